From an optimization exercise on the open Yosys and OpenROAD flow, aimed at small area, a short achievable clock period and few clock cycles per item; shortcuts taken in it are not production practice.
Where RTL was checked, it was by simulation tests only, not by an equivalence proof against the original.
Runs are listed by start time; runs that overlapped did not see each other's results, and the first one shown may already differ from the original design.
Not every run is shown, and edits may drop behaviour that the tests do not exercise.
The RTL of run 1 was laid out without a check of its function.

--- flow/design.v ---
module xjs_seq (
	input  logic       clk,
	input  logic       arst_n,
	input  logic       req_valid,
	input  logic       req_op,
	output logic       req_ready,
	input  logic       cfg_we,
	input  logic       cfg_wdata,
	input  logic       out_free,
	output logic       out_load,
	output logic       ctrl_load,     
	output logic       ctrl_adv,      
	output logic       ctrl_acc_clr,  
	output logic       ctrl_acc_en,   
	output logic       ctrl_commit    
);
	localparam int unsigned MaskW = 256;
	localparam int unsigned BitIdxW = 8;
	localparam logic [MaskW-1:0] SHORT_MASK = {
		64'h39abdc4529b1661c, 64'ha9582618e03fc9aa,
		64'hd5a61266f0c9392c, 64'h180ec6d33cfd0aba
	};
	localparam logic [MaskW-1:0] LONG_MASK = {
		64'h39109bb02acbe635, 64'h77710069854ee241,
		64'hc5004e441c522fb3, 64'h76e15d3efefdcbbf
	};
	localparam logic OP_RESEED = 1'b0;
	localparam logic [2:0] COUNT_LAST = 3'd5;
	localparam logic [2:0] ST_IDLE = 3'b001;
	localparam logic [2:0] ST_JUMP = 3'b010;
	localparam logic [2:0] ST_DRAW = 3'b100;
	logic [2:0]         state_q;
	logic [2:0]         state_d;
	logic               sched_on_q;
	logic [2:0]         count_q;
	logic [2:0]         count_d;
	logic [2:0]         count_inc;
	logic [BitIdxW-1:0] bit_idx_q;
	logic               long_q;
	logic               long_d;
	logic               req_acc;
	logic               want_long;
	logic               want_short;
	logic               mask_bit;
	assign req_ready  = (state_q == ST_IDLE);
	assign req_acc    = req_valid && req_ready;
	assign count_inc  = (count_q == COUNT_LAST) ? 3'd0 : count_q + 3'd1;
	assign want_long  = (count_inc == 3'd0) || (count_inc == 3'd3);
	assign want_short = (count_inc == 3'd2) || (count_inc == 3'd4);
	assign mask_bit   = long_q ? LONG_MASK[bit_idx_q] : SHORT_MASK[bit_idx_q];
	always_comb begin
		state_d      = state_q;
		count_d      = count_q;
		long_d       = long_q;
		ctrl_load    = 1'b0;
		ctrl_adv     = 1'b0;
		ctrl_acc_clr = 1'b0;
		ctrl_acc_en  = 1'b0;
		ctrl_commit  = 1'b0;
		out_load     = 1'b0;
		case (state_q)
			ST_IDLE: begin
				if (req_acc) begin
					if (req_op == OP_RESEED) begin
						ctrl_load = 1'b1;
						count_d   = 3'd0;
					end else begin
						count_d = count_inc;
						if (sched_on_q && (want_long || want_short)) begin
							long_d       = want_long;
							ctrl_acc_clr = 1'b1;
							state_d      = ST_JUMP;
						end else begin
							state_d = ST_DRAW;
						end
					end
				end
			end
			ST_JUMP: begin
				ctrl_adv    = 1'b1;
				ctrl_acc_en = mask_bit;
				if (bit_idx_q == '1) begin
					ctrl_commit = 1'b1;
					state_d     = ST_DRAW;
				end
			end
			ST_DRAW: begin
				if (out_free) begin
					ctrl_adv = 1'b1;
					out_load = 1'b1;
					state_d  = ST_IDLE;
				end
			end
			default: begin
				state_d = ST_IDLE;
			end
		endcase
	end
	always_ff @(posedge clk or negedge arst_n) begin
		if (!arst_n) begin
			state_q    <= ST_IDLE;
			count_q    <= 3'd0;
			long_q     <= 1'b0;
			bit_idx_q  <= '0;
			sched_on_q <= 1'b1;
		end else begin
			state_q <= state_d;
			count_q <= count_d;
			long_q  <= long_d;
			if (state_q == ST_JUMP) begin
				bit_idx_q <= bit_idx_q + 1'b1;
			end else begin
				bit_idx_q <= '0;
			end
			if (cfg_we) begin
				sched_on_q <= cfg_wdata;
			end
		end
	end
endmodule
module xjs_step_unit (
	input  logic        clk,
	input  logic        arst_n,
	input  logic        ctrl_load,
	input  logic        ctrl_adv,
	input  logic        ctrl_acc_clr,
	input  logic        ctrl_acc_en,
	input  logic        ctrl_commit,
	input  logic [63:0] seed,
	output logic [63:0] sum
);
	localparam logic [63:0] SEED_XOR_A = 64'hdeadbeefdeadbeef;
	localparam logic [63:0] SEED_XOR_B = 64'hfeedbeeffeedbeef;
	logic [255:0] state_q;
	logic [255:0] acc_q;
	logic [255:0] acc_next;
	logic [255:0] state_adv;
	logic [63:0]  s0, s1, s2, s3;
	logic [63:0]  t2, t3;
	assign s0 = state_q[63:0];
	assign s1 = state_q[127:64];
	assign s2 = state_q[191:128];
	assign s3 = state_q[255:192];
	assign t2 = s2 ^ s0;
	assign t3 = s3 ^ s1;
	assign state_adv[63:0]    = s0 ^ t3;
	assign state_adv[127:64]  = s1 ^ t2;
	assign state_adv[191:128] = t2 ^ {s1[46:0], 17'd0};
	assign state_adv[255:192] = {t3[18:0], t3[63:19]};
	assign sum = s0 + s3;
	always_comb begin
		acc_next = acc_q;
		if (ctrl_acc_en) begin
			acc_next = acc_q ^ state_q;
		end
	end
	always_ff @(posedge clk or negedge arst_n) begin
		if (!arst_n) begin
			state_q <= '0;
		end else if (ctrl_load) begin
			state_q <= {seed ^ SEED_XOR_B, ~seed, seed ^ SEED_XOR_A, seed};
		end else if (ctrl_commit) begin
			state_q <= acc_next;
		end else if (ctrl_adv) begin
			state_q <= state_adv;
		end
	end
	always_ff @(posedge clk) begin
		if (ctrl_acc_clr) begin
			acc_q <= '0;
		end else begin
			acc_q <= acc_next;
		end
	end
endmodule
module xoshiro256plus_with_jump_schedule
(
	input  logic        clk,
	input  logic        arst_n,
	input  logic        req_valid,
	output logic        req_ready,
	input  logic        req_op,
	input  logic [63:0] req_seed,
	output logic        rsp_valid,
	input  logic        rsp_ready,
	output logic [63:0] rsp_value,
	input  logic        cfg_we,
	input  logic        cfg_wdata
);
	logic        ctrl_load;
	logic        ctrl_adv;
	logic        ctrl_acc_clr;
	logic        ctrl_acc_en;
	logic        ctrl_commit;
	logic [63:0] sum;
	logic [63:0] value_q;
	logic        valid_q;
	logic        out_load;
	logic        out_free;
	assign out_free  = !valid_q || rsp_ready;
	assign rsp_valid = valid_q;
	assign rsp_value = value_q;
	xjs_seq u_seq (
		.clk       (clk),
		.arst_n    (arst_n),
		.req_valid (req_valid),
		.req_op    (req_op),
		.req_ready (req_ready),
		.cfg_we    (cfg_we),
		.cfg_wdata (cfg_wdata),
		.out_free  (out_free),
		.out_load  (out_load),
		.ctrl_load    (ctrl_load),
		.ctrl_adv     (ctrl_adv),
		.ctrl_acc_clr (ctrl_acc_clr),
		.ctrl_acc_en  (ctrl_acc_en),
		.ctrl_commit  (ctrl_commit)
	);
	xjs_step_unit u_step (
		.clk    (clk),
		.arst_n (arst_n),
		.ctrl_load    (ctrl_load),
		.ctrl_adv     (ctrl_adv),
		.ctrl_acc_clr (ctrl_acc_clr),
		.ctrl_acc_en  (ctrl_acc_en),
		.ctrl_commit  (ctrl_commit),
		.seed   (req_seed),
		.sum    (sum)
	);
	always_ff @(posedge clk or negedge arst_n) begin
		if (!arst_n) begin
			valid_q <= 1'b0;
		end else if (out_load) begin
			valid_q <= 1'b1;
		end else if (rsp_ready) begin
			valid_q <= 1'b0;
		end
	end
	always_ff @(posedge clk) begin
		if (out_load) begin
			value_q <= sum;
		end
	end
endmodule
--- flow/run.sh ---
#!/bin/bash
# synth_recipe.tcl (not shown) runs the flow's synth.tcl, then flattens the netlist and writes it again
# the make line also repeats each setting of config.mk as NAME=value (left out here)
make -C /OpenROAD-flow-scripts/flow DESIGN_CONFIG=/design/flow/config.mk WORK_HOME=/design/flow/orfs CLKGATE_MAP_FILE= SYNTH_SCRIPT=/design/flow/synth_recipe.tcl finish
--- flow/config.mk ---
export PLATFORM = sky130hd
export DESIGN_NAME = xoshiro256plus_with_jump_schedule
export DESIGN_NICKNAME = xoshiro256plus_with_jump_schedule
export VERILOG_FILES = /design/flow/design.v
export SDC_FILE = /design/flow/constraint.sdc
export NUM_CORES = 4
export LEC_CHECK = 0
export CAP_MARGIN = 20
export CORE_MARGIN = 2
export CORE_UTILIZATION = 40
export SLEW_MARGIN = 20
--- flow/constraint.sdc ---
create_clock -name core_clock -period 5.0 [get_ports {clk}]
set_input_delay 1.0000 -clock core_clock [delete_from_list [all_inputs] [get_ports {clk}]]
set_output_delay 1.0000 -clock core_clock [all_outputs]
set_load 0.01 [all_outputs]
==> flow_summary.json, run 1 <==
{
  "outcome": "complete, no violations",
  "setup_viol": 0,
  "final_nets": 3594,
  "final_antenna_net_count": 0,
  "fin_crit_sh_pct": 83.5,
  "period_needed_ns": 4.18,
  "track_usage_pct": 23.9,
  "drt_iter0_markers": 2179,
  "setup_slack_ns": 0.824,
  "max_cap_viol_count": 0,
  "io_pins": 137,
  "dp_slack_ns": 0.927,
  "synth-seq-area-share_pct": 43.2,
  "hold_ws_ns": 0.419,
  "finalHoldViolCount": 0,
  "cp_slowest_cell": "or4b_2",
  "synth_edf_count": 64,
  "dr.pass1.iters": 7,
  "rsz0062_at_grt": "no",
  "fin_setup_tns_ns": 0,
  "die_area_um2": 82500,
  "areaGrowthSynthToFinish_pct": 14.6,
  "via_per_inst": 5.59,
  "fmax_ghz": 0.239,
  "r2r_cells": 13,
  "cts_tree": "built",
  "max_slew_margin_pct": 24.3,
  "crit_type": "register to register",
  "slowest_delay_ns": 0.70,
  "worstPathArrival_ns": 4.66,
  "hold_path_class": "input pin to asynchronous set/reset pin",
  "start_util_pct": 40.5,
  "place.detailed.hpwl_um": 66100,
  "drc": 0,
  "ys.flop_type": "dfrtp_1",
  "synth.avg_cell_area_um2": 9.30,
  "grt_pass1_wl_um": 152000,
  "crit_chain": "ha_1 -> fa_1 -> a21o_1 -> a221oi_1 -> buf_4 -> or3_1 -> a21oi_1 -> a21oi_1 -> o41a_1 -> o31ai_1 -> a31oi_1 -> or4b_2 -> nand3_1",
  "rows": 103,
  "synth-async-reset-ratio_pct": 46.0,
  "wl_um": 99200,
  "overflow": 0,
  "required_ns": 5.48,
  "hold_buffers": 0,
  "postCtsResizedCells": 0,
  "dr_total_vias": 25417,
  "worst_setup_path_start_kind": "register",
  "die_w_um": 287,
  "die_height_um": 287,
  "final_common_cell": "nor2_1",
  "layout_common_cells": "nor2_1 (428), xnor2_1 (343), nand2_1 (339), xor2_1 (299), dfrtp_1 (271)",
  "grt_max_degree": 150,
  "avgRoutedWirePerCell_um": 21.8,
  "r2r-start": "u_step.state_q[0]$_DFFE_PN0P_",
  "grt_pass1_vias": 24130,
  "cts.sinks": 593,
  "numCtsBuffers": 67,
  "cp_max_fo": 5,
  "syn_area_um2": 32100,
  "cts-htree-levels": 3,
  "ys_ff_latch": 593,
  "coreArea_um2": 79300,
  "synthCells": 3453,
  "fin_skew_ns": 0.0255,
  "portBuffers": 136,
  "antenna_found_initial": 3,
  "syn_nets": 3602,
  "ys_warn_count": 3,
  "synth.distinct_cells": 70,
  "crit_start": "u_step.state_q[0]$_DFFE_PN0P_",
  "clk_latency_ns": 0.61,
  "post-route-util_pct": 46.4,
  "drive_above_1_share_pct": 5.46,
  "gp_congestion": 0.916,
  "root_buffer": "clkbuf_16",
  "path_clk_slew_ns": 0.06,
  "crit_path_end_kind": "register",
  "tightestPinTransition_ns": 1.13,
  "cpMostUsedCell": "a21oi_1",
  "clockBufferDepth": 3,
  "maxSlewViolCount": 0,
  "post-cts-setup-buffer-count": 0
}
==> metal layers <==
layer,global-route usage [%],share of wire (%),up-vias
met5,0,0.013,-
met4,9.86,4.0,2
met3,3.75,5.9,161
met2,36.5,45,752
met1,33.7,45,12540
li1,-,-,11962
==> worst paths after layout <==
kind | endpoint | slack [ns]
worst max-delay path | value_q[60]$_DFFE_PP_ | 0.82
worst min-delay path | u_step.state_q[181]$_DFFE_PN0P_ | 0.42
worst max register to register | value_q[60]$_DFFE_PP_ | 0.82
worst min register to register | u_step.acc_q[224]$_SDFF_PP0_ | 0.50
max in group asynchronous | u_seq.sched_on_q$_DFFE_PN1P_ | 3.43
min in group core_clock | u_step.acc_q[224]$_SDFF_PP0_ | 0.50
==> cell type report <==
class | count | area, um^2
well taps | 1050 | 1310
repair buffers | 182 | 1960
inverters | 23 | 86.3
diodes | 2 | 5.00
multi-input cells | 2578 | 17200
fillers | 7525 | 42500
clock inverters | 24 | 363
flip-flops and latches | 593 | 13900
clock buffers | 96 | 1970
==> cells by family (layout without fill, tap and decap cells) <==
logic type / after synthesis / in the layout / synth area share [%]
AOI/OAI and AO/OA: 934 / 934 / 20.2
and+or+nand+nor: 901 / 901 / 11.5
xor gates and xnor gates: 643 / 643 / 17.5
DFF: 593 / 593 / 43.2
buffers and inverters: 282 / 325 / 3.49
adders and majority gates: 78 / 78 / 3.06
muxes: 22 / 22 / 0.998
other: 0 / 2 / 0
==> critical path: cells and delay by family, from the launching register on <==
kind,cells,cell delay (ns)
AND/OR/NAND/NOR,3,1.22
buffers and inverters,1,0.17
flip-flops,1,0.45
AO/OA/AOI/OAI,7,1.72
adder cells (fa/ha/maj),2,0.49
==> cell usage after synthesis, drive strengths merged, types with 8 or more instances <==
cell type / instances / area (um^2)
mux2: 10 / 113
a21o: 108 / 811
a21oi: 189 / 946
nand2b: 22 / 138
xnor2: 344 / 3010
o221ai: 36 / 315
nand2: 341 / 1280
o21a: 185 / 1390
buf: 42 / 220
o21ai: 144 / 721
dfrtp: 271 / 6780
nor2: 432 / 1620
inv: 21 / 78.8
nand3: 25 / 125
nand4: 12 / 75.1
dfxtp: 256 / 5120
o31ai: 13 / 97.6
a31oi: 13 / 81.3
ha: 77 / 963
edfxtp: 64 / 1920
xor2: 299 / 2620
a211oi: 13 / 97.6
clkbuf: 217 / 815
and2: 8 / 50.1
a221oi: 158 / 1380
and3: 13 / 81.3
o21bai: 9 / 67.6
nor2b: 16 / 100
o211ai: 9 / 67.6
==> stage by stage <==
step | area (um^2) | std cells
after global placement | 34400 | 4426
final | 36800 | 4548
after CTS | 36800 | 4546
after floorplan | 32100 | 3453
after global routing | 36800 | 4546
after detailed placement | 34400 | 4426
==> registers in the layout, indices dropped and copies added, names as in the netlist <==
register	count
u_step.acc_q	256
u_seq.bit_idx_q	8
u_step.state_q	256
u_seq.state_q	3
u_seq.long_q	1
valid_q	1
value_q	64
u_seq.sched_on_q	1
u_seq.count_q	3
Power of run 1 is not shown: the default activity estimate is doubtful for this run.
## Run 2: large edit since run 1, in outline
flow/design.v: 244 -> 6922 lines; modules unchanged: 0
  xjs_seq: edited, 120 -> 48 lines
  xjs_step_unit: edited, 55 -> 6812 lines, shown in part
  xoshiro256plus_with_jump_schedule: edited, 69 -> 62 lines
==> module xjs_seq as of run 2 <==
module xjs_seq (
	input  logic clk,
	input  logic arst_n,
	input  logic req_valid,
	input  logic req_op,
	output logic req_ready,
	input  logic rsp_ready,
	output logic rsp_valid,
	input  logic cfg_we,
	input  logic cfg_wdata,
	output logic take,       
	output logic sel_long,   
	output logic sel_short   
);
	localparam logic OP_RESEED = 1'b0;
	localparam logic [2:0] COUNT_LAST = 3'd5;
	logic       valid_q;
	logic       sched_on_q;
	logic [2:0] count_q;
	logic [2:0] count_inc;
	logic       draw;
	assign req_ready = !valid_q || rsp_ready;
	assign take      = req_valid && req_ready;
	assign draw      = take && (req_op != OP_RESEED);
	assign rsp_valid = valid_q;
	assign count_inc = (count_q == COUNT_LAST) ? 3'd0 : count_q + 3'd1;
	assign sel_long  = sched_on_q && ((count_inc == 3'd0) || (count_inc == 3'd3));
	assign sel_short = sched_on_q && ((count_inc == 3'd2) || (count_inc == 3'd4));
	always_ff @(posedge clk or negedge arst_n) begin
		if (!arst_n) begin
			valid_q    <= 1'b0;
			count_q    <= 3'd0;
			sched_on_q <= 1'b1;
		end else begin
			if (draw) begin
				valid_q <= 1'b1;
			end else if (rsp_ready) begin
				valid_q <= 1'b0;
			end
			if (take) begin
				count_q <= (req_op == OP_RESEED) ? 3'd0 : count_inc;
			end
			if (cfg_we) begin
				sched_on_q <= cfg_wdata;
			end
		end
	end
endmodule
==> module xjs_step_unit, changes in run 2, first 57 of 6863 lines <==
@@ -1,55 +1,6812 @@
 module xjs_step_unit (
-	input  logic        clk,
-	input  logic        arst_n,
-	input  logic        ctrl_load,
-	input  logic        ctrl_adv,
-	input  logic        ctrl_acc_clr,
-	input  logic        ctrl_acc_en,
-	input  logic        ctrl_commit,
-	input  logic [63:0] seed,
-	output logic [63:0] sum
+	input  logic [255:0] r,
+	input  logic [63:0]  seed,
+	output logic [255:0] ya,
+	output logic [255:0] ys,
+	output logic [255:0] yl,
+	output logic [255:0] yr
 );
-	localparam logic [63:0] SEED_XOR_A = 64'hdeadbeefdeadbeef;
-	localparam logic [63:0] SEED_XOR_B = 64'hfeedbeeffeedbeef;
-	logic [255:0] state_q;
-	logic [255:0] acc_q;
-	logic [255:0] acc_next;
-	logic [255:0] state_adv;
-	logic [63:0]  s0, s1, s2, s3;
-	logic [63:0]  t2, t3;
-	assign s0 = state_q[63:0];
-	assign s1 = state_q[127:64];
-	assign s2 = state_q[191:128];
-	assign s3 = state_q[255:192];
+	logic [6277:0] v;
+	assign v[255:0] = r;
+	assign v[256] = v[8] ^ v[114];
+	assign v[257] = v[60] ^ v[172];
+	assign v[258] = v[147] ^ v[139];
+	assign v[259] = v[185] ^ v[231];
+	assign v[260] = v[181] ^ v[188];
+	assign v[261] = v[207] ^ v[57];
+	assign v[262] = v[214] ^ v[129];
+	assign v[263] = v[226] ^ v[104];
+	assign v[264] = v[223] ^ v[51];
+	assign v[265] = v[183] ^ v[19];
+	assign v[266] = v[82] ^ v[24];
+	assign v[267] = v[116] ^ v[93];
+	assign v[268] = v[91] ^ v[159];
+	assign v[269] = v[21] ^ v[150];
+	assign v[270] = v[128] ^ v[75];
+	assign v[271] = v[120] ^ v[83];
+	assign v[272] = v[246] ^ v[34];
+	assign v[273] = v[229] ^ v[95];
+	assign v[274] = v[218] ^ v[132];
+	assign v[275] = v[78] ^ v[13];
+	assign v[276] = v[77] ^ v[103];
+	assign v[277] = v[70] ^ v[155];
+	assign v[278] = v[248] ^ v[35];
+	assign v[279] = v[240] ^ v[73];
+	assign v[280] = v[212] ^ v[124];
==> module xoshiro256plus_with_jump_schedule as of run 2 <==
module xoshiro256plus_with_jump_schedule
(
	input  logic        clk,
	input  logic        arst_n,
	input  logic        req_valid,
	output logic        req_ready,
	input  logic        req_op,
	input  logic [63:0] req_seed,
	output logic        rsp_valid,
	input  logic        rsp_ready,
	output logic [63:0] rsp_value,
	input  logic        cfg_we,
	input  logic        cfg_wdata
);
	logic         take;
	logic         sel_long;
	logic         sel_short;
	logic [255:0] r_q;
	logic [255:0] r_d;
	logic [255:0] ya, ys, yl, yr;
	xjs_seq u_seq (
		.clk       (clk),
		.arst_n    (arst_n),
		.req_valid (req_valid),
		.req_op    (req_op),
		.req_ready (req_ready),
		.rsp_ready (rsp_ready),
		.rsp_valid (rsp_valid),
		.cfg_we    (cfg_we),
		.cfg_wdata (cfg_wdata),
		.take      (take),
		.sel_long  (sel_long),
		.sel_short (sel_short)
	);
	xjs_step_unit u_step (
		.r    (r_q),
		.seed (req_seed),
		.ya   (ya),
		.ys   (ys),
		.yl   (yl),
		.yr   (yr)
	);
	always_comb begin
		if (!req_op) begin
			r_d = yr;
		end else if (sel_long) begin
			r_d = yl;
		end else if (sel_short) begin
			r_d = ys;
		end else begin
			r_d = ya;
		end
	end
	always_ff @(posedge clk or negedge arst_n) begin
		if (!arst_n) begin
			r_q <= '0;
		end else if (take) begin
			r_q <= r_d;
		end
	end
	assign rsp_value = r_q[63:0] + r_q[255:192];
endmodule
==> run 2 against run 1 <==
Net effect: the flow now stops in 5_1_grt; synthesized cell count grew to 6.9 times the previous value; area after synthesis grew to 6.6 times the previous value.
==> flow_summary.json, run 2 <==
{
  "ys_ff_latch": 261,
  "hold_buffers": 0,
  "cts.sinks": 261,
  "synth-seq-area-share_pct": 3.09,
  "root_buffer": "clkbuf_16",
  "synth.distinct_cells": 78,
  "die_height_um": 731,
  "rows": 267,
  "yosysTopAreaCell": "xnor2_1",
  "dp_slack_ns": -1.52,
  "ys_warn_count": 2,
  "grt_max_degree": 165,
  "syn_area_um2": 212000,
  "start_util_pct": 40.1,
  "synthCells": 23679,
  "yosysTopAreaCellShare_pct": 60.9,
  "place.detailed.hpwl_um": 3030000,
  "portBuffers": 136,
  "numCtsBuffers": 38,
  "ys.flop_type": "dfrtp_1",
  "syn_nets": 23814,
  "gp_congestion": 2.70,
  "die_w_um": 731,
  "synth_common_cells": "xnor2_1 (14717), xor2_1 (4362), buf_2 (714), xnor3_1 (476), nand2_1 (431)",
  "synth_edf_count": 0,
  "clockBufferDepth": 3,
  "lastStage": "5_1_grt",
  "synth-async-reset-ratio_pct": 100,
  "stop_error": "[ERROR GRT-0116] Global routing finished with congestion. Check the congestion regions in the DRC Viewer.",
  "synth.most_common_cell": "xnor2_1",
  "outcome": "did not finish",
  "io_pins": 137,
  "yosys-top-cells-area": "xnor2_1 (61%), xor2_1 (18%), xnor3_1 (5.1%), dfrtp_1 (3.1%), xnor2_2 (2.0%)",
  "cts-htree-levels": 2,
  "synth.avg_cell_area_um2": 8.93
}
[run 2: cell count changes after synthesis, sizes merged, moves of 174 or more]
cell,delta
dfxtp,-256
buf,+981
xor2,+4178
xnor2,+14715
xnor3,+477
o21a,-174
[run 2: cell families after synthesis]
| logic type | Yosys count | share of synthesized area [%] |
|---|---|---|
| XOR/XNOR | 20042 | 88.5 |
| buffers and inverters | 1390 | 3.10 |
| AO/OA/AOI/OAI | 1036 | 3.12 |
| AND/OR/NAND/NOR | 870 | 1.71 |
| flip-flops | 261 | 3.09 |
| adder cells (fa/ha/maj) | 64 | 0.382 |
| multiplexers | 16 | 0.0763 |
[run 2: worst max path at each step]
stage / cells past startpoint / from / end
CTS: 17 / r_q[8]$_DFFE_PN0P_ / rsp_value[45]
floorplan: 13 / r_q[192]$_DFFE_PN0P_ / rsp_value[62]
global placement: 15 / r_q[120]$_DFFE_PN0P_ / r_q[7]$_DFFE_PN0P_
detailed placement: 19 / r_q[209]$_DFFE_PN0P_ / r_q[224]$_DFFE_PN0P_
[run 2: metrics by stage]
stage / TNS (ns) / area [um^2] / cells / util [%]
2_1_floorplan: 0 / 212000 / 23679 / -
3_3_place_gp: -220.63 / 314000 / 39665 / 59.5
3_5_place_dp: -157.13 / 316000 / 39723 / 59.9
4_1_cts: -2.24 / 331000 / 40079 / 62.7
[run 2: what timing repair did]
action,in CTS
setup endpoints to repair,297
setup buffers,299
pin swaps,189
resized for setup,1563
gates cloned,0
Testbench counts for the RTL of run 2, summed over its fixed seeds: cycles 1,208, draws 1,160.
--- run 3: outline of the changes from run 2 ---
flow/design.v: 6922 -> 2673 lines; modules unchanged: 0
  xjs_seq: edited, 48 -> 103 lines
  xjs_step_unit: edited, 6812 -> 2486 lines, shown in part
  xoshiro256plus_with_jump_schedule: edited, 62 -> 84 lines
==> module xjs_seq as of run 3 <==
module xjs_seq #(
	parameter int NCHUNK = 4,
	parameter int PW     = 2    
) (
	input  logic              clk,
	input  logic              arst_n,
	input  logic              req_valid,
	input  logic              req_op,
	output logic              req_ready,
	input  logic              rsp_ready,
	output logic              rsp_valid,
	input  logic              cfg_we,
	input  logic              cfg_wdata,
	output logic              load_seed,   
	output logic              load_y,      
	output logic              out_load,    
	output logic [NCHUNK-1:0] chunk_sel,   
	output logic              x_u,         
	output logic              x_acc,       
	output logic              g_short,     
	output logic              g_long       
);
	localparam logic OP_RESEED = 1'b0;
	localparam logic [2:0] COUNT_LAST = 3'd5;
	logic          pend_q;
	logic          valid_q;
	logic          sched_on_q;
	logic [2:0]    count_q;
	logic [2:0]    count_inc;
	logic          busy_q;
	logic [PW-1:0] phase_q;     
	logic          long_q;
	logic          out_free;
	logic          take;
	logic          draw;
	logic          sel_long;
	logic          sel_short;
	logic          jump_next;
	logic          last;
	assign out_free  = !valid_q || rsp_ready;
	assign out_load  = pend_q && out_free;
	assign req_ready = !busy_q && (!pend_q || out_free);
	assign take      = req_valid && req_ready;
	assign draw      = take && (req_op != OP_RESEED);
	assign rsp_valid = valid_q;
	assign count_inc = (count_q == COUNT_LAST) ? 3'd0 : count_q + 3'd1;
	assign sel_long  = sched_on_q && ((count_inc == 3'd0) || (count_inc == 3'd3));
	assign sel_short = sched_on_q && ((count_inc == 3'd2) || (count_inc == 3'd4));
	assign jump_next = sel_long || sel_short;
	assign last      = busy_q && (phase_q == PW'(NCHUNK - 1));
	assign x_u     = !busy_q && !jump_next;
	assign x_acc   = busy_q;
	assign g_long  = busy_q ? long_q : sel_long;
	assign g_short = busy_q ? !long_q : sel_short;
	always_comb begin
		chunk_sel = '0;
		if (!busy_q) begin
			chunk_sel[NCHUNK-1] = 1'b1;
		end else begin
			chunk_sel[PW'(NCHUNK - 1) - phase_q] = 1'b1;
		end
	end
	assign load_seed = take && (req_op == OP_RESEED);
	assign load_y    = (draw && !jump_next) || last;
	always_ff @(posedge clk or negedge arst_n) begin
		if (!arst_n) begin
			pend_q     <= 1'b0;
			valid_q    <= 1'b0;
			count_q    <= 3'd0;
			sched_on_q <= 1'b1;
			busy_q     <= 1'b0;
			phase_q    <= '0;
			long_q     <= 1'b0;
		end else begin
			if (load_y) begin
				pend_q <= 1'b1;
			end else if (out_load) begin
				pend_q <= 1'b0;
			end
			if (out_load) begin
				valid_q <= 1'b1;
			end else if (rsp_ready) begin
				valid_q <= 1'b0;
			end
			if (take) begin
				count_q <= (req_op == OP_RESEED) ? 3'd0 : count_inc;
			end
			if (cfg_we) begin
				sched_on_q <= cfg_wdata;
			end
			if (draw && jump_next) begin
				busy_q  <= 1'b1;
				phase_q <= PW'(1);
				long_q  <= sel_long;
			end else if (last) begin
				busy_q  <= 1'b0;
				phase_q <= '0;
			end else if (busy_q) begin
				phase_q <= phase_q + PW'(1);
			end
		end
	end
endmodule
==> module xjs_step_unit, changes in run 3, first 57 of 9268 lines <==
@@ -1,6622 +1,2168 @@
 module xjs_step_unit (
-	input  logic [255:0] r,
+	input  logic [255:0] u,
+	input  logic [255:0] acc,
 	input  logic [63:0]  seed,
-	output logic [255:0] ya,
-	output logic [255:0] ys,
-	output logic [255:0] yl,
-	output logic [255:0] yr
+	input  logic [3:0]   chunk_sel,   
+	input  logic         x_u,
+	input  logic         x_acc,
+	input  logic         g_short,
+	input  logic         g_long,
+	output logic [255:0] y,
+	output logic [255:0] yr,
+	output logic [63:0]  w0,
+	output logic [63:0]  w3
 );
-	logic [6277:0] v;
-	assign v[255:0] = r;
-	assign v[256] = v[8] ^ v[114];
-	assign v[257] = v[60] ^ v[172];
-	assign v[258] = v[147] ^ v[139];
-	assign v[259] = v[185] ^ v[231];
-	assign v[260] = v[181] ^ v[188];
-	assign v[261] = v[207] ^ v[57];
-	assign v[262] = v[214] ^ v[129];
-	assign v[263] = v[226] ^ v[104];
-	assign v[264] = v[223] ^ v[51];
-	assign v[265] = v[183] ^ v[19];
-	assign v[266] = v[82] ^ v[24];
-	assign v[267] = v[116] ^ v[93];
-	assign v[268] = v[91] ^ v[159];
-	assign v[269] = v[21] ^ v[150];
-	assign v[270] = v[128] ^ v[75];
-	assign v[271] = v[120] ^ v[83];
-	assign v[272] = v[246] ^ v[34];
-	assign v[273] = v[229] ^ v[95];
-	assign v[274] = v[218] ^ v[132];
-	assign v[275] = v[78] ^ v[13];
-	assign v[276] = v[77] ^ v[103];
-	assign v[277] = v[70] ^ v[155];
-	assign v[278] = v[248] ^ v[35];
-	assign v[279] = v[240] ^ v[73];
-	assign v[280] = v[212] ^ v[124];
-	assign v[281] = v[196] ^ v[5];
-	assign v[282] = v[25] ^ v[46];
-	assign v[283] = v[138] ^ v[22];
-	assign v[284] = v[230] ^ v[149];
-	assign v[285] = v[179] ^ v[113];
-	assign v[286] = v[244] ^ v[81];
-	assign v[287] = v[11] ^ v[122];
-	assign v[288] = v[252] ^ v[102];
-	assign v[289] = v[235] ^ v[9];
-	assign v[290] = v[232] ^ v[224];
==> module xoshiro256plus_with_jump_schedule as of run 3 <==
module xoshiro256plus_with_jump_schedule
(
	input  logic        clk,
	input  logic        arst_n,
	input  logic        req_valid,
	output logic        req_ready,
	input  logic        req_op,
	input  logic [63:0] req_seed,
	output logic        rsp_valid,
	input  logic        rsp_ready,
	output logic [63:0] rsp_value,
	input  logic        cfg_we,
	input  logic        cfg_wdata
);
	localparam int NCHUNK = 4;
	localparam int PW     = 2;
	logic              load_seed;
	logic              load_y;
	logic              out_load;
	logic [NCHUNK-1:0] chunk_sel;
	logic              x_u;
	logic              x_acc;
	logic              g_short;
	logic              g_long;
	logic [255:0]      u_q;
	logic [255:0]      acc_q;
	logic [255:0]      y, yr;
	logic [63:0]       w0, w3;
	logic [63:0]       value_q;
	xjs_seq #(
		.NCHUNK (NCHUNK),
		.PW     (PW)
	) u_seq (
		.clk       (clk),
		.arst_n    (arst_n),
		.req_valid (req_valid),
		.req_op    (req_op),
		.req_ready (req_ready),
		.rsp_ready (rsp_ready),
		.rsp_valid (rsp_valid),
		.cfg_we    (cfg_we),
		.cfg_wdata (cfg_wdata),
		.load_seed (load_seed),
		.load_y    (load_y),
		.out_load  (out_load),
		.chunk_sel (chunk_sel),
		.x_u       (x_u),
		.x_acc     (x_acc),
		.g_short   (g_short),
		.g_long    (g_long)
	);
	xjs_step_unit u_step (
		.u         (u_q),
		.acc       (acc_q),
		.seed      (req_seed),
		.chunk_sel (chunk_sel),
		.x_u       (x_u),
		.x_acc     (x_acc),
		.g_short   (g_short),
		.g_long    (g_long),
		.y         (y),
		.yr        (yr),
		.w0        (w0),
		.w3        (w3)
	);
	always_ff @(posedge clk or negedge arst_n) begin
		if (!arst_n) begin
			u_q <= '0;
		end else if (load_seed) begin
			u_q <= yr;
		end else if (load_y) begin
			u_q <= y;
		end
	end
	always_ff @(posedge clk) begin
		acc_q <= y;
	end
	always_ff @(posedge clk) begin
		if (out_load) begin
			value_q <= w0 + w3;
		end
	end
	assign rsp_value = value_q;
endmodule
==> run 3 against run 2 <==
Net effect: area after synthesis down 56%; the flow again stops in 5_1_grt; synthesized cell count down 58%.
==> flow_summary.json, run 3 <==
{
  "gp_congestion": 1.50,
  "stop_error": "[ERROR GRT-0116] Global routing finished with congestion. Check the congestion regions in the DRC Viewer.",
  "synth.most_common_cell": "xnor2_1",
  "cts-htree-levels": 2,
  "syn_nets": 10041,
  "ys_ff_latch": 586,
  "placed_cell_area_um2": 138000,
  "synth_edf_count": 64,
  "rows": 177,
  "die_height_um": 489,
  "synthCells": 9902,
  "ys_warn_count": 3,
  "root_buffer": "clkbuf_16",
  "synth.distinct_cells": 86,
  "synth-seq-area-share_pct": 14.6,
  "numCtsBuffers": 51,
  "portBuffers": 136,
  "lastStage": "5_1_grt",
  "cts.sinks": 586,
  "synth-async-reset-ratio_pct": 45.4,
  "syn_area_um2": 93900,
  "yosys-top-cells-area": "xnor2_1 (38%), xnor3_1 (13%), xor2_1 (10%), dfrtp_1 (7.1%), dfxtp_1 (5.5%)",
  "yosysTopAreaCell": "xnor2_1",
  "place.detailed.hpwl_um": 812000,
  "io_pins": 137,
  "outcome": "did not finish",
  "yosysTopAreaCellShare_pct": 38.3,
  "start_util_pct": 40.3,
  "synth_common_cells": "xnor2_1 (4107), xor2_1 (1094), xnor3_1 (561), nand2_1 (440), clkbuf_1 (326)",
  "die_w_um": 489,
  "ys.flop_type": "dfrtp_1",
  "synth.avg_cell_area_um2": 9.49,
  "grt_max_degree": 117,
  "clockBufferDepth": 3
}
==> run 3: cell families after synthesis <==
family          Yosys count  synth area share (%)
compound gates         1426                  10.8
xor+xnor               5864                  64.0
fa+ha+maj                68                 0.914
buf+inv                 808                  3.74
flops                   586                  14.6
mux                     118                  1.26
simple gates           1032                  4.67
==> run 3: what timing repair did <==
action	4_1_cts
pin swaps	177
hold buffers	0
resized for setup	789
setup buffers	100
gates cloned	2
endpoints found under the setup margin	511
==> run 3: through the flow <==
step                hold WS (ns)  instances  setup WS (ns)  setup TNS, ns
floorplan                  0.466       9902          0.286              0
global placement           0.487      16859          -1.99        -278.39
detailed placement         0.506      16860          -1.50        -277.79
CTS                        0.313      17055         -0.406         -78.66
==> run 3: worst max-delay path by stage <==
stage	start	end	slack [ns]	depth (start not counted)
CTS	u_seq.phase_q[1]$_DFFE_PN0P_	u_q[35]$_DFFE_PN0P_	-0.41	22
detailed placement	u_seq.phase_q[1]$_DFFE_PN0P_	u_q[35]$_DFFE_PN0P_	-1.50	22
global placement	u_seq.phase_q[1]$_DFFE_PN0P_	u_q[35]$_DFFE_PN0P_	-1.99	22
floorplan	u_seq.phase_q[0]$_DFFE_PN0P_	u_q[200]$_DFFE_PN0P_	0.29	16
Testbench counts for the RTL of run 3, summed over its fixed seeds: cycles 3,511, draws 1,160.
==> run 4: too many edits to list; what changed since run 3 <==
flow/design.v: 2673 -> 2543 lines; modules unchanged: 0
  xjs_seq: edited, 103 -> 116 lines
  xjs_step_unit: edited, 2486 -> 2345 lines, shown in part
  xoshiro256plus_with_jump_schedule: edited, 84 -> 82 lines
==> module xjs_seq as of run 4 <==
module xjs_seq #(
	parameter int NCHUNK = 4
) (
	input  logic              clk,
	input  logic              arst_n,
	input  logic              req_valid,
	input  logic              req_op,
	output logic              req_ready,
	input  logic              rsp_ready,
	output logic              rsp_valid,
	input  logic              cfg_we,
	input  logic              cfg_wdata,
	output logic              load_seed,   
	output logic              load_y,      
	output logic              out_load,    
	output logic [NCHUNK-1:0] chunk_sel,   
	output logic              x_u,         
	output logic              x_acc,       
	output logic              g_short,     
	output logic              g_long       
);
	localparam logic OP_RESEED = 1'b0;
	localparam logic [2:0] COUNT_LAST = 3'd5;
	logic              pend_q;
	logic              valid_q;
	logic              sched_on_q, sched_on_d;
	logic [2:0]        count_q, count_d;
	logic [2:0]        count_inc;
	logic              busy_q, busy_d;
	logic              long_q, long_d;
	logic [NCHUNK-1:0] chunk_q, chunk_d;   
	logic              jl_q, js_q;         
	logic              jl_d, js_d;
	logic [2:0]        inc_d;
	logic              out_free;
	logic              take;
	logic              draw;
	logic              last;
	assign out_free  = !valid_q || rsp_ready;
	assign out_load  = pend_q && out_free;
	assign req_ready = !busy_q && (!pend_q || out_free);
	assign take      = req_valid && req_ready;
	assign draw      = take && (req_op != OP_RESEED);
	assign rsp_valid = valid_q;
	assign last      = busy_q && chunk_q[0];
	assign load_seed = take && (req_op == OP_RESEED);
	assign load_y    = (draw && !(jl_q || js_q)) || last;
	assign count_inc = (count_q == COUNT_LAST) ? 3'd0 : count_q + 3'd1;
	always_comb begin
		count_d    = count_q;
		sched_on_d = sched_on_q;
		busy_d     = busy_q;
		long_d     = long_q;
		chunk_d    = chunk_q;
		if (take) begin
			count_d = (req_op == OP_RESEED) ? 3'd0 : count_inc;
		end
		if (cfg_we) begin
			sched_on_d = cfg_wdata;
		end
		if (draw && (jl_q || js_q)) begin
			busy_d  = 1'b1;
			long_d  = jl_q;
			chunk_d = chunk_q >> 1;
		end else if (last) begin
			busy_d  = 1'b0;
			chunk_d = '0;
			chunk_d[NCHUNK-1] = 1'b1;
		end else if (busy_q) begin
			chunk_d = chunk_q >> 1;
		end
	end
	assign inc_d = (count_d == COUNT_LAST) ? 3'd0 : count_d + 3'd1;
	assign jl_d  = sched_on_d && ((inc_d == 3'd0) || (inc_d == 3'd3));
	assign js_d  = sched_on_d && ((inc_d == 3'd2) || (inc_d == 3'd4));
	always_ff @(posedge clk or negedge arst_n) begin
		if (!arst_n) begin
			pend_q     <= 1'b0;
			valid_q    <= 1'b0;
			count_q    <= 3'd0;
			sched_on_q <= 1'b1;
			busy_q     <= 1'b0;
			long_q     <= 1'b0;
			chunk_q    <= {1'b1, {(NCHUNK-1){1'b0}}};
			jl_q       <= 1'b0;
			js_q       <= 1'b0;
			x_u        <= 1'b1;
			x_acc      <= 1'b0;
			g_long     <= 1'b0;
			g_short    <= 1'b0;
		end else begin
			if (load_y) begin
				pend_q <= 1'b1;
			end else if (out_load) begin
				pend_q <= 1'b0;
			end
			if (out_load) begin
				valid_q <= 1'b1;
			end else if (rsp_ready) begin
				valid_q <= 1'b0;
			end
			count_q    <= count_d;
			sched_on_q <= sched_on_d;
			busy_q     <= busy_d;
			long_q     <= long_d;
			chunk_q    <= chunk_d;
			jl_q       <= jl_d;
			js_q       <= js_d;
			x_u        <= !busy_d && !(jl_d || js_d);
			x_acc      <= busy_d;
			g_long     <= busy_d ? long_d : jl_d;
			g_short    <= busy_d ? !long_d : js_d;
		end
	end
	assign chunk_sel = chunk_q;
endmodule
==> module xjs_step_unit, changes in run 4, first 56 of 2812 lines <==
@@ -14,7 +14,7 @@
 );
 	logic [63:0] uc;
 	logic [255:0] x, cx, es, el;
-	logic [1370:0] v;
+	logic [1229:0] v;
 	always_comb begin
 		uc = '0;
 		for (int j = 0; j < 4; j++) begin
@@ -368,1480 +368,1339 @@
 	assign v[406] = v[4] ^ v[13];
 	assign v[407] = v[6] ^ v[11];
 	assign v[408] = v[208] ^ v[88];
-	assign v[409] = v[213] ^ v[22];
-	assign v[410] = v[201] ^ v[148];
-	assign v[411] = v[198] ^ v[191];
-	assign v[412] = v[192] ^ v[109];
+	assign v[409] = v[201] ^ v[148];
+	assign v[410] = v[198] ^ v[22];
+	assign v[411] = v[189] ^ v[41];
+	assign v[412] = v[188] ^ v[8];
 	assign v[413] = v[186] ^ v[105];
-	assign v[414] = v[189] ^ v[41];
-	assign v[415] = v[188] ^ v[8];
-	assign v[416] = v[184] ^ v[30];
-	assign v[417] = v[178] ^ v[68];
-	assign v[418] = v[173] ^ v[0];
-	assign v[419] = v[171] ^ v[64];
-	assign v[420] = v[161] ^ v[111];
-	assign v[421] = v[173] ^ v[20];
-	assign v[422] = v[169] ^ v[48];
+	assign v[414] = v[184] ^ v[30];
+	assign v[415] = v[192] ^ v[109];
+	assign v[416] = v[178] ^ v[68];
+	assign v[417] = v[174] ^ v[95];
+	assign v[418] = v[171] ^ v[64];
+	assign v[419] = v[157] ^ v[25];
+	assign v[420] = v[173] ^ v[0];
+	assign v[421] = v[169] ^ v[48];
+	assign v[422] = v[173] ^ v[20];
 	assign v[423] = v[167] ^ v[38];
 	assign v[424] = v[162] ^ v[82];
-	assign v[425] = v[160] ^ v[49];
-	assign v[426] = v[174] ^ v[95];
-	assign v[427] = v[156] ^ v[33];
-	assign v[428] = v[157] ^ v[25];
-	assign v[429] = v[155] ^ v[24];
-	assign v[430] = v[147] ^ v[105];
-	assign v[431] = v[152] ^ v[121];
-	assign v[432] = v[154] ^ v[72];
-	assign v[433] = v[148] ^ v[115];
+	assign v[425] = v[156] ^ v[33];
+	assign v[426] = v[161] ^ v[111];
+	assign v[427] = v[154] ^ v[72];
+	assign v[428] = v[155] ^ v[24];
+	assign v[429] = v[160] ^ v[49];
==> module xoshiro256plus_with_jump_schedule, changes in run 4 <==
@@ -13,7 +13,6 @@
 	input  logic        cfg_wdata
 );
 	localparam int NCHUNK = 4;
-	localparam int PW     = 2;
 	logic              load_seed;
 	logic              load_y;
 	logic              out_load;
@@ -28,8 +27,7 @@
 	logic [63:0]       w0, w3;
 	logic [63:0]       value_q;
 	xjs_seq #(
-		.NCHUNK (NCHUNK),
-		.PW     (PW)
+		.NCHUNK (NCHUNK)
 	) u_seq (
 		.clk       (clk),
 		.arst_n    (arst_n),
--- a/flow/config.mk
+++ b/flow/config.mk
@@ -7,5 +7,5 @@
 export LEC_CHECK = 0
 export CAP_MARGIN = 20
 export CORE_MARGIN = 2
-export CORE_UTILIZATION = 40
+export CORE_UTILIZATION = 33
 export SLEW_MARGIN = 20
==> run 4 against run 3 <==
Net effect: the flow again stops in 5_1_grt; synthesized cell count is 4.7% lower; area after synthesis up 4.2%.
==> flow_summary.json, run 4 <==
{
  "syn_area_um2": 97900,
  "yosys-top-cells-area": "xnor2_1 (33%), xnor3_1 (22%), xor2_1 (9.6%), dfrtp_1 (6.9%), dfxtp_1 (5.2%)",
  "synth.avg_cell_area_um2": 10.4,
  "grt_max_degree": 109,
  "die_height_um": 549,
  "die_w_um": 549,
  "ys.flop_type": "dfrtp_1",
  "synth-async-reset-ratio_pct": 46.0,
  "gp_congestion": 1.49,
  "synth.distinct_cells": 80,
  "portBuffers": 136,
  "synth_edf_count": 64,
  "hold_buffers": 0,
  "ys_warn_count": 3,
  "clockBufferDepth": 3,
  "place.detailed.hpwl_um": 908000,
  "synthCells": 9441,
  "cts.sinks": 593,
  "placed_cell_area_um2": 139000,
  "start_util_pct": 33.2,
  "root_buffer": "clkbuf_16",
  "synth-seq-area-share_pct": 14.2,
  "cts-htree-levels": 2,
  "synth.most_common_cell": "xnor2_1",
  "yosysTopAreaCell": "xnor2_1",
  "ys_ff_latch": 593,
  "io_pins": 137,
  "synth_common_cells": "xnor2_1 (3738), xor2_1 (1070), xnor3_1 (955), nand2_1 (610), a22oi_1 (335)",
  "syn_nets": 9576,
  "lastStage": "5_1_grt",
  "stop_error": "[ERROR GRT-0116] Global routing finished with congestion. Check the congestion regions in the DRC Viewer.",
  "numCtsBuffers": 57,
  "rows": 199,
  "outcome": "did not finish",
  "yosysTopAreaCellShare_pct": 33.4
}
run 4: cell types whose count changed after synthesis, moves of 47 or more:
cell,before,now
a22oi_1,85,335
inv_1,97,26
o22ai_1,215,11
nand2_1,440,610
and2_1,24,71
nor2_1,321,254
clkbuf_1,326,244
o21ai_0,214,151
xnor3_1,561,955
xnor2_2,66,124
a21oi_1,254,120
a2bb2oi_1,47,0
o31ai_1,117,18
xnor2_1,4107,3738
run 4: kinds of logic after synthesis:
logic type / after synthesis / synth area share [%]
multiplexers: 110 / 1.13
XOR/XNOR: 5957 / 68.8
buffers and inverters: 645 / 3.15
adder cells (fa/ha/maj): 64 / 0.826
AO/OA/AOI/OAI: 1000 / 7.34
AND/OR/NAND/NOR: 1072 / 4.59
flip-flops: 593 / 14.2
run 4: through the flow:
stage,std cells,worst slack [ns]
after global placement,16822,-0.964
after CTS,16939,-0.00386
after floorplan,9441,1.16
after detailed placement,16823,-0.826
run 4: worst max-delay path by stage:
stage	endpoint	slack, ns	cells after the start
CTS	u_q[199]$_DFFE_PN0P_	-0.004	21
detailed placement	u_q[100]$_DFFE_PN0P_	-0.83	21
global placement	u_q[100]$_DFFE_PN0P_	-0.96	21
floorplan	u_q[138]$_DFFE_PN0P_	1.16	14
run 4: timing repair:
action / 4_1_cts
pin swaps: 10
resized for setup: 167
setup endpoints to repair: 154
setup buffers: 8
endpoints found under the hold margin: 0
Testbench counts for the RTL of run 4, summed over its fixed seeds: cycles 3,511, draws 1,160.
==> run 5, diff against run 4 <==
--- a/flow/config.mk
+++ b/flow/config.mk
@@ -8,4 +8,5 @@
 export CAP_MARGIN = 20
 export CORE_MARGIN = 2
 export CORE_UTILIZATION = 33
+export GPL_TIMING_DRIVEN = 0
 export SLEW_MARGIN = 20
==> run 5 against run 4 <==
Net effect: the flow again stops in 5_1_grt; area after synthesis did not move; synthesized cell count did not move.
==> flow_summary.json, run 5 <==
{
  "synth-async-reset-ratio_pct": 46.0,
  "grt_max_degree": 81,
  "die_height_um": 549,
  "synthCells": 9441,
  "yosysTopAreaCellShare_pct": 33.4,
  "synth.distinct_cells": 80,
  "rows": 199,
  "synth-seq-area-share_pct": 14.2,
  "clockBufferDepth": 3,
  "die_w_um": 549,
  "yosys-top-cells-area": "xnor2_1 (33%), xnor3_1 (22%), xor2_1 (9.6%), dfrtp_1 (6.9%), dfxtp_1 (5.2%)",
  "root_buffer": "clkbuf_16",
  "gp_congestion": 1.49,
  "place.detailed.hpwl_um": 932000,
  "ys_warn_count": 3,
  "hold_buffers": 0,
  "cts.sinks": 593,
  "cts-htree-levels": 2,
  "synth.avg_cell_area_um2": 10.4,
  "io_pins": 137,
  "syn_nets": 9576,
  "start_util_pct": 33.2,
  "stop_error": "[ERROR GRT-0116] Global routing finished with congestion. Check the congestion regions in the DRC Viewer.",
  "numCtsBuffers": 54,
  "portBuffers": 107,
  "synth_common_cells": "xnor2_1 (3738), xor2_1 (1070), xnor3_1 (955), nand2_1 (610), a22oi_1 (335)",
  "ys.flop_type": "dfrtp_1",
  "outcome": "did not finish",
  "yosysTopAreaCell": "xnor2_1",
  "ys_ff_latch": 593,
  "lastStage": "5_1_grt",
  "syn_area_um2": 97900,
  "synth_edf_count": 64,
  "synth.most_common_cell": "xnor2_1"
}
run 5: cell counts after synthesis:
Identical to the previous run, type by type.
run 5: worst max-delay path by stage:
stage / to / slack [ns]
2_1_floorplan: u_q[138]$_DFFE_PN0P_ / 1.16
3_3_place_gp: u_q[27]$_DFFE_PN0P_ / -11.17
3_5_place_dp: u_q[117]$_DFFE_PN0P_ / -3.65
4_1_cts: value_q[63]$_DFFE_PP_ / -0.16
run 5: cells by family after synthesis:
logic type,synth area share [%]
AO/OA/AOI/OAI,7.34
XOR/XNOR,68.8
adder cells (fa/ha/maj),0.826
buffers and inverters,3.15
flip-flops,14.2
multiplexers,1.13
AND/OR/NAND/NOR,4.59
run 5: metrics by stage:
step	instance area, um^2	instances	setup TNS, ns	worst slack [ns]
after floorplan	97900	9441	0	1.16
after detailed placement	115000	13872	-1134.91	-3.65
after CTS	140000	14632	-0.774	-0.158
after global placement	104000	13467	-4981.72	-11.17
run 5: timing repair:
item                                     CTS
gates cloned                               2
setup buffers                            667
endpoints found under the setup margin   549
resized for setup                       2858
pin swaps                                492
==> run 6, diff against run 5 <==
--- a/flow/design.v
+++ b/flow/design.v
@@ -16,6 +16,7 @@
 	output logic [NCHUNK-1:0] chunk_sel,   
 	output logic              x_u,         
 	output logic              x_acc,       
+	output logic              e_on,        
 	output logic              g_short,     
 	output logic              g_long       
 );
@@ -36,13 +37,15 @@
 	logic              take;
 	logic              draw;
 	logic              last;
+	logic              tail_q, tail_d;     
+	logic              first_q, first_d;   
 	assign out_free  = !valid_q || rsp_ready;
 	assign out_load  = pend_q && out_free;
 	assign req_ready = !busy_q && (!pend_q || out_free);
 	assign take      = req_valid && req_ready;
 	assign draw      = take && (req_op != OP_RESEED);
 	assign rsp_valid = valid_q;
-	assign last      = busy_q && chunk_q[0];
+	assign last      = busy_q && tail_q;
 	assign load_seed = take && (req_op == OP_RESEED);
 	assign load_y    = (draw && !(jl_q || js_q)) || last;
 	assign count_inc = (count_q == COUNT_LAST) ? 3'd0 : count_q + 3'd1;
@@ -52,6 +55,8 @@
 		busy_d     = busy_q;
 		long_d     = long_q;
 		chunk_d    = chunk_q;
+		tail_d     = tail_q;
+		first_d    = 1'b0;
 		if (take) begin
 			count_d = (req_op == OP_RESEED) ? 3'd0 : count_inc;
 		end
@@ -60,14 +65,17 @@
 		end
 		if (draw && (jl_q || js_q)) begin
 			busy_d  = 1'b1;
+			first_d = 1'b1;
 			long_d  = jl_q;
 			chunk_d = chunk_q >> 1;
 		end else if (last) begin
 			busy_d  = 1'b0;
+			tail_d  = 1'b0;
 			chunk_d = '0;
 			chunk_d[NCHUNK-1] = 1'b1;
 		end else if (busy_q) begin
 			chunk_d = chunk_q >> 1;
+			tail_d  = chunk_q[0];
 		end
 	end
 	assign inc_d = (count_d == COUNT_LAST) ? 3'd0 : count_d + 3'd1;
@@ -82,6 +90,8 @@
 			busy_q     <= 1'b0;
 			long_q     <= 1'b0;
 			chunk_q    <= {1'b1, {(NCHUNK-1){1'b0}}};
+			tail_q     <= 1'b0;
+			first_q    <= 1'b0;
 			jl_q       <= 1'b0;
 			js_q       <= 1'b0;
 			x_u        <= 1'b1;
@@ -104,15 +114,18 @@
 			busy_q     <= busy_d;
 			long_q     <= long_d;
 			chunk_q    <= chunk_d;
+			tail_q     <= tail_d;
+			first_q    <= first_d;
 			jl_q       <= jl_d;
 			js_q       <= js_d;
 			x_u        <= !busy_d && !(jl_d || js_d);
-			x_acc      <= busy_d;
+			x_acc      <= busy_d && !first_d;
 			g_long     <= busy_d ? long_d : jl_d;
 			g_short    <= busy_d ? !long_d : js_d;
 		end
 	end
 	assign chunk_sel = chunk_q;
+	assign e_on      = busy_q;
 endmodule
 module xjs_step_unit (
 	input  logic [255:0] u,
@@ -123,6 +136,9 @@
 	input  logic         x_acc,
 	input  logic         g_short,
 	input  logic         g_long,
+	input  logic [255:0] e,         
+	input  logic         e_on,
+	output logic [255:0] eng,       
 	output logic [255:0] y,
 	output logic [255:0] yr,
 	output logic [63:0]  w0,
@@ -2073,7 +2089,8 @@
 	assign cx[253] = (x[253] ^ (x[189] ^ x[208]));
 	assign cx[254] = (x[254] ^ (x[190] ^ x[209]));
 	assign cx[255] = (x[255] ^ (x[191] ^ x[210]));
-	assign y = cx ^ (es & {256{g_short}}) ^ (el & {256{g_long}});
+	assign eng = (es & {256{g_short}}) | (el & {256{g_long}});
+	assign y = cx ^ (e & {256{e_on}});
 	assign yr[0] = ~(seed[26] ^ (seed[0] ^ seed[19]));
 	assign yr[1] = ~(seed[27] ^ (seed[1] ^ seed[20]));
 	assign yr[2] = ~(seed[28] ^ (seed[2] ^ seed[21]));
@@ -2482,6 +2499,8 @@
 	logic              x_acc;
 	logic              g_short;
 	logic              g_long;
+	logic              e_on;
+	logic [255:0]      eng, eng_q;
 	logic [255:0]      u_q;
 	logic [255:0]      acc_q;
 	logic [255:0]      y, yr;
@@ -2506,7 +2525,8 @@
 		.x_u       (x_u),
 		.x_acc     (x_acc),
 		.g_short   (g_short),
-		.g_long    (g_long)
+		.g_long    (g_long),
+		.e_on      (e_on)
 	);
 	xjs_step_unit u_step (
 		.u         (u_q),
@@ -2517,6 +2537,9 @@
 		.x_acc     (x_acc),
 		.g_short   (g_short),
 		.g_long    (g_long),
+		.e         (eng_q),
+		.e_on      (e_on),
+		.eng       (eng),
 		.y         (y),
 		.yr        (yr),
 		.w0        (w0),
@@ -2535,6 +2558,9 @@
 		acc_q <= y;
 	end
 	always_ff @(posedge clk) begin
+		eng_q <= eng;
+	end
+	always_ff @(posedge clk) begin
 		if (out_load) begin
 			value_q <= w0 + w3;
 		end
--- a/flow/config.mk
+++ b/flow/config.mk
@@ -8,5 +8,4 @@
 export CAP_MARGIN = 20
 export CORE_MARGIN = 2
 export CORE_UTILIZATION = 33
-export GPL_TIMING_DRIVEN = 0
 export SLEW_MARGIN = 20
==> run 6 against run 5 <==
Net effect: the run again fails in 5_1_grt; synthesized cell count up 6.1%; area after synthesis down 5.3%.
==> flow_summary.json, run 6 <==
{
  "outcome": "did not finish",
  "lastStage": "5_1_grt",
  "stop_error": "[ERROR GRT-0116] Global routing finished with congestion. Check the congestion regions in the DRC Viewer.",
  "ys_ff_latch": 851,
  "syn_area_um2": 92700,
  "yosysTopAreaCell": "xnor2_1",
  "yosys-top-cells-area": "xnor2_1 (42%), xor2_1 (16%), dfxtp_1 (11%), dfrtp_1 (7.3%), a22oi_1 (3.3%)",
  "dp_cells": 16250,
  "cts-htree-levels": 3,
  "synth-seq-area-share_pct": 20.6,
  "synthCells": 10013,
  "synth_edf_count": 64,
  "ys_warn_count": 3,
  "portBuffers": 136,
  "synth_comb_area_leader": "XOR/XNOR gates",
  "grt_max_degree": 116,
  "synth_common_cells": "xnor2_1 (4432), xor2_1 (1739), nand2_1 (620), dfxtp_1 (512), a22oi_1 (410)",
  "die_height_um": 534,
  "synth_adder_area_share_pct": 0.872,
  "yosys.area_share.simple_pct": 4.24,
  "postCtsResizedCells": 0,
  "synth-xor-area-share_pct": 62.2,
  "synth.distinct_cells": 70,
  "synth.most_common_cell": "xnor2_1",
  "syn_nets": 10148,
  "synthMuxAreaShare_pct": 0.629,
  "place.detailed.hpwl_um": 799000,
  "synth_compound_area_share_pct": 8.55,
  "synth.avg_cell_area_um2": 9.26,
  "numCtsBuffers": 102,
  "yosysTopAreaCellShare_pct": 41.9,
  "post-cts-setup-buffer-count": 0,
  "root_buffer": "clkbuf_16",
  "placed_cell_area_um2": 124000,
  "ys.flop_type": "dfxtp_1",
  "cts.sinks": 851,
  "start_util_pct": 33.2,
  "rows": 194,
  "die_w_um": 534,
  "gp_congestion": 1.28,
  "hold_buffers": 0,
  "synth-async-reset-ratio_pct": 32.3,
  "io_pins": 137,
  "clockBufferDepth": 3
}
==> run 6: changes by cell type after synthesis, moves of 47 or more <==
cell	before	now
o22ai_1	11	235
nor2_1	254	185
xnor2_1	3738	4432
xor2_1	1070	1739
dfxtp_1	256	512
mux2i_1	105	56
a22oi_1	335	410
xnor2_2	124	77
o21ai_0	151	96
buf_2	212	163
xnor3_1	955	3
and2_1	71	5
a31oi_1	17	84
==> run 6: stage by stage <==
step | util [%] | hold slack, ns | setup WS [ns]
floorplan | - | 0.462 | 1.26
global placement | 44.5 | 0.472 | -0.202
CTS | 45.8 | 0.308 | 0.0142
detailed placement | 44.6 | 0.478 | 0.00687
==> run 6: how the worst max path moves through the flow <==
stage                             to  slack, ns  cells after the start
2_1_floorplan  value_q[61]$_DFFE_PP_       1.26                     13
3_3_place_gp   value_q[61]$_DFFE_PP_      -0.20                     14
3_5_place_dp   value_q[61]$_DFFE_PP_      0.007                     14
4_1_cts        value_q[61]$_DFFE_PP_       0.01                     14
==> run 6: cell families after synthesis <==
family          count (synthesis)
fa+ha+maj                      64
mux                            58
compound gates               1135
buf+inv                       606
xor+xnor                     6354
flops                         851
simple gates                  945
Testbench counts for the RTL of run 6, summed over its fixed seeds: cycles 4,276, draws 1,160.
==> run 7, diff against run 6 <==
--- a/flow/design.v
+++ b/flow/design.v
@@ -12,8 +12,8 @@
 	input  logic              cfg_wdata,
 	output logic              load_seed,   
 	output logic              load_y,      
+	output logic              rot,         
 	output logic              out_load,    
-	output logic [NCHUNK-1:0] chunk_sel,   
 	output logic              x_u,         
 	output logic              x_acc,       
 	output logic              e_on,        
@@ -124,14 +124,13 @@
 			g_short    <= busy_d ? !long_d : js_d;
 		end
 	end
-	assign chunk_sel = chunk_q;
+	assign rot       = (draw && (jl_q || js_q)) || (busy_q && !last);
 	assign e_on      = busy_q;
 endmodule
 module xjs_step_unit (
 	input  logic [255:0] u,
 	input  logic [255:0] acc,
 	input  logic [63:0]  seed,
-	input  logic [3:0]   chunk_sel,   
 	input  logic         x_u,
 	input  logic         x_acc,
 	input  logic         g_short,
@@ -147,12 +146,7 @@
 	logic [63:0] uc;
 	logic [255:0] x, cx, es, el;
 	logic [1229:0] v;
-	always_comb begin
-		uc = '0;
-		for (int j = 0; j < 4; j++) begin
-			uc = uc | (u[j*64 +: 64] & {64{chunk_sel[j]}});
-		end
-	end
+	assign uc = u[255:192];
 	assign x = (u & {256{x_u}}) | (acc & {256{x_acc}});
 	assign v[63:0] = uc;
 	assign v[64] = v[55] ^ v[60];
@@ -2494,7 +2488,7 @@
 	logic              load_seed;
 	logic              load_y;
 	logic              out_load;
-	logic [NCHUNK-1:0] chunk_sel;
+	logic              rot;
 	logic              x_u;
 	logic              x_acc;
 	logic              g_short;
@@ -2521,7 +2515,7 @@
 		.load_seed (load_seed),
 		.load_y    (load_y),
 		.out_load  (out_load),
-		.chunk_sel (chunk_sel),
+		.rot       (rot),
 		.x_u       (x_u),
 		.x_acc     (x_acc),
 		.g_short   (g_short),
@@ -2532,7 +2526,6 @@
 		.u         (u_q),
 		.acc       (acc_q),
 		.seed      (req_seed),
-		.chunk_sel (chunk_sel),
 		.x_u       (x_u),
 		.x_acc     (x_acc),
 		.g_short   (g_short),
@@ -2552,6 +2545,8 @@
 			u_q <= yr;
 		end else if (load_y) begin
 			u_q <= y;
+		end else if (rot) begin
+			u_q <= {u_q[255-256/NCHUNK:0], u_q[255:256-256/NCHUNK]};
 		end
 	end
 	always_ff @(posedge clk) begin
--- a/flow/config.mk
+++ b/flow/config.mk
@@ -7,5 +7,5 @@
 export LEC_CHECK = 0
 export CAP_MARGIN = 20
 export CORE_MARGIN = 2
-export CORE_UTILIZATION = 33
+export CORE_UTILIZATION = 28
 export SLEW_MARGIN = 20
==> run 7 against run 6 <==
Net effect: the layout now fails its checks (capacitance limit, slew limit, setup timing); area after synthesis rose by 0.43%; synthesized cell count grew 4.9%.
==> flow_summary.json, run 7 <==
{
  "worstPathArrival_ns": 5.86,
  "antenna_found_initial": 178,
  "crit_path_end_kind": "register",
  "synth-async-reset-ratio_pct": 32.3,
  "die_height_um": 581,
  "cts.sinks": 851,
  "dr_total_vias": 110150,
  "yosys-top-cells-area": "xnor2_1 (42%), xor2_1 (16%), dfxtp_1 (11%), dfrtp_1 (7.3%), nand2_1 (4.0%)",
  "max_slew_margin_pct": -0.605,
  "cp_max_fo": 14,
  "overflow": 0,
  "ys_ff_latch": 851,
  "crit_buf_inv": 6,
  "rsz0062_at_grt": "no",
  "dp_slack_ns": 0.230,
  "place.detailed.hpwl_um": 865000,
  "grt_max_degree": 118,
  "required_ns": 5.81,
  "fin_area_um2": 129000,
  "crit_start": "u_q[254]$_DFFE_PN0P_",
  "syn_nets": 10636,
  "synth.avg_cell_area_um2": 8.87,
  "synth_comb_area_leader": "XOR/XNOR gates",
  "cts-htree-levels": 3,
  "io_pins": 137,
  "final_antenna_net_count": 0,
  "drt_iter0_markers": 21238,
  "hold_ws_ns": -0.0210,
  "synth_edf_count": 64,
  "cp-endpoint": "eng_q[69]$_DFF_P_",
  "start_util_pct": 28.2,
  "cpMostUsedCell": "buf_4",
  "worst_setup_path_start_kind": "register",
  "path_clk_slew_ns": 0.07,
  "final_common_cell": "xnor2_1",
  "synth_common_cells": "xnor2_1 (4477), xor2_1 (1709), nand2_1 (984), dfxtp_1 (512), a21oi_1 (333)",
  "synth_compound_area_share_pct": 8.81,
  "placed_cell_area_um2": 125000,
  "portBuffers": 136,
  "r2r_cells": 13,
  "cp_slowest_cell": "dfrtp_2",
  "fmax_ghz": 0.198,
  "synthCells": 10501,
  "syn_area_um2": 93100,
  "setup_slack_ns": -0.0492,
  "drive_above_1_share_pct": 26.2,
  "via_per_inst": 6.30,
  "so_faults": "capacitance limit, slew limit, setup timing",
  "areaGrowthSynthToFinish_pct": 39.0,
  "synth-seq-area-share_pct": 20.5,
  "gp_congestion": 1.24,
  "ys.flop_type": "dfxtp_1",
  "tightestPinTransition_ns": 1.51,
  "fin_crit_sh_pct": 101,
  "synth-xor-area-share_pct": 60.8,
  "r2r-start": "u_q[254]$_DFFE_PN0P_",
  "dr.pass1.iters": 10,
  "finalHoldViolCount": 7,
  "yosys.area_share.simple_pct": 5.27,
  "ys_warn_count": 2,
  "final_nets": 12827,
  "yosysTopAreaCell": "xnor2_1",
  "yosysTopAreaCellShare_pct": 42.1,
  "fin_skew_ns": 0.189,
  "drc": 0,
  "wl_um": 1090000,
  "synthMuxAreaShare_pct": 0.626,
  "cts_tree": "built",
  "top_regs": "acc_q x256, eng_q x256, u_q x256",
  "slowest_delay_ns": 0.88,
  "clk_latency_ns": 1.00,
  "hold_path_class": "input pin to asynchronous set/reset pin",
  "avgRoutedWirePerCell_um": 62.2,
  "clockBufferDepth": 4,
  "crit_cells": 13,
  "synth.distinct_cells": 67,
  "rows": 211,
  "crit_chain": "buf_4 -> xor2_4 -> buf_4 -> xor2_1 -> buf_4 -> xor2_1 -> buf_4 -> xnor2_1 -> buf_4 -> xnor2_1 -> xnor2_1 -> buf_4 -> o22ai_1",
  "hold_buffers": 0,
  "root_buffer": "clkbuf_16",
  "r2r_end": "eng_q[69]$_DFF_P_",
  "r2r_slack_ns": -0.05,
  "coreArea_um2": 331000,
  "die_w_um": 581,
  "track_usage_pct": 62.3,
  "grt_pass1_wl_um": 1300000,
  "die_area_um2": 337000,
  "period_needed_ns": 5.05,
  "crit_type": "register to register",
  "cp_top_family": "buffers and inverters",
  "post-cts-setup-buffer-count": 0,
  "layout_common_cells": "xnor2_1 (4245), buf_4 (2253), xor2_1 (1590), nand2_1 (984), dfxtp_1 (512)",
  "maxSlewViolCount": 5,
  "synth.most_common_cell": "xnor2_1",
  "outcome": "complete, but fails checks",
  "setup_viol": 2,
  "grt_pass1_vias": 95742,
  "max_cap_viol_count": 1,
  "numCtsBuffers": 108,
  "synth_adder_area_share_pct": 0.868
}
-- run 7: repair_timing --
item                                   in CTS  in global routing
endpoints found under the hold margin       0                  0
setup endpoints to repair                   0                  3
gates resized for setup                     0                  1
-- run 7: kinds of logic after synthesis --
kind of cell    Yosys count
fa+ha+maj                64
buf+inv                 682
simple gates           1228
mux                      58
xor+xnor               6314
compound gates         1304
flops                   851
-- run 7: cell type report --
type	instances	area [um^2]
diodes	334	836
clock buffers	150	3020
clock inverters	47	335
fillers	33676	201000
inverters	19	83.8
multi-input cells	8968	75200
flip-flops and latches	851	19100
well taps	4366	5460
repair buffers	2744	25400
-- run 7: metal layers --
layer  vias up  routed length [um]  track usage, %
li1      38274                   -               -
met3      4775              173000            43.0
met1     54381              374000            64.1
met2     12604              386000            77.6
met5         -                5710            18.0
met4       116              148000            66.3
-- run 7: metrics by stage --
| stage | cells | util, % | setup TNS, ns |
|---|---|---|---|
| 3_3_place_gp | 16930 | 37.7 | -1.22 |
| 2_1_floorplan | 10501 | - | 0 |
| 3_5_place_dp | 16937 | 37.8 | 0 |
| 6_report | 17479 | 39.2 | -0.0876 |
| 4_1_cts | 17134 | 38.8 | 0 |
| 5_1_grt | 17324 | 39.0 | 0 |
-- run 7: worst min path at each step --
stage | cells past startpoint | end | startpoint
after global placement | 2 | acc_q[47]$_DFF_P_ | eng_q[47]$_DFF_P_
final | 1 | u_q[178]$_DFFE_PN0P_ | arst_n
after detailed placement | 2 | acc_q[47]$_DFF_P_ | eng_q[47]$_DFF_P_
after floorplan | 2 | u_seq.tail_q$_DFFE_PN0P_ | u_seq.chunk_q[0]$_DFFE_PN0P_
after CTS | 1 | u_q[178]$_DFFE_PN0P_ | arst_n
after global routing | 1 | u_q[178]$_DFFE_PN0P_ | arst_n
Testbench counts for the RTL of run 7, summed over its fixed seeds: cycles 4,276, draws 1,160.
Power of run 7 is left out: the tool's default activity adds up to more than one toggle a clock period on the data nets, which glitch-free logic cannot reach.
==> run 8: too many edits to list; what changed since run 7 <==
flow/design.v: 2564 -> 2541 lines; modules unchanged: 0
  xjs_seq: edited, 129 -> 116 lines
  xjs_step_unit: edited, 2343 -> 2342 lines, shown in part
  xoshiro256plus_with_jump_schedule: edited, 92 -> 83 lines
==> module xjs_seq, changes in run 8 <==
@@ -16,7 +16,6 @@
 	output logic              out_load,    
 	output logic              x_u,         
 	output logic              x_acc,       
-	output logic              e_on,        
 	output logic              g_short,     
 	output logic              g_long       
 );
@@ -37,15 +36,13 @@
 	logic              take;
 	logic              draw;
 	logic              last;
-	logic              tail_q, tail_d;     
-	logic              first_q, first_d;   
 	assign out_free  = !valid_q || rsp_ready;
 	assign out_load  = pend_q && out_free;
 	assign req_ready = !busy_q && (!pend_q || out_free);
 	assign take      = req_valid && req_ready;
 	assign draw      = take && (req_op != OP_RESEED);
 	assign rsp_valid = valid_q;
-	assign last      = busy_q && tail_q;
+	assign last      = busy_q && chunk_q[0];
 	assign load_seed = take && (req_op == OP_RESEED);
 	assign load_y    = (draw && !(jl_q || js_q)) || last;
 	assign count_inc = (count_q == COUNT_LAST) ? 3'd0 : count_q + 3'd1;
@@ -55,8 +52,6 @@
 		busy_d     = busy_q;
 		long_d     = long_q;
 		chunk_d    = chunk_q;
-		tail_d     = tail_q;
-		first_d    = 1'b0;
 		if (take) begin
 			count_d = (req_op == OP_RESEED) ? 3'd0 : count_inc;
 		end
@@ -65,17 +60,14 @@
 		end
 		if (draw && (jl_q || js_q)) begin
 			busy_d  = 1'b1;
-			first_d = 1'b1;
 			long_d  = jl_q;
 			chunk_d = chunk_q >> 1;
 		end else if (last) begin
 			busy_d  = 1'b0;
-			tail_d  = 1'b0;
 			chunk_d = '0;
 			chunk_d[NCHUNK-1] = 1'b1;
 		end else if (busy_q) begin
 			chunk_d = chunk_q >> 1;
-			tail_d  = chunk_q[0];
 		end
 	end
 	assign inc_d = (count_d == COUNT_LAST) ? 3'd0 : count_d + 3'd1;
@@ -90,8 +82,6 @@
 			busy_q     <= 1'b0;
 			long_q     <= 1'b0;
 			chunk_q    <= {1'b1, {(NCHUNK-1){1'b0}}};
-			tail_q     <= 1'b0;
-			first_q    <= 1'b0;
 			jl_q       <= 1'b0;
 			js_q       <= 1'b0;
 			x_u        <= 1'b1;
@@ -114,16 +104,13 @@
 			busy_q     <= busy_d;
 			long_q     <= long_d;
 			chunk_q    <= chunk_d;
-			tail_q     <= tail_d;
-			first_q    <= first_d;
 			jl_q       <= jl_d;
 			js_q       <= js_d;
 			x_u        <= !busy_d && !(jl_d || js_d);
-			x_acc      <= busy_d && !first_d;
+			x_acc      <= busy_d;
 			g_long     <= busy_d ? long_d : jl_d;
 			g_short    <= busy_d ? !long_d : js_d;
 		end
 	end
-	assign rot       = (draw && (jl_q || js_q)) || (busy_q && !last);
-	assign e_on      = busy_q;
+	assign rot = (draw && (jl_q || js_q)) || (busy_q && !last);
 endmodule
==> module xjs_step_unit as of run 8, first 58 of 2342 lines <==
module xjs_step_unit (
	input  logic [255:0] u,
	input  logic [255:0] acc,
	input  logic [63:0]  seed,
	input  logic         x_u,
	input  logic         x_acc,
	input  logic         g_short,
	input  logic         g_long,
	output logic [255:0] y,
	output logic [255:0] yr,
	output logic [63:0]  w0,
	output logic [63:0]  w3
);
	logic [63:0] uc;
	logic [255:0] x, cx, es;
	logic [1552:0] v;
	assign uc = u[255:192];
	assign x = (u & {256{x_u}}) | (acc & {256{x_acc}});
	assign v[127:0] = {uc & {64{g_long}}, uc & {64{g_short}}};
	assign v[128] = v[93] ^ v[96];
	assign v[129] = v[60] ^ v[101];
	assign v[130] = v[104] ^ v[53];
	assign v[131] = v[78] ^ v[74];
	assign v[132] = v[20] ^ v[92];
	assign v[133] = v[27] ^ v[51];
	assign v[134] = v[81] ^ v[68];
	assign v[135] = v[39] ^ v[36];
	assign v[136] = v[127] ^ v[62];
	assign v[137] = v[124] ^ v[55];
	assign v[138] = v[125] ^ v[15];
	assign v[139] = v[105] ^ v[18];
	assign v[140] = v[115] ^ v[76];
	assign v[141] = v[77] ^ v[56];
	assign v[142] = v[97] ^ v[19];
	assign v[143] = v[30] ^ v[16];
	assign v[144] = v[79] ^ v[0];
	assign v[145] = v[67] ^ v[64];
	assign v[146] = v[38] ^ v[17];
	assign v[147] = v[120] ^ v[110];
	assign v[148] = v[42] ^ v[111];
	assign v[149] = v[112] ^ v[89];
	assign v[150] = v[6] ^ v[85];
	assign v[151] = v[116] ^ v[45];
	assign v[152] = v[113] ^ v[58];
	assign v[153] = v[107] ^ v[41];
	assign v[154] = v[109] ^ v[94];
	assign v[155] = v[91] ^ v[84];
	assign v[156] = v[34] ^ v[37];
	assign v[157] = v[83] ^ v[65];
	assign v[158] = v[119] ^ v[4];
	assign v[159] = v[82] ^ v[80];
	assign v[160] = v[28] ^ v[57];
	assign v[161] = v[48] ^ v[24];
	assign v[162] = v[86] ^ v[66];
	assign v[163] = v[59] ^ v[22];
	assign v[164] = v[26] ^ v[73];
	assign v[165] = v[12] ^ v[72];
	assign v[166] = v[117] ^ v[49];
==> module xoshiro256plus_with_jump_schedule, changes in run 8 <==
@@ -21,8 +21,6 @@
 	logic              x_acc;
 	logic              g_short;
 	logic              g_long;
-	logic              e_on;
-	logic [255:0]      eng, eng_q;
 	logic [255:0]      u_q;
 	logic [255:0]      acc_q;
 	logic [255:0]      y, yr;
@@ -47,8 +45,7 @@
 		.x_u       (x_u),
 		.x_acc     (x_acc),
 		.g_short   (g_short),
-		.g_long    (g_long),
-		.e_on      (e_on)
+		.g_long    (g_long)
 	);
 	xjs_step_unit u_step (
 		.u         (u_q),
@@ -58,9 +55,6 @@
 		.x_acc     (x_acc),
 		.g_short   (g_short),
 		.g_long    (g_long),
-		.e         (eng_q),
-		.e_on      (e_on),
-		.eng       (eng),
 		.y         (y),
 		.yr        (yr),
 		.w0        (w0),
@@ -81,9 +75,6 @@
 		acc_q <= y;
 	end
 	always_ff @(posedge clk) begin
-		eng_q <= eng;
-	end
-	always_ff @(posedge clk) begin
 		if (out_load) begin
 			value_q <= w0 + w3;
 		end
==> run 8 against run 7 <==
Net effect: the flow now stops in 5_1_grt; area after synthesis fell by 0.75%; synthesized cell count shrank 2.5%.
==> flow_summary.json, run 8 <==
{
  "cts-htree-levels": 3,
  "start_util_pct": 28.2,
  "rows": 210,
  "stop_error": "[ERROR GRT-0116] Global routing finished with congestion. Check the congestion regions in the DRC Viewer.",
  "yosys-top-cells-area": "xnor2_1 (43%), xor2_1 (15%), dfrtp_1 (7.3%), dfxtp_1 (5.5%), xnor3_1 (3.8%)",
  "hold_buffers": 0,
  "synth.distinct_cells": 86,
  "die_height_um": 578,
  "synth-async-reset-ratio_pct": 46.0,
  "synth.avg_cell_area_um2": 9.03,
  "place.detailed.hpwl_um": 1060000,
  "synth_adder_area_share_pct": 0.875,
  "synth_compound_area_share_pct": 8.67,
  "syn_area_um2": 92400,
  "ys.flop_type": "dfrtp_1",
  "yosys.area_share.simple_pct": 5.84,
  "gp_congestion": 1.47,
  "lastStage": "5_1_grt",
  "synth_edf_count": 64,
  "ys_warn_count": 2,
  "root_buffer": "clkbuf_16",
  "numCtsBuffers": 74,
  "clockBufferDepth": 3,
  "synth-xor-area-share_pct": 66.5,
  "outcome": "did not finish",
  "synth_common_cells": "xnor2_1 (4568), xor2_1 (1622), nand2_1 (505), nor2_1 (447), a21oi_1 (291)",
  "die_w_um": 578,
  "synth.most_common_cell": "xnor2_1",
  "io_pins": 137,
  "synthMuxAreaShare_pct": 0.100,
  "yosysTopAreaCellShare_pct": 43.3,
  "syn_nets": 10369,
  "ys_ff_latch": 593,
  "synthCells": 10234,
  "synth-seq-area-share_pct": 15.0,
  "yosysTopAreaCell": "xnor2_1",
  "portBuffers": 136,
  "cts.sinks": 593,
  "synth_comb_area_leader": "XOR/XNOR gates",
  "grt_max_degree": 105
}
-- run 8: logic make-up after synthesis --
kind of cell    count (synthesis)
xor+xnor                     6540
simple gates                 1232
compound gates               1183
buf+inv                       613
flops                         593
fa+ha+maj                      64
mux                             9
-- run 8: how the worst min path moves through the flow --
| stage | depth (start not counted) | slack [ns] | end |
|---|---|---|---|
| CTS | 1 | 0.25 | u_q[123]$_DFFE_PN0P_ |
| global placement | 1 | 0.46 | u_seq.valid_q$_DFFE_PN0P_ |
| detailed placement | 2 | 0.48 | u_seq.chunk_q[3]$_DFFE_PN1P_ |
| floorplan | 1 | 0.45 | u_seq.valid_q$_DFFE_PN0P_ |
-- run 8: repair_timing --
| action | CTS |
|---|---|
| endpoints found under the setup margin | 18 |
| gates resized for setup | 15 |
| pin swaps | 1 |
| setup buffers | 0 |
| endpoints found under the hold margin | 0 |
-- run 8: metrics by stage --
step	instances	setup TNS [ns]	setup WS, ns	area [um^2]	utilization, %
after floorplan	10234	0	0.287	92400	-
after global placement	18427	-5.50	-0.490	136000	41.6
after detailed placement	18434	-2.81	-0.351	137000	41.7
after CTS	18572	0	0.00692	139000	42.5
Testbench counts for the RTL of run 8, summed over its fixed seeds: cycles 3,511, draws 1,160.
==> run 9, diff against run 8 <==
==> flow/design.v: back to that of run 7 <==
--- a/flow/config.mk
+++ b/flow/config.mk
@@ -5,7 +5,8 @@
 export SDC_FILE = /design/flow/constraint.sdc
 export NUM_CORES = 4
 export LEC_CHECK = 0
-export CAP_MARGIN = 20
+export CAP_MARGIN = 35
 export CORE_MARGIN = 2
 export CORE_UTILIZATION = 28
-export SLEW_MARGIN = 20
+export SETUP_SLACK_MARGIN = 0.4
+export SLEW_MARGIN = 35
==> run 9 against run 8 <==
Net effect: now fails the layout checks on setup timing; synthesized cell count rose by 2.6%; area after synthesis up 0.75%.
==> flow_summary.json, run 9 <==
{
  "outcome": "complete, but fails checks",
  "root_buffer": "clkbuf_16",
  "areaGrowthSynthToFinish_pct": 39.6,
  "setup_slack_ns": -0.0648,
  "cts-htree-levels": 3,
  "dp_cells": 16951,
  "ys_ff_latch": 851,
  "die_area_um2": 337000,
  "synth-async-reset-ratio_pct": 32.3,
  "synth_edf_count": 64,
  "fmax_ghz": 0.197,
  "setup_viol": 1,
  "crit_chain": "buf_4 -> xor2_4 -> buf_4 -> xor2_1 -> buf_4 -> xor2_1 -> buf_4 -> xnor2_1 -> buf_4 -> xnor2_1 -> xnor2_1 -> buf_4 -> o22ai_1",
  "start_util_pct": 28.2,
  "dr_total_vias": 109352,
  "grt_max_degree": 118,
  "avgRoutedWirePerCell_um": 62.1,
  "cts.sinks": 851,
  "cpMostUsedCell": "buf_4",
  "die_height_um": 581,
  "fin_crit_sh_pct": 101,
  "cts_tree": "built",
  "clk_latency_ns": 0.99,
  "track_usage_pct": 62.3,
  "rows": 211,
  "r2r_end": "eng_q[69]$_DFF_P_",
  "cp_max_fo": 14,
  "max_cap_viol_count": 0,
  "drive_above_1_share_pct": 26.4,
  "synth_common_cells": "xnor2_1 (4477), xor2_1 (1709), nand2_1 (984), dfxtp_1 (512), a21oi_1 (333)",
  "stdcell_count": 17496,
  "crit_type": "register to register",
  "maxSlewViolCount": 0,
  "synthCells": 10501,
  "post-route-util_pct": 39.3,
  "synth.distinct_cells": 67,
  "yosysTopAreaCell": "xnor2_1",
  "portBuffers": 136,
  "final_common_cell": "xnor2_1",
  "antenna_found_initial": 179,
  "crit_path_end_kind": "register",
  "drt_iter0_markers": 21201,
  "grt_pass1_vias": 95598,
  "tightestPinTransition_ns": 1.19,
  "r2r-start": "u_q[254]$_DFFE_PN0P_",
  "syn_nets": 10636,
  "via_per_inst": 6.25,
  "yosysTopAreaCellShare_pct": 42.1,
  "ys.flop_type": "dfxtp_1",
  "max_slew_margin_pct": 20.4,
  "dr.pass1.iters": 7,
  "overflow": 0,
  "hold_path_class": "input pin to asynchronous set/reset pin",
  "cp_slowest_cell": "dfrtp_2",
  "yosys-top-cells-area": "xnor2_1 (42%), xor2_1 (16%), dfxtp_1 (11%), dfrtp_1 (7.3%), nand2_1 (4.0%)",
  "io_pins": 137,
  "grt_pass1_wl_um": 1300000,
  "final_nets": 12839,
  "coreArea_um2": 331000,
  "clockBufferDepth": 4,
  "post-cts-setup-buffer-count": 0,
  "layout_common_cells": "xnor2_1 (4231), buf_4 (2252), xor2_1 (1583), nand2_1 (984), dfxtp_1 (511)",
  "period_needed_ns": 5.06,
  "synth.most_common_cell": "xnor2_1",
  "top_regs": "acc_q x256, eng_q x256, u_q x256",
  "slowest_delay_ns": 0.91,
  "finalHoldViolCount": 0,
  "hold_ws_ns": 0.0447,
  "rsz0062_at_grt": "no",
  "fill_cells": 33532,
  "place.detailed.hpwl_um": 866000,
  "gp_congestion": 1.24,
  "synth-seq-area-share_pct": 20.5,
  "so_faults": "setup timing",
  "syn_area_um2": 93100,
  "numCtsBuffers": 107,
  "synth.avg_cell_area_um2": 8.87,
  "die_w_um": 581,
  "wl_um": 1090000,
  "path_clk_slew_ns": 0.06,
  "drc": 0,
  "worstPathArrival_ns": 5.77,
  "r2r_cells": 13,
  "worst_setup_path_start_kind": "register",
  "ys_warn_count": 2,
  "required_ns": 5.71,
  "final_antenna_net_count": 0,
  "fin_skew_ns": 0.185,
  "r2r_slack_ns": -0.06
}
[run 9: changes by cell type after synthesis, sizes merged, moves of 86 or more]
cell / previous run / this run
xnor3: 155 / 9
o22ai: 8 / 210
nand2: 615 / 984
nor2: 447 / 90
dfxtp: 256 / 512
xnor2: 4624 / 4538
[run 9: through the flow]
stage                     area (um^2)  setup slack, ns  setup TNS (ns)
after floorplan                 93100            0.483               0
after global placement         125000           -0.386           -1.22
after detailed placement       125000            0.202               0
after CTS                      129000            0.422               0
after global routing           130000            0.394               0
final                          130000          -0.0648         -0.0648
[run 9: layout make-up]
| class | instances | area (um^2) | area share [%] |
|---|---|---|---|
| tap | 4366 | 5460 | 4.20 |
| sequential | 851 | 19100 | 14.7 |
| inverter | 19 | 83.8 | 0.0645 |
| multi-input combinational | 8968 | 75500 | 58.1 |
| clock inverter | 26 | 233 | 0.179 |
| timing repair buffer | 2757 | 25500 | 19.6 |
| antenna | 340 | 851 | 0.655 |
| clock buffer | 169 | 3140 | 2.42 |
[run 9: cells by family after synthesis]
group	count (synthesis)	synth area share [%]
compound gates	1304	8.81
xor+xnor	6314	60.8
fa+ha+maj	64	0.868
buf+inv	682	3.14
flops	851	20.5
mux	58	0.626
simple gates	1228	5.27
[run 9: metal layers]
metal	track usage, %	vias to the layer above	wire length, um
li1	-	38311	-
met1	63.7	53794	372000
met2	77.6	12592	385000
met3	42.3	4541	173000
met4	66.6	114	150000
met5	23.8	-	7430
[run 9: worst max-delay path, delay by kind of cell (launching register included)]
family,cells,cell delay [ns]
buffers and inverters,6,1.73
XOR/XNOR,6,1.71
flip-flops,1,0.91
AO/OA/AOI/OAI,1,0.39
[run 9: worst max-delay path by stage]
stage	startpoint	end
global placement	u_q[207]$_DFFE_PN0P_	value_q[59]$_DFFE_PP_
floorplan	u_q[229]$_DFFE_PN0P_	value_q[57]$_DFFE_PP_
detailed placement	u_q[214]$_DFFE_PN0P_	value_q[59]$_DFFE_PP_
finish	u_q[254]$_DFFE_PN0P_	eng_q[69]$_DFF_P_
global route	u_q[135]$_DFFE_PN0P_	value_q[59]$_DFFE_PP_
CTS	u_q[242]$_DFFE_PN0P_	eng_q[196]$_DFF_P_
[run 9: what timing repair did]
| action | in CTS | in global routing |
|---|---|---|
| hold buffers | 0 | 0 |
| endpoints found under the setup margin | 4 | 14 |
| gates resized for setup | 4 | 12 |
| pin swaps | 0 | 0 |
Testbench counts for the RTL of run 9, summed over its fixed seeds: cycles 4,276, draws 1,160.
Power of run 9 is left out for the same reason.
==> run 10, diff against run 9 <==
==> flow/design.v (replaced) <==
module xjs_seq (
	input  logic       clk,
	input  logic       arst_n,
	input  logic       req_valid,
	input  logic       req_op,
	output logic       req_ready,
	input  logic       cfg_we,
	input  logic       cfg_wdata,
	input  logic       out_free,
	output logic       out_load,
	output logic       ctrl_load,     
	output logic       ctrl_adv,      
	output logic       ctrl_jadv,     
	output logic       ctrl_acc_clr,  
	output logic [3:0] ctrl_acc_en,   
	output logic       ctrl_commit    
);
	localparam int unsigned MaskW = 256;
	localparam int unsigned BitIdxW = 8;
	localparam int unsigned STEPS = 4;   
	localparam logic [MaskW-1:0] SHORT_MASK = {
		64'h39abdc4529b1661c, 64'ha9582618e03fc9aa,
		64'hd5a61266f0c9392c, 64'h180ec6d33cfd0aba
	};
	localparam logic [MaskW-1:0] LONG_MASK = {
		64'h39109bb02acbe635, 64'h77710069854ee241,
		64'hc5004e441c522fb3, 64'h76e15d3efefdcbbf
	};
	localparam logic OP_RESEED = 1'b0;
	localparam logic [2:0] COUNT_LAST = 3'd5;
	localparam logic [2:0] ST_IDLE = 3'b001;
	localparam logic [2:0] ST_JUMP = 3'b010;
	localparam logic [2:0] ST_DRAW = 3'b100;
	logic [2:0]         state_q;
	logic [2:0]         state_d;
	logic               sched_on_q;
	logic [2:0]         count_q;
	logic [2:0]         count_d;
	logic [2:0]         count_inc;
	logic [BitIdxW-1:0] bit_idx_q;
	logic               long_q;
	logic               long_d;
	logic               req_acc;
	logic               want_long;
	logic               want_short;
	logic [STEPS-1:0]   mask_bits;
	assign req_ready  = (state_q == ST_IDLE);
	assign req_acc    = req_valid && req_ready;
	assign count_inc  = (count_q == COUNT_LAST) ? 3'd0 : count_q + 3'd1;
	assign want_long  = (count_inc == 3'd0) || (count_inc == 3'd3);
	assign want_short = (count_inc == 3'd2) || (count_inc == 3'd4);
	assign mask_bits  = long_q ? LONG_MASK[bit_idx_q +: STEPS] : SHORT_MASK[bit_idx_q +: STEPS];
	always_comb begin
		state_d      = state_q;
		count_d      = count_q;
		long_d       = long_q;
		ctrl_load    = 1'b0;
		ctrl_adv     = 1'b0;
		ctrl_jadv    = 1'b0;
		ctrl_acc_clr = 1'b0;
		ctrl_acc_en  = '0;
		ctrl_commit  = 1'b0;
		out_load     = 1'b0;
		case (state_q)
			ST_IDLE: begin
				if (req_acc) begin
					if (req_op == OP_RESEED) begin
						ctrl_load = 1'b1;
						count_d   = 3'd0;
					end else begin
						count_d = count_inc;
						if (sched_on_q && (want_long || want_short)) begin
							long_d       = want_long;
							ctrl_acc_clr = 1'b1;
							state_d      = ST_JUMP;
						end else begin
							state_d = ST_DRAW;
						end
					end
				end
			end
			ST_JUMP: begin
				ctrl_jadv   = 1'b1;
				ctrl_acc_en = mask_bits;
				if (bit_idx_q == BitIdxW'(MaskW - STEPS)) begin
					ctrl_commit = 1'b1;
					state_d     = ST_DRAW;
				end
			end
			ST_DRAW: begin
				if (out_free) begin
					ctrl_adv = 1'b1;
					out_load = 1'b1;
					state_d  = ST_IDLE;
				end
			end
			default: begin
				state_d = ST_IDLE;
			end
		endcase
	end
	always_ff @(posedge clk or negedge arst_n) begin
		if (!arst_n) begin
			state_q    <= ST_IDLE;
			count_q    <= 3'd0;
			long_q     <= 1'b0;
			bit_idx_q  <= '0;
			sched_on_q <= 1'b1;
		end else begin
			state_q <= state_d;
			count_q <= count_d;
			long_q  <= long_d;
			if (state_q == ST_JUMP) begin
				bit_idx_q <= bit_idx_q + BitIdxW'(STEPS);
			end else begin
				bit_idx_q <= '0;
			end
			if (cfg_we) begin
				sched_on_q <= cfg_wdata;
			end
		end
	end
endmodule
module xjs_step_unit (
	input  logic        clk,
	input  logic        arst_n,
	input  logic        ctrl_load,
	input  logic        ctrl_adv,
	input  logic        ctrl_jadv,
	input  logic        ctrl_acc_clr,
	input  logic [3:0]  ctrl_acc_en,
	input  logic        ctrl_commit,
	input  logic [63:0] seed,
	output logic [63:0] sum
);
	localparam logic [63:0] SEED_XOR_A = 64'hdeadbeefdeadbeef;
	localparam logic [63:0] SEED_XOR_B = 64'hfeedbeeffeedbeef;
	logic [255:0] state_q;
	logic [255:0] acc_q;
	logic [255:0] acc_next;
	logic [255:0] state_adv;
	logic [255:0] st [5];   
	function automatic logic [255:0] step(input logic [255:0] s);
		logic [63:0] s0, s1, s2, s3, t2, t3;
		s0 = s[63:0];
		s1 = s[127:64];
		s2 = s[191:128];
		s3 = s[255:192];
		t2 = s2 ^ s0;
		t3 = s3 ^ s1;
		step = {{t3[18:0], t3[63:19]}, t2 ^ {s1[46:0], 17'd0}, s1 ^ t2, s0 ^ t3};
	endfunction
	assign st[0] = state_q;
	assign st[1] = step(st[0]);
	assign st[2] = step(st[1]);
	assign st[3] = step(st[2]);
	assign st[4] = step(st[3]);
	assign state_adv = st[1];
	assign sum = state_q[63:0] + state_q[255:192];
	always_comb begin
		acc_next = acc_q;
		for (int k = 0; k < 4; k++) begin
			if (ctrl_acc_en[k]) begin
				acc_next = acc_next ^ st[k];
			end
		end
	end
	always_ff @(posedge clk or negedge arst_n) begin
		if (!arst_n) begin
			state_q <= '0;
		end else if (ctrl_load) begin
			state_q <= {seed ^ SEED_XOR_B, ~seed, seed ^ SEED_XOR_A, seed};
		end else if (ctrl_commit) begin
			state_q <= acc_next;
		end else if (ctrl_jadv) begin
			state_q <= st[4];
		end else if (ctrl_adv) begin
			state_q <= state_adv;
		end
	end
	always_ff @(posedge clk) begin
		if (ctrl_acc_clr) begin
			acc_q <= '0;
		end else begin
			acc_q <= acc_next;
		end
	end
endmodule
module xoshiro256plus_with_jump_schedule
(
	input  logic        clk,
	input  logic        arst_n,
	input  logic        req_valid,
	output logic        req_ready,
	input  logic        req_op,
	input  logic [63:0] req_seed,
	output logic        rsp_valid,
	input  logic        rsp_ready,
	output logic [63:0] rsp_value,
	input  logic        cfg_we,
	input  logic        cfg_wdata
);
	logic        ctrl_load;
	logic        ctrl_adv;
	logic        ctrl_jadv;
	logic        ctrl_acc_clr;
	logic [3:0]  ctrl_acc_en;
	logic        ctrl_commit;
	logic [63:0] sum;
	logic [63:0] value_q;
	logic        valid_q;
	logic        out_load;
	logic        out_free;
	assign out_free  = !valid_q || rsp_ready;
	assign rsp_valid = valid_q;
	assign rsp_value = value_q;
	xjs_seq u_seq (
		.clk       (clk),
		.arst_n    (arst_n),
		.req_valid (req_valid),
		.req_op    (req_op),
		.req_ready (req_ready),
		.cfg_we    (cfg_we),
		.cfg_wdata (cfg_wdata),
		.out_free  (out_free),
		.out_load  (out_load),
		.ctrl_load    (ctrl_load),
		.ctrl_adv     (ctrl_adv),
		.ctrl_jadv    (ctrl_jadv),
		.ctrl_acc_clr (ctrl_acc_clr),
		.ctrl_acc_en  (ctrl_acc_en),
		.ctrl_commit  (ctrl_commit)
	);
	xjs_step_unit u_step (
		.clk    (clk),
		.arst_n (arst_n),
		.ctrl_load    (ctrl_load),
		.ctrl_adv     (ctrl_adv),
		.ctrl_jadv    (ctrl_jadv),
		.ctrl_acc_clr (ctrl_acc_clr),
		.ctrl_acc_en  (ctrl_acc_en),
		.ctrl_commit  (ctrl_commit),
		.seed   (req_seed),
		.sum    (sum)
	);
	always_ff @(posedge clk or negedge arst_n) begin
		if (!arst_n) begin
			valid_q <= 1'b0;
		end else if (out_load) begin
			valid_q <= 1'b1;
		end else if (rsp_ready) begin
			valid_q <= 1'b0;
		end
	end
	always_ff @(posedge clk) begin
		if (out_load) begin
			value_q <= sum;
		end
	end
endmodule
--- a/flow/config.mk
+++ b/flow/config.mk
@@ -5,8 +5,7 @@
 export SDC_FILE = /design/flow/constraint.sdc
 export NUM_CORES = 4
 export LEC_CHECK = 0
-export CAP_MARGIN = 35
+export CAP_MARGIN = 20
 export CORE_MARGIN = 2
-export CORE_UTILIZATION = 28
-export SETUP_SLACK_MARGIN = 0.4
-export SLEW_MARGIN = 35
+export CORE_UTILIZATION = 40
+export SLEW_MARGIN = 20
==> run 10 against run 9 <==
Net effect: the run now finishes clean; via count shrank 49%; area after synthesis shrank 38%; flip-flop and latch count shrank 260; cell count shrank 48%; critical endpoint is now value_q[63]$_DFFE_PP_; global-route usage shrank 29 points; worst setup slack gained 0.35 ns; clock-buffer cell count shrank 58; worst hold slack gained 0.32 ns.
==> flow_summary.json, run 10 <==
{
  "maxSlewViolCount": 0,
  "outcome": "complete, no violations",
  "synth_edf_count": 64,
  "cp_slowest_cell": "nor4b_1",
  "layout_common_cells": "xnor2_1 (1613), nor2_1 (762), xor2_1 (672), o21ai_0 (556), nand2_1 (514)",
  "slowest_delay_ns": 0.87,
  "synth-seq-area-share_pct": 24.0,
  "path_clk_slew_ns": 0.06,
  "rows": 139,
  "cp_max_fo": 9,
  "fin_crit_sh_pct": 94.4,
  "overflow": 0,
  "rsz0062_at_grt": "no",
  "crit_type": "register to register",
  "grt_max_degree": 90,
  "root_buffer": "clkbuf_16",
  "postCtsResizedCells": 0,
  "cpMostUsedCell": "o21ai_0",
  "avgRoutedWirePerCell_um": 28.1,
  "fmax_ghz": 0.212,
  "crit_chain": "ha_1 -> o21ai_0 -> o21ai_0 -> and3_1 -> a21oi_1 -> buf_4 -> nor4b_1 -> o21ai_0 -> nand4_1 -> a21oi_1 -> o21ai_0 -> a21oi_1 -> xnor2_1",
  "fill_cells": 14107,
  "max_slew_margin_pct": 14.6,
  "synth.avg_cell_area_um2": 7.98,
  "track_usage_pct": 33.6,
  "synthCells": 7215,
  "yosysTopAreaCell": "xnor2_1",
  "dr_total_vias": 55612,
  "die_w_um": 383,
  "crit_buf_inv": 1,
  "synth-async-reset-ratio_pct": 45.9,
  "syn_nets": 7351,
  "synth.most_common_cell": "xnor2_1",
  "worstPathArrival_ns": 5.17,
  "synth_common_cells": "xnor2_1 (1616), nor2_1 (771), xor2_1 (673), o21ai_0 (557), nand2_1 (521)",
  "fin_setup_tns_ns": 0,
  "setup_viol": 0,
  "grtUsageMet3_pct": 7.34,
  "cts_tree": "built",
  "coreArea_um2": 143000,
  "final_common_cell": "xnor2_1",
  "ys.flop_type": "dfrtp_1",
  "grtUsageMet1_pct": 44.3,
  "io_pins": 137,
  "clockBufferDepth": 3,
  "portBuffers": 136,
  "tightestPinTransition_ns": 1.27,
  "required_ns": 5.45,
  "die_area_um2": 147000,
  "cts-htree-levels": 3,
  "fin_skew_ns": 0.0452,
  "yosysTopAreaCellShare_pct": 24.6,
  "grtUsageMet2_pct": 49.4,
  "grt_pass1_vias": 51612,
  "grt_pass1_wl_um": 367000,
  "dr.pass1.iters": 8,
  "yosys-top-cells-area": "xnor2_1 (25%), dfrtp_1 (12%), xor2_1 (10%), dfxtp_1 (8.9%), nor2_1 (5.0%)",
  "finalHoldViolCount": 0,
  "die_height_um": 383,
  "final_nets": 7271,
  "synth.distinct_cells": 105,
  "cts.sinks": 591,
  "via_per_inst": 6.11,
  "post-cts-setup-buffer-count": 0,
  "worst_setup_path_start_kind": "register",
  "top_usage_layer": "met2",
  "hold_buffers": 0,
  "max_cap_viol_count": 0,
  "drive_above_1_share_pct": 7.93,
  "ys_ff_latch": 591,
  "hold_ws_ns": 0.361,
  "syn_area_um2": 57600,
  "areaGrowthSynthToFinish_pct": 12.5,
  "crit_path_end_kind": "register",
  "final_antenna_net_count": 0,
  "start_util_pct": 40.2,
  "hold_path_class": "input pin to asynchronous set/reset pin",
  "cp_top_family": "compound AO/OA/AOI/OAI gates",
  "place.detailed.hpwl_um": 179000,
  "drt_iter0_markers": 7377,
  "gp_congestion": 1.02,
  "period_needed_ns": 4.72,
  "top_regs": "u_step.acc_q x256, u_step.state_q x256, value_q x64",
  "numCtsBuffers": 77,
  "wl_um": 256000,
  "drc": 0,
  "ys_warn_count": 4,
  "antenna_found_initial": 5,
  "clk_latency_ns": 0.74
}
-- run 10: cell types whose count changed after synthesis, moves of 87 or more --
cell / before / now
dfxtp_1: 512 / 256
nor2_1: 90 / 771
a21oi_1: 333 / 464
xor2_1: 1709 / 673
nor3_1: 19 / 112
buf_1: 144 / 20
nand2_1: 984 / 521
o21ai_0: 193 / 557
a22oi_1: 257 / 103
xnor2_1: 4477 / 1616
o22ai_1: 210 / 59
a221oi_1: 2 / 89
-- run 10: area by class of cell --
type,count,area (um^2),area share (%)
Clock buffer,111,2290,3.53
Antenna cell,7,17.5,0.0270
Timing Repair Buffer,464,4570,7.05
Inverter,52,200,0.309
Sequential cell,591,13800,21.3
Multi-Input combinational cell,5949,41100,63.4
Clock inverter,31,463,0.714
Tap cell,1903,2380,3.67
-- run 10: final timing paths --
kind | cells after the start | endpoint | from | slack [ns]
min in group core_clock | 1 | u_seq.count_q[0]$_DFFE_PN0P_ | u_seq.count_q[0]$_DFFE_PN0P_ | 0.52
min reg2reg | 1 | u_seq.count_q[0]$_DFFE_PN0P_ | u_seq.count_q[0]$_DFFE_PN0P_ | 0.52
max reg2reg | 13 | value_q[63]$_DFFE_PP_ | u_step.state_q[2]$_DFFE_PN0P_ | 0.28
max | 13 | value_q[63]$_DFFE_PP_ | u_step.state_q[2]$_DFFE_PN0P_ | 0.28
max in group asynchronous | 2 | u_seq.state_q[0]$_DFFE_PN1P_ | arst_n | 3.53
min | 1 | u_step.state_q[102]$_DFFE_PN0P_ | arst_n | 0.36
-- run 10: metal layers --
metal | vias up | part of all wire (%)
li1 | 24271 | -
met1 | 27030 | 39
met2 | 3550 | 42
met3 | 755 | 12
met4 | 6 | 7.5
met5 | - | 0.013
-- run 10: kinds of logic after synthesis --
kind of cell	synth area share (%)
xor gates and xnor gates	36.4
AOI/OAI and AO/OA	20.1
and+or+nand+nor	12.4
buffers and inverters	5.07
DFF	24.0
adders and majority gates	1.42
muxes	0.641
-- run 10: per-stage QoR --
stage | setup slack (ns) | utilization, % | instance area [um^2] | cells
3_3_place_gp | 0.509 | 43.3 | 62000 | 8959
3_5_place_dp | 0.445 | 43.3 | 62000 | 8959
4_1_cts | 0.427 | 45.2 | 64800 | 9101
2_1_floorplan | 0.480 | - | 57600 | 7215
6_report | 0.280 | 45.2 | 64800 | 9108
5_1_grt | 0.206 | 45.2 | 64800 | 9101
Testbench counts for the RTL of run 10, summed over its fixed seeds: cycles 51,328, draws 1,160.
Power of run 10 is not shown: the default activity estimate is doubtful for this run.

[what the ideal ports hide]
Ports are ideal in the flow. The routed layouts listed here were re-timed in OpenROAD. Step 1: set_driving_cell puts a clkbuf_16 on clk and a buf_2 on each other input, an assumption about the parent block. Step 2 also shifts input and output timing later by t, the mid clock arrival at the registers, as if the neighbouring blocks saw the same clock. Three values: no drivers, after step 1, after step 2; two values: the first two.
run	t, ns	setup slack, ns	hold slack, ns	worst setup path at the end	worst register clock-pin slew, ns
run 1	0.659	0.824 / 0.824 / 0.824	0.419 / 0.414 / 0.504	register to register	0.06 / 0.06
run 7	1.030	-0.049 / -0.049 / -0.049	-0.021 / -0.092 / 0.444	register to register	0.09 / 0.09
run 9	1.028	-0.065 / -0.065 / -0.065	0.045 / -0.031 / 0.428	register to register	0.09 / 0.09
run 10	0.796	0.280 / 0.280 / 0.280	0.361 / 0.328 / 0.517	register to register	0.07 / 0.07
